Context: an optimization exercise on an open-source flow, tuned for small area, a short achievable clock period and few clock cycles per item. The choices shown serve that exercise and are no tape-out recipe. The RTL was checked by simulation tests, not by an equivalence proof against the original design. Runs are listed by start time; runs that overlapped did not see each other's results, and the first one shown may already differ from the original design. Some runs may be left out. An edit can pass the tests and still lose a function that they never use. Power is estimated from default activity; no workload was simulated.

==> design.v <==
module rv_multicycle_core #(
  parameter int unsigned     XLEN     = 32,
  parameter int unsigned     NREGS    = 32,
  parameter logic [XLEN-1:0] PC_RESET = '0
) (
  input  logic            clk,
  input  logic            reset,
  output logic            imem_req,
  output logic [XLEN-1:0] imem_addr,
  input  logic            imem_rvalid,
  input  logic [31:0]     imem_rdata,
  input  logic [4:0]      dbg_addr,
  output logic [XLEN-1:0] dbg_data,
  output logic            retire,
  output logic            zero_f,
  output logic            halt
);
  localparam int unsigned SW = $clog2(XLEN);
  localparam int unsigned IW = $clog2(NREGS);
  localparam logic [6:0] OPC_R = 7'b0110011;
  localparam logic [6:0] OPC_I = 7'b0010011;
  typedef enum logic [2:0] {
    S_FETCH, S_DECODE, S_EXECUTE, S_WRITEBACK, S_HALT
  } state_t;
  state_t          state;
  logic [31:0]     ir;
  logic [XLEN-1:0] pc;
  logic [XLEN-1:0] op_a;
  logic [XLEN-1:0] op_b;
  logic [XLEN-1:0] result_q;
  logic [2:0]      f3_q;
  logic            alt_q;
  logic [4:0]      rd_q;
  logic [XLEN-1:0] regs [NREGS];
  logic [6:0]      opcode;
  logic [2:0]      funct3;
  logic [6:0]      funct7;
  logic [4:0]      rd;
  logic [4:0]      rs1;
  logic [4:0]      rs2;
  logic [XLEN-1:0] imm;
  assign opcode = ir[6:0];
  assign rd     = ir[11:7];
  assign funct3 = ir[14:12];
  assign rs1    = ir[19:15];
  assign rs2    = ir[24:20];
  assign funct7 = ir[31:25];
  assign imm    = {{(XLEN-12){ir[31]}}, ir[31:20]};
  assign imem_addr = pc;
  logic [XLEN-1:0] rs1_val;
  logic [XLEN-1:0] rs2_val;
  always_comb begin
    rs1_val  = '0;
    rs2_val  = '0;
    dbg_data = '0;
    if (rs1 != 5'd0 && 32'(rs1) < NREGS) rs1_val = regs[rs1[IW-1:0]];
    if (rs2 != 5'd0 && 32'(rs2) < NREGS) rs2_val = regs[rs2[IW-1:0]];
    if (dbg_addr != 5'd0 && 32'(dbg_addr) < NREGS) dbg_data = regs[dbg_addr[IW-1:0]];
  end
  logic shift_hi_zero;
  logic shift_hi_sra;
  logic illegal_c;
  logic alt_c;
  logic is_r;
  always_comb begin
    shift_hi_zero = (XLEN == 64) ? (ir[31:26] == 6'b000000) : (ir[31:25] == 7'b0000000);
    shift_hi_sra  = (XLEN == 64) ? (ir[31:26] == 6'b010000) : (ir[31:25] == 7'b0100000);
    illegal_c = 1'b0;
    alt_c     = 1'b0;
    is_r      = 1'b0;
    case (opcode)
      OPC_R: begin
        is_r  = 1'b1;
        alt_c = (funct7 == 7'b0100000);
        if (!(funct7 == 7'b0000000 || (alt_c && (funct3 == 3'b000 || funct3 == 3'b101))))
          illegal_c = 1'b1;
      end
      OPC_I: begin
        case (funct3)
          3'b001: illegal_c = !shift_hi_zero;
          3'b101: begin
            alt_c     = shift_hi_sra;
            illegal_c = !(shift_hi_zero || shift_hi_sra);
          end
          default: ;
        endcase
      end
      default: illegal_c = 1'b1;
    endcase
    if (NREGS < 32 && (rd[4] || rs1[4] || (is_r && rs2[4]))) illegal_c = 1'b1;
  end
  logic [SW-1:0]   shamt;
  logic [XLEN-1:0] alu_c;
  always_comb begin
    shamt = op_b[SW-1:0];
    case (f3_q)
      3'b000:  alu_c = alt_q ? (op_a - op_b) : (op_a + op_b);
      3'b001:  alu_c = op_a << shamt;
      3'b010:  alu_c = XLEN'($signed(op_a) < $signed(op_b));
      3'b011:  alu_c = XLEN'(op_a < op_b);
      3'b100:  alu_c = op_a ^ op_b;
      3'b101:  alu_c = alt_q ? XLEN'($signed(op_a) >>> shamt) : (op_a >> shamt);
      3'b110:  alu_c = op_a | op_b;
      default: alu_c = op_a & op_b;
    endcase
  end
  always_ff @(posedge clk or negedge reset) begin
    if (!reset) begin
      state    <= S_FETCH;
      pc       <= PC_RESET;
      ir       <= '0;
      op_a     <= '0;
      op_b     <= '0;
      result_q <= '0;
      f3_q     <= '0;
      alt_q    <= 1'b0;
      rd_q     <= '0;
      imem_req <= 1'b0;
      retire   <= 1'b0;
      zero_f   <= 1'b0;
      halt     <= 1'b0;
      for (int unsigned i = 0; i < NREGS; i++) regs[IW'(i)] <= '0;
    end else begin
      retire <= 1'b0;
      case (state)
        S_FETCH: begin
          if (imem_req && imem_rvalid) begin
            ir       <= imem_rdata;
            imem_req <= 1'b0;
            state    <= S_DECODE;
          end else begin
            imem_req <= 1'b1;
          end
        end
        S_DECODE: begin
          if (illegal_c) begin
            halt  <= 1'b1;
            state <= S_HALT;
          end else begin
            op_a  <= rs1_val;
            op_b  <= is_r ? rs2_val : imm;
            f3_q  <= funct3;
            alt_q <= alt_c;
            rd_q  <= rd;
            state <= S_EXECUTE;
          end
        end
        S_EXECUTE: begin
          result_q <= alu_c;
          zero_f   <= (alu_c == '0);
          retire   <= 1'b1;
          state    <= S_WRITEBACK;
        end
        S_WRITEBACK: begin
          if (rd_q != 5'd0) regs[rd_q[IW-1:0]] <= result_q;
          pc       <= pc + XLEN'(4);
          imem_req <= 1'b1;
          state    <= S_FETCH;
        end
        S_HALT: begin
          imem_req <= 1'b0;
          halt     <= 1'b1;
        end
        default: state <= S_HALT;
      endcase
    end
  end
endmodule
==> run.sh <==
#!/bin/bash
# synth_recipe.tcl (not shown) runs the flow's synth.tcl, then flattens the netlist and writes it again
# the make line also repeats each setting of config.mk as NAME=value (left out here)
make -C /OpenROAD-flow-scripts/flow DESIGN_CONFIG=/design/flow/config.mk WORK_HOME=/design/flow/orfs CLKGATE_MAP_FILE= SYNTH_SCRIPT=/design/flow/synth_recipe.tcl finish
==> config.mk <==
export PLATFORM = sky130hd
export DESIGN_NAME = rv_multicycle_core
export DESIGN_NICKNAME = rv_multicycle_core
export VERILOG_FILES = /design/flow/design.v
export SDC_FILE = /design/flow/constraint.sdc
export NUM_CORES = 4
export LEC_CHECK = 0
export CAP_MARGIN = 20
export CELL_PAD_IN_SITES_DETAIL_PLACEMENT = 2
export CELL_PAD_IN_SITES_GLOBAL_PLACEMENT = 2
export CORE_MARGIN = 2
export CORE_UTILIZATION = 30
export SLEW_MARGIN = 20
==> constraint.sdc <==
create_clock -name core_clock -period 7.0 [get_ports {clk}]
set_input_delay 1.4000 -clock core_clock [delete_from_list [all_inputs] [get_ports {clk}]]
set_output_delay 1.4000 -clock core_clock [all_outputs]
set_load 0.01 [all_outputs]
==> results of run 1 <==
## cell families (layout without fill, tap and decap cells)
| logic type | count (synthesis) | after routing | share of synthesized area |
|---|---|---|---|
| and+or+nand+nor | 1328 | 1328 | 0.0940 |
| other | 1 | 26 | 0.0000536 |
| xor gates and xnor gates | 51 | 51 | 0.00639 |
| muxes | 1143 | 1143 | 0.191 |
| AOI/OAI and AO/OA | 2122 | 2122 | 0.231 |
| adders and majority gates | 100 | 100 | 0.0181 |
| buffers and inverters | 764 | 807 | 0.0426 |
| DFF | 1166 | 1166 | 0.417 |
## Yosys cell counts, types with 15 or more instances
library cell / n
a211oi_1: 46
a21o_1: 15
a21oi_1: 231
a221oi_1: 292
a222oi_1: 98
a22o_1: 283
a22oi_1: 765
a31oi_1: 21
and3_1: 24
buf_1: 86
buf_2: 37
clkbuf_1: 527
dfrtp_1: 1166
ha_1: 98
inv_1: 94
mux2_2: 1044
mux2i_1: 52
mux4_2: 45
nand2_1: 285
nand2b_1: 29
nand3_1: 221
nand4_1: 178
nor2_1: 321
nor2b_1: 29
nor3_1: 68
nor4_1: 47
o211ai_1: 31
o21ai_0: 102
o21ai_1: 22
o22ai_1: 54
o31ai_1: 18
or3_1: 29
or4_1: 28
xnor2_1: 38
## per-layer routing
| layer | share of wire | track usage |
|---|---|---|
| met2 | 0.42 | 0.597 |
| met5 | 0.00088 | 0 |
| met3 | 0.12 | 0.156 |
| met1 | 0.38 | 0.509 |
| met4 | 0.084 | 0.289 |
## where the power goes
part | internal [mW] | switching [mW]
registers | 6.84 | 0.209
logic | 0.513 | 2.98
clock network | 4.45 | 3.33
## flip-flops by register name, indices dropped and copies added, names as in the netlist, 3 cells and up
register and flops:
regs 992, ir 32, op_a 32, op_b 32
result_q 32, pc 30, rd_q 5, f3_q 3
state 3
## worst paths after layout
kind / slack (ns) / endpoint / cells after the start
min reg2reg: 0.48 / pc[11]$_DFFE_PN0P_ / 1
max: 0.21 / dbg_data[13] / 9
max in group asynchronous: 4.91 / regs[10][27]$_DFFE_PN0P_ / 2
min in group core_clock: 0.48 / pc[11]$_DFFE_PN0P_ / 1
min: 0.43 / op_a[4]$_DFFE_PN0P_ / 1
max reg2reg: 1.20 / zero_f$_DFFE_PN0P_ / 14
## area by class of cell
class,count,share of cell area
clock buffers,195,0.0495
well taps,3043,0.0469
diodes,24,0.000739
repair buffers,454,0.0522
flip-flops and latches,1166,0.359
inverters,101,0.00467
clock inverters,57,0.00876
multi-input cells,4746,0.478
## per-stage QoR
| stage | total power [mW] | area, um^2 | cells |
|---|---|---|---|
| 6_report | 18.3 | 81200 | 9786 |
| 3_5_place_dp | 10.3 | 76200 | 9500 |
| 5_1_grt | 18.4 | 81200 | 9767 |
| 4_1_cts | 18.0 | 80900 | 9752 |
| 2_1_floorplan | 7.95 | 69900 | 6676 |
| 3_3_place_gp | 10.2 | 76100 | 9497 |
==> run notes, run 1 <==
* Core Box Area at 232000 um^2
* Crit end category: primary output
* First-pass GRT wire length at 673000 um
* Max-Cap Viols at 0
* GPL Wtd Cong at 1.03
* Slowest CP cell: nor2_4
* Count of unique library cells instantiated by Yosys at 97
* P_leak at 34.7 nW
* Nets at 6750
* Top cells by area, synth: dfrtp_1 42%, mux2_2 17%, a22oi_1 8.2%
* Num rows at 177
* Final worst path period share at 0.970
* Sequential share of the synthesized area at 0.417
* Maximum vdd drop at 0.311 mV
* Routed Antenna Nets at 0
* Total track usage at 0.415
* Gate Count Post-Synth at 6675
* #FFs+latches synth at 1166
* Vias in the first global route at 71900
* H-tree lvl count at 4
* PwrDens at 226 nW/um^2
* Dpl ws at 0.444 ns
* Filler cell count in the final layout at 24500
* Async SR Flop Fraction at 1.00
* Critical path arrival at 5.39 ns
* Vias at 72600
* Commonest non-fill, non-tap cell in the layout: dfrtp_1
* Crit path time final at 6.79 ns
* Top Family by Delay on Critical Path: buffers and inverters
* Num ports at 108
* Sequential cell area at 29200 um^2
* Outcome: timing/DRC/antenna clean
* Die height at 487 um
* Unrepaired setup endpoints after global routing: false
* Die X at 487 um
* Hold-fix buffers, CTS at 0
* DRC viols at 0
* Synth warnings at 2
* Final Hold Viols at 0
* Crit-path cells: clkdlybuf4s50_1 -> nand2b_1 -> buf_4 -> nor2_4 -> buf_4 -> a22oi_1 -> nand3_1 -> or4_1 -> clkdlybuf4s50_1
* Mean Syn Cell Area at 10.5 um^2
* Final setup margin at 0.209 ns
* CTS sink cnt at 1166
* Total CTS buffers at 141
* Share of cells above drive strength 1 at 0.278
* Final setup viols at 0
* Worst r2r src: op_b[2]$_DFFE_PN0P_
* Initial antenna violation count at 46
* CP bufs+invs at 4
* Pins Over Slew Limit at 0
* Nature of the critical path startpoint: input port
* Most used DFF post-synth: dfrtp_1
* Largest area contributor in the synthesized netlist: dfrtp_1
* Clock buffer depth at 3
* CP startpoint: dbg_addr[0]
* Clk root buf: clkbuf_16
* Post-synth top area share at 0.417
* Fin Hold WS at 0.433 ns
* Critical path class: in -> out
* Initial DRC Count at 11900
* Largest net degree at the start of global routing at 158
* Skew final at 0.0393 ns
* Worst Hold Class: in -> async
* Hpwl dp at 332000 um
* Postcts setup bufs at 0
* Drt pass-1 iters at 11
* Total die area at 237000 um^2
* Slew margin rel. at 0.0932
* Area Overhead vs Synth at 16.2%
* Number of port buffers at 105
* Setup TNS at 0 ns
* Later-pin clock latency in the skew report at 0.87 ns
* Routed WL at 505000 um
* Leading cell types in the layout, fill and taps excluded: 1154 x dfrtp_1, 1044 x mux2_2, 765 x a22oi_1, 309 x buf_4, 292 x a221oi_1
* Syn Std Cell Area at 69900 um^2
* Grt ovf at 0
* WP data required at 5.60 ns
* Post-layout util at 0.350
* CP peak stage delay at 0.87 ns
* Multi-input logic area at 38800 um^2
* Post-CTS Resized at 0
* Clock-pin slew on the worst setup and hold paths at 0.07 ns
* CTS tree: built
* DR WL/cell at 51.6 um
* Tightest Pin Transition at 1.35 ns
* Initial Util at 0.301
* Max Fclk at 147 MHz
* Vias per inst at 7.42
* CP Max Fanout at 16
* EDFF count, synth at 0
Testbench counts, summed over its fixed seeds: cycles 14,253, instrs 3,200.
==> run 2: changes to the inputs <==
==> design.v (replaced) <==
module rv_multicycle_core #(
  parameter int unsigned     XLEN     = 32,
  parameter int unsigned     NREGS    = 32,
  parameter logic [XLEN-1:0] PC_RESET = '0
) (
  input  logic            clk,
  input  logic            reset,
  output logic            imem_req,
  output logic [XLEN-1:0] imem_addr,
  input  logic            imem_rvalid,
  input  logic [31:0]     imem_rdata,
  input  logic [4:0]      dbg_addr,
  output logic [XLEN-1:0] dbg_data,
  output logic            retire,
  output logic            zero_f,
  output logic            halt
);
  localparam logic [6:0] OPC_R = 7'b0110011;
  localparam logic [6:0] OPC_I = 7'b0010011;
  logic        req_q;
  logic [29:0] pc_q;
  logic        acc;
  assign imem_req  = req_q;
  assign imem_addr = {pc_q, 2'b00};
  assign acc       = req_q & imem_rvalid;
  logic [31:0] w;
  logic [4:0]  w_rs1, w_rs2;
  logic [2:0]  w_f3;
  logic        w_is_r, w_legal;
  assign w      = imem_rdata;
  assign w_rs1  = w[19:15];
  assign w_rs2  = w[24:20];
  assign w_f3   = w[14:12];
  assign w_is_r = w[5];
  always_comb begin
    w_legal = 1'b0;
    if (w[6:0] == OPC_R)
      w_legal = (w[31:25] == 7'b0000000) ||
                (w[31:25] == 7'b0100000 && (w_f3 == 3'b000 || w_f3 == 3'b101));
    else if (w[6:0] == OPC_I) begin
      if (w_f3 == 3'b001)      w_legal = (w[31:25] == 7'b0000000);
      else if (w_f3 == 3'b101) w_legal = (w[31:25] == 7'b0000000) || (w[31:25] == 7'b0100000);
      else                     w_legal = 1'b1;
    end
  end
  logic [31:0] regs [1:31];
  logic [31:0] rs1_val, rs2_val;
  always_comb begin
    rs1_val  = '0;
    rs2_val  = '0;
    dbg_data = '0;
    if (w_rs1 != 5'd0)    rs1_val  = regs[w_rs1];
    if (w_rs2 != 5'd0)    rs2_val  = regs[w_rs2];
    if (dbg_addr != 5'd0) dbg_data = regs[dbg_addr];
  end
  logic        ex_v;
  logic [31:0] op_a, op_b;
  logic [2:0]  ex_f3;
  logic        ex_alt;
  logic [4:0]  ex_rd;
  logic [31:0] alu;
  logic        fwd1, fwd2;
  assign fwd1 = ex_v && (ex_rd == w_rs1) && (w_rs1 != 5'd0);
  assign fwd2 = ex_v && (ex_rd == w_rs2) && (w_rs2 != 5'd0);
  logic [32:0] diff;
  logic        lt_s, lt_u;
  logic [4:0]  shamt;
  assign diff  = {1'b0, op_a} - {1'b0, op_b};
  assign lt_u  = diff[32];
  assign lt_s  = (op_a[31] != op_b[31]) ? op_a[31] : diff[31];
  assign shamt = op_b[4:0];
  always_comb begin
    case (ex_f3)
      3'b000:  alu = ex_alt ? diff[31:0] : (op_a + op_b);
      3'b001:  alu = op_a << shamt;
      3'b010:  alu = {31'd0, lt_s};
      3'b011:  alu = {31'd0, lt_u};
      3'b100:  alu = op_a ^ op_b;
      3'b101:  alu = ex_alt ? 32'($signed(op_a) >>> shamt) : (op_a >> shamt);
      3'b110:  alu = op_a | op_b;
      default: alu = op_a & op_b;
    endcase
  end
  always_ff @(posedge clk) begin
    op_a   <= fwd1 ? alu : rs1_val;
    op_b   <= w_is_r ? (fwd2 ? alu : rs2_val) : {{20{w[31]}}, w[31:20]};
    ex_f3  <= w_f3;
    ex_alt <= w[30] & (w_is_r | w[12]);
    ex_rd  <= w[11:7];
    zero_f <= (alu == 32'd0);
  end
  always_ff @(posedge clk) begin
    for (int i = 1; i < 32; i++) begin
      if (!reset) regs[i] <= '0;
      else if (ex_v && ex_rd == 5'(i)) regs[i] <= alu;
    end
  end
  always_ff @(posedge clk or negedge reset) begin
    if (!reset) begin
      req_q  <= 1'b0;
      pc_q   <= '0;
      ex_v   <= 1'b0;
      retire <= 1'b0;
      halt   <= 1'b0;
    end else begin
      retire <= ex_v;
      ex_v   <= acc & w_legal;
      if (acc) pc_q <= pc_q + 30'd1;
      if (acc & ~w_legal) halt <= 1'b1;
      req_q  <= ~(halt | (acc & ~w_legal));
    end
  end
endmodule
==> run 2 against run 1 <==
Now fails the layout checks on negative setup slack; routed wire length up 14%; worst setup slack lost 0.28 ns; clock skew is 0.023 ns higher; count of clock-buffer cells in the layout is 1 lower; core utilization rose by 0.63 points; hold slack lost 0.046 ns; first-iteration DRC count is 29% higher; global-route usage grew 8.0 points; register-to-register slack worse by 0.30 ns; flip-flop and latch count fell by 66; synthesized area fell by 5.4%; total power fell by 11%; largest power group unchanged; highest routed layer unchanged.
==> run notes, run 2 <==
* Post-CTS Resized at 0
* Largest area contributor in the synthesized netlist: dfxtp_1
* PwrDens at 207 nW/um^2
* Initial Util at 0.301
* Routed WL at 576000 um
* CP Max Fanout at 18
* CTS tree: built
* Dpl ws at 0.218 ns
* Pins Over Slew Limit at 0
* DR WL/cell at 51.7 um
* Net Sw Power at 4.90 mW
* Initial DRC Count at 15200
* Number of port buffers at 105
* Largest registers: regs: 992 flops, op_a: 32 flops, op_b: 32 flops
* Gate Count Post-Synth at 8275
* WP data required at 5.60 ns
* Failing Checks: negative setup slack
* Clk root buf: clkbuf_16
* EDFF count, synth at 0
* Post-synthesis compound-gate area fraction at 0.360
* Total die area at 224000 um^2
* First-pass GRT wire length at 758000 um
* Hold-fix buffers, CTS at 0
* Syn Std Cell Area at 66100 um^2
* Clock power share at 0.483
* Drt pass-1 iters at 14
* Hpwl dp at 378000 um
* Power consumption at 16.2 mW
* Final worst path period share at 1.01
* #FFs+latches synth at 1100
* Slew margin rel. at 0.103
* Max-Cap Viols at 0
* Most used DFF post-synth: dfxtp_1
* H-tree lvl count at 4
* Core Box Area at 220000 um^2
* Worst r2r src: op_a[0]$_DFF_P_
* Register share of total power at 0.392
* Later-pin clock latency in the skew report at 0.86 ns
* Sw Share at 0.302
* Clock buffer depth at 3
* Routed Antenna Nets at 0
* Post-layout util at 0.356
* Largest Register: regs
* Vias per inst at 7.56
* Most common library cells after synthesis: 1608 x nand2_1, 1066 x dfxtp_1, 779 x clkbuf_1
* Num ports at 108
* Clock-pin slew on the worst setup and hold paths at 0.06 ns
* Area Overhead vs Synth at 18.2%
* Skew final at 0.0624 ns
* Synth warnings at 34
* Critical path arrival at 5.67 ns
* Initial antenna violation count at 86
* Max reg flops at 992
* Num rows at 172
* GPL Wtd Cong at 1.03
* Adder-cell share of the synthesized area at 0.0194
* Post-synthesis simple-gate area fraction at 0.190
* Leading cell types in the layout, fill and taps excluded: 1577 x nand2_1, 1059 x dfxtp_1, 506 x a22oi_1, 405 x a21boi_0, 388 x a221oi_1
* Largest net degree at the start of global routing at 192
* Vias in the first global route at 81000
* Total CTS buffers at 140
* Mean Syn Cell Area at 7.99 um^2
* Fin Hold WS at 0.387 ns
* Combinational fraction of design power at 0.125
* Outcome: complete, but fails checks
* Grt ovf at 0
* Sequential share of the synthesized area at 0.335
* Max Fclk at 141 MHz
* Final Hold Viols at 0
* Internal at 11.3 mW
* Worst Hold Class: reg -> reg
* Final setup viols at 1
* Critical path class: in -> out
* Total track usage at 0.495
* CTS sink cnt at 1100
* Count leader, synth: nand2_1
* DRC viols at 0
* Vias at 84300
* Postcts setup bufs at 0
* Main combinational cell family by area after synthesis: compound AO/OA/AOI/OAI gates
* P_leak at 30.6 nW
* Tightest Pin Transition at 1.34 ns
* Unrepaired setup endpoints after global routing: false
* Xor-xnor portion of the synthesized cell area at 0.00689
* Die height at 474 um
* Die X at 474 um
* Crit end category: primary output
* Commonest non-fill, non-tap cell in the layout: nand2_1
* Share of cells above drive strength 1 at 0.124
* Final setup margin at -0.0741 ns
* Maximum vdd drop at 0.253 mV
* Worst hold start: ex_v$_DFF_PN0_
* Mux cell area share after synthesis at 0.0321
* Crit path time final at 7.07 ns
* Nets at 8266
* Async SR Flop Fraction at 0.0309
* Count of unique library cells instantiated by Yosys at 86
* CP startpoint: dbg_addr[4]
* Post-synth top area share at 0.323
* Nature of the critical path startpoint: input port
* Top cells by area, synth: dfxtp_1 32%, nand2_1 9.1%, a22oi_1 5.7%
[run 2: critical path, stage by stage]
cell and delay, ns:
clkdlybuf4s50_1 0.56, nand2b_1 0.49, nor2_4 1.10, buf_4 0.47
a22o_1 0.20, a221oi_1 0.05, nand4_1 0.13, nor3_1 0.16
buf_4 0.19, nor2_1 0.22, clkdlybuf4s50_1 0.60
[run 2: through the flow]
stage	area [um^2]	cells	setup TNS (ns)
after floorplan	66200	8276	0
after global placement	72900	10800	0
after detailed placement	73200	10900	0
after CTS	78000	11100	0
after global routing	78100	11100	0
final	78200	11200	-0.0741
[run 2: power by group through the flow]
| stage | clock [mW] | combinational [mW] | sequential, mW |
|---|---|---|---|
| 2_1_floorplan | 0 | 0.932 | 6.47 |
| 3_3_place_gp | 0 | 1.89 | 6.50 |
| 3_5_place_dp | 0 | 1.92 | 6.50 |
| 4_1_cts | 7.85 | 1.92 | 6.36 |
| 5_1_grt | 8.11 | 2.03 | 6.36 |
| 6_report | 7.83 | 2.02 | 6.36 |
[run 2: cell type report]
cell class                      instances  area [um^2]
Fill cell                           24500       141000
Multi-Input combinational cell       6214        41500
Sequential cell                      1100        22200
Timing Repair Buffer                  572         5630
Clock buffer                          194         4080
Tap cell                             2871         3590
Clock inverter                         51          706
Inverter                               97          364
Antenna cell                           55          138
[run 2: cells by family (layout without fill, tap and decap cells)]
logic type,count (synthesis),in the layout
and+or+nand+nor,2847,2847
AOI/OAI and AO/OA,3065,3065
muxes,147,147
DFF,1100,1100
buffers and inverters,962,914
adders and majority gates,101,101
xor gates and xnor gates,52,52
other,1,57
[run 2: worst paths after layout]
check,to,slack (ns),depth (start not counted)
max,dbg_data[2],-0.07,11
min,retire$_DFF_PN0_,0.39,0
max reg2reg,regs[6][0]$_SDFFE_PN0P_,0.90,26
min reg2reg,retire$_DFF_PN0_,0.39,0
max in group asynchronous,pc_q[3]$_DFFE_PN0P_,5.34,2
min in group asynchronous,pc_q[16]$_DFFE_PN0P_,1.16,2
[run 2: layer usage]
metal | up-vias | routed length (um) | track usage
met2 | 7444 | 231000 | 0.697
met4 | 64 | 52800 | 0.373
met3 | 2539 | 72400 | 0.186
li1 | 30900 | - | -
met5 | - | 605 | 0.00735
met1 | 43400 | 219000 | 0.606
Testbench counts for the RTL of run 2, summed over its fixed seeds: cycles 4,589, instrs 3,200.
==> run 3: changes to the inputs <==
--- a/design.v
+++ b/design.v
@@ -45,56 +45,71 @@
   end
   logic [31:0] regs [1:31];
   logic [31:0] rs1_val, rs2_val;
+  logic [31:1] sel1, sel2, seld;
   always_comb begin
     rs1_val  = '0;
     rs2_val  = '0;
     dbg_data = '0;
-    if (w_rs1 != 5'd0)    rs1_val  = regs[w_rs1];
-    if (w_rs2 != 5'd0)    rs2_val  = regs[w_rs2];
-    if (dbg_addr != 5'd0) dbg_data = regs[dbg_addr];
+    for (int i = 1; i < 32; i++) begin
+      sel1[i]  = (w_rs1 == 5'(i));
+      sel2[i]  = (w_rs2 == 5'(i));
+      seld[i]  = (dbg_addr == 5'(i));
+      rs1_val  = rs1_val  | (regs[i] & {32{sel1[i]}});
+      rs2_val  = rs2_val  | (regs[i] & {32{sel2[i]}});
+      dbg_data = dbg_data | (regs[i] & {32{seld[i]}});
+    end
   end
   logic        ex_v;
   logic [31:0] op_a, op_b;
-  logic [2:0]  ex_f3;
-  logic        ex_alt;
   logic [4:0]  ex_rd;
+  logic        ex_sub, ex_sra, ex_left;
+  logic        s_add, s_sll, s_slt, s_sltu, s_xor, s_sr, s_or, s_and;
   logic [31:0] alu;
   logic        fwd1, fwd2;
   assign fwd1 = ex_v && (ex_rd == w_rs1) && (w_rs1 != 5'd0);
   assign fwd2 = ex_v && (ex_rd == w_rs2) && (w_rs2 != 5'd0);
-  logic [32:0] diff;
+  logic [33:0] sum;
   logic        lt_s, lt_u;
-  logic [4:0]  shamt;
-  assign diff  = {1'b0, op_a} - {1'b0, op_b};
-  assign lt_u  = diff[32];
-  assign lt_s  = (op_a[31] != op_b[31]) ? op_a[31] : diff[31];
-  assign shamt = op_b[4:0];
-  always_comb begin
-    case (ex_f3)
-      3'b000:  alu = ex_alt ? diff[31:0] : (op_a + op_b);
-      3'b001:  alu = op_a << shamt;
-      3'b010:  alu = {31'd0, lt_s};
-      3'b011:  alu = {31'd0, lt_u};
-      3'b100:  alu = op_a ^ op_b;
-      3'b101:  alu = ex_alt ? 32'($signed(op_a) >>> shamt) : (op_a >> shamt);
-      3'b110:  alu = op_a | op_b;
-      default: alu = op_a & op_b;
-    endcase
+  assign sum  = {1'b0, op_a, 1'b1} + {1'b0, op_b ^ {32{ex_sub}}, ex_sub};
+  assign lt_u = ~sum[33];
+  assign lt_s = (op_a[31] != op_b[31]) ? op_a[31] : sum[32];
+  logic [31:0] sh_in, sh_out, sh_rev;
+  always_comb
+    for (int i = 0; i < 32; i++) sh_in[i] = ex_left ? op_a[31-i] : op_a[i];
+  assign sh_out = 32'($signed({ex_sra & op_a[31], sh_in}) >>> op_b[4:0]);
+  always_comb
+    for (int i = 0; i < 32; i++) sh_rev[i] = sh_out[31-i];
+  assign alu = ({32{s_add}} & sum[32:1])
+             | ({32{s_sll}} & sh_rev)
+             | ({32{s_sr }} & sh_out)
+             | ({32{s_xor}} & (op_a ^ op_b))
+             | ({32{s_or }} & (op_a | op_b))
+             | ({32{s_and}} & (op_a & op_b))
+             | {31'd0, (s_slt & lt_s) | (s_sltu & lt_u)};
+  always_ff @(posedge clk) begin
+    op_a    <= fwd1 ? alu : rs1_val;
+    op_b    <= w_is_r ? (fwd2 ? alu : rs2_val) : {{20{w[31]}}, w[31:20]};
+    ex_rd   <= w[11:7];
+    ex_sub  <= (w[30] & w_is_r) | (w_f3[2:1] == 2'b01);
+    ex_sra  <= w[30];
+    ex_left <= ~w_f3[2];
+    s_add   <= (w_f3 == 3'b000);
+    s_sll   <= (w_f3 == 3'b001);
+    s_slt   <= (w_f3 == 3'b010);
+    s_sltu  <= (w_f3 == 3'b011);
+    s_xor   <= (w_f3 == 3'b100);
+    s_sr    <= (w_f3 == 3'b101);
+    s_or    <= (w_f3 == 3'b110);
+    s_and   <= (w_f3 == 3'b111);
+    zero_f  <= (alu == 32'd0);
   end
-  always_ff @(posedge clk) begin
-    op_a   <= fwd1 ? alu : rs1_val;
-    op_b   <= w_is_r ? (fwd2 ? alu : rs2_val) : {{20{w[31]}}, w[31:20]};
-    ex_f3  <= w_f3;
-    ex_alt <= w[30] & (w_is_r | w[12]);
-    ex_rd  <= w[11:7];
-    zero_f <= (alu == 32'd0);
-  end
-  always_ff @(posedge clk) begin
-    for (int i = 1; i < 32; i++) begin
-      if (!reset) regs[i] <= '0;
-      else if (ex_v && ex_rd == 5'(i)) regs[i] <= alu;
-    end
-  end
+  logic [31:0] wdata;
+  logic [31:1] wen;
+  assign wdata = alu & {32{reset}};
+  always_comb
+    for (int i = 1; i < 32; i++) wen[i] = (ex_v && ex_rd == 5'(i)) || !reset;
+  always_ff @(posedge clk)
+    for (int i = 1; i < 32; i++) if (wen[i]) regs[i] <= wdata;
   always_ff @(posedge clk or negedge reset) begin
     if (!reset) begin
       req_q  <= 1'b0;
--- a/config.mk
+++ b/config.mk
@@ -10,4 +10,5 @@
 export CELL_PAD_IN_SITES_GLOBAL_PLACEMENT = 2
 export CORE_MARGIN = 2
 export CORE_UTILIZATION = 30
+export SETUP_SLACK_MARGIN = 2.5
 export SLEW_MARGIN = 20
==> run 3 against run 2 <==
The run now finishes clean; routed wire length decreased by 23%; register-to-register slack improved by 1.7 ns; combinational power increased by 130%; critical path depth is 1 lower; sequential power increased by 49%; sequential share of layout area increased by 15 points; total power rose by 31%; cell count fell by 29%; synthesized cell count is 42% lower; flip-flop and latch count is 7 higher; first-iteration DRC count shrank 6.7%; clock power shrank 8.2%; critical path type unchanged; critical endpoint is now dbg_data[20]; largest power group is now sequential cells; highest routed layer unchanged.
==> run notes, run 3 <==
* Outcome: timing/DRC/antenna clean
* Count of unique library cells instantiated by Yosys at 87
* Leading cell types in the layout, fill and taps excluded: 992 x edfxtp_1, 650 x a22oi_1, 385 x buf_4, 332 x a22o_1, 290 x a221oi_1
* GPL Wtd Cong at 1.02
* WP depth at 10
* Later-pin clock latency in the skew report at 0.85 ns
* Largest area contributor in the synthesized netlist: edfxtp_1
* Most common library cells after synthesis: 992 x edfxtp_1, 692 x a22oi_1, 346 x a221oi_1
* Die height at 443 um
* Power consumption at 21.3 mW
* Internal at 13.7 mW
* Num ports at 108
* Final worst path period share at 0.715
* Most used DFF post-synth: edfxtp_1
* Placed cell area at 64900 um^2
* Worst Hold Class: reg -> reg
* Routed Antenna Nets at 0
* Initial antenna violation count at 32
* Slew margin rel. at 0.0512
* Unrepaired setup endpoints after global routing: true
* DR WL/cell at 56.6 um
* EDFF count, synth at 992
* Uppermost routed layer: met5
* Crit end category: primary output
* Sequential share of the synthesized area at 0.558
* Clock power share at 0.337
* CP most frequent cell: buf_6
* Hpwl dp at 266000 um
* Worst flop-to-flop path endpoint: regs[24][4]$_DFFE_PP_
* CP bufs+invs at 5
* Net Sw Power at 7.57 mW
* Vias at 62100
* Total CTS buffers at 132
* Die X at 443 um
* CP startpoint: dbg_addr[3]
* Max-Cap Viols at 0
* First-pass GRT wire length at 576000 um
* Clock buffer depth at 3
* Fin Hold WS at 0.486 ns
* Nature of the critical path startpoint: input port
* Post-layout util at 0.385
* P_leak at 26.2 nW
* Post-synth top area share at 0.515
* Largest Register: regs
* PwrDens at 288 nW/um^2
* Slowest CP cell: or4_4
* H-tree lvl count at 4
* Register share of total power at 0.445
* CP peak stage delay at 0.66 ns
* Vias in the first global route at 59300
* Post-route cell area at 74000 um^2
* Final setup viols at 0
* Critical Path Sink: dbg_data[20]
* Largest net degree at the start of global routing at 72
* Synth warnings at 2
* Clock-pin slew on the worst setup and hold paths at 0.06 ns
* Routed WL at 446000 um
* Share of cells above drive strength 1 at 0.236
* Final Hold Viols at 0
* Crit-path cells: buf_12 -> nand3b_1 -> buf_6 -> buf_6 -> nor2_4 -> clkbuf_16 -> a222oi_1 -> nand3_1 -> or4_4 -> buf_6
* DRC viols at 0
* Initial DRC Count at 14200
* Drt pass-1 iters at 14
* Sw Share at 0.355
* Top Family by Delay on Critical Path: simple AND/OR/NAND/NOR gates
* WP data required at 5.60 ns
* Commonest non-fill, non-tap cell in the layout: edfxtp_1
* Critical path arrival at 3.61 ns
* Critical path class: in -> out
* Max Fclk at 200 MHz
* Pins Over Slew Limit at 0
* Syn Std Cell Area at 57800 um^2
* Skew final at 0.0506 ns
* Reg2Reg Depth at 9
* Largest registers: regs: 992 flops, op_a: 32 flops, op_b: 32 flops
* Setup TNS at 0 ns
* CP Max Fanout at 8
* Hold-fix buffers, CTS at 0
* Count leader, synth: edfxtp_1
* Initial Util at 0.301
* Gate Count Post-Synth at 4777
* Max reg flops at 992
* Num rows at 161
* Met2 routed WL at 177000 um
* Met3 Routed Length at 69400 um
* Combinational fraction of design power at 0.218
* Crit path time final at 5.01 ns
* Core Box Area at 192000 um^2
* Clk root buf: clkbuf_16
* Maximum vdd drop at 0.272 mV
* Total track usage at 0.436
* Number of port buffers at 105
* Async SR Flop Fraction at 0.0307
* M1 WL at 152000 um
* Top cells by area, synth: edfxtp_1 52%, a22oi_1 9.0%, a221oi_1 5.2%
* #FFs+latches synth at 1107
* Tightest Pin Transition at 1.42 ns
* Area Overhead vs Synth at 28.0%
* Vias per inst at 7.90
* Grt ovf at 0
* Worst r2r src: ex_sub$_DFF_P_
* Nets at 5344
* Mean Syn Cell Area at 12.1 um^2
* CTS sink cnt at 1107
* Reg2Reg Setup Slack at 2.57 ns
* CTS tree: built
* Total die area at 196000 um^2
run 3: changes by cell type in the layout (fill, tap and decap cells not counted), moves of 48 or more:
cell      before  now
dfxtp_1     1059   78
o211a_1      377    4
and2_1       135   10
edfxtp_1       0  992
nor2_1       272  107
o21ai_0      323   79
a22oi_1      506  650
buf_12        70  118
nand2_1     1577  154
a21boi_0     405    3
a21oi_1      269  102
buf_6          1   75
a221oi_2       1   53
a221oi_1     388  290
run 3: per-stage QoR:
stage / instances / setup WS, ns
3_5_place_dp: 7350 / 0.681
3_3_place_gp: 7339 / 0.649
5_1_grt: 7843 / 1.99
6_report: 7868 / 1.99
2_1_floorplan: 4778 / 2.54
4_1_cts: 7775 / 2.11
run 3: logic make-up (layout without fill, tap and decap cells):
kind of cell	count (synthesis)	after routing	synth area share
compound gates	1854	1854	0.252
other cells	1	31	0.0000649
flops	1107	1107	0.558
mux	114	114	0.0300
simple gates	1025	1027	0.0920
fa+ha+maj	97	97	0.0210
buf+inv	489	1022	0.0329
xor+xnor	90	90	0.0138
run 3: worst min path at each step:
stage,startpoint,endpoint,slack [ns],cells after the start
final,pc_q[29]$_DFFE_PN0P_,pc_q[29]$_DFFE_PN0P_,0.49,1
after global routing,pc_q[29]$_DFFE_PN0P_,pc_q[29]$_DFFE_PN0P_,0.50,1
after global placement,pc_q[29]$_DFFE_PN0P_,pc_q[29]$_DFFE_PN0P_,0.47,1
after detailed placement,pc_q[29]$_DFFE_PN0P_,pc_q[29]$_DFFE_PN0P_,0.47,1
after CTS,pc_q[29]$_DFFE_PN0P_,pc_q[29]$_DFFE_PN0P_,0.48,1
after floorplan,ex_v$_DFF_PN0_,retire$_DFF_PN0_,0.47,0
run 3: repair_timing:
item | 4_1_cts | 5_1_grt
cloned | 19 | 5
pin swaps | 127 | 99
setup buffers | 166 | 55
endpoints found under the setup margin | 778 | 383
resized for setup | 440 | 114
endpoints found under the hold margin | 0 | 0
run 3: layout make-up:
class                      count  area, um^2
fill                       19400      118000
clock buffer                 160        3510
sequential                  1107       32300
antenna                       29        72.6
multi-input combinational   3184       25900
timing repair buffer         691        7870
clock inverter                80         838
inverter                      91         345
tap                         2526        3160
run 3: power groups by stage:
| stage | logic [mW] | clock network (mW) | registers (mW) |
|---|---|---|---|
| finish | 4.64 | 7.19 | 9.49 |
| global route | 4.72 | 7.39 | 9.48 |
| CTS | 4.30 | 7.18 | 9.36 |
| detailed placement | 4.08 | 0 | 9.48 |
| global placement | 3.99 | 0 | 9.50 |
| floorplan | 2.05 | 0 | 8.94 |
run 3: per-layer routing:
layer	GRT usage	vias up
met3	0.213	2569
li1	-	21100
met5	0.0227	-
met2	0.606	7023
met4	0.342	29
met1	0.506	31400
Testbench counts for the RTL of run 3, summed over its fixed seeds: cycles 4,589, instrs 3,200.
==> run 4: changes to the inputs <==
--- a/design.v
+++ b/design.v
@@ -79,13 +79,22 @@
   assign sh_out = 32'($signed({ex_sra & op_a[31], sh_in}) >>> op_b[4:0]);
   always_comb
     for (int i = 0; i < 32; i++) sh_rev[i] = sh_out[31-i];
-  assign alu = ({32{s_add}} & sum[32:1])
-             | ({32{s_sll}} & sh_rev)
-             | ({32{s_sr }} & sh_out)
-             | ({32{s_xor}} & (op_a ^ op_b))
-             | ({32{s_or }} & (op_a | op_b))
-             | ({32{s_and}} & (op_a & op_b))
-             | {31'd0, (s_slt & lt_s) | (s_sltu & lt_u)};
+  logic g_add, g_sll, g_slt, g_sltu, g_xor, g_sr, g_or, g_and;
+  assign g_add  = s_add  & reset;
+  assign g_sll  = s_sll  & reset;
+  assign g_slt  = s_slt  & reset;
+  assign g_sltu = s_sltu & reset;
+  assign g_xor  = s_xor  & reset;
+  assign g_sr   = s_sr   & reset;
+  assign g_or   = s_or   & reset;
+  assign g_and  = s_and  & reset;
+  assign alu = ({32{g_add}} & sum[32:1])
+             | ({32{g_sll}} & sh_rev)
+             | ({32{g_sr }} & sh_out)
+             | ({32{g_xor}} & (op_a ^ op_b))
+             | ({32{g_or }} & (op_a | op_b))
+             | ({32{g_and}} & (op_a & op_b))
+             | {31'd0, (g_slt & lt_s) | (g_sltu & lt_u)};
   always_ff @(posedge clk) begin
     op_a    <= fwd1 ? alu : rs1_val;
     op_b    <= w_is_r ? (fwd2 ? alu : rs2_val) : {{20{w[31]}}, w[31:20]};
@@ -103,13 +112,11 @@
     s_and   <= (w_f3 == 3'b111);
     zero_f  <= (alu == 32'd0);
   end
-  logic [31:0] wdata;
   logic [31:1] wen;
-  assign wdata = alu & {32{reset}};
   always_comb
     for (int i = 1; i < 32; i++) wen[i] = (ex_v && ex_rd == 5'(i)) || !reset;
   always_ff @(posedge clk)
-    for (int i = 1; i < 32; i++) if (wen[i]) regs[i] <= wdata;
+    for (int i = 1; i < 32; i++) if (wen[i]) regs[i] <= alu;
   always_ff @(posedge clk or negedge reset) begin
     if (!reset) begin
       req_q  <= 1'b0;
--- a/config.mk
+++ b/config.mk
@@ -9,6 +9,8 @@
 export CELL_PAD_IN_SITES_DETAIL_PLACEMENT = 2
 export CELL_PAD_IN_SITES_GLOBAL_PLACEMENT = 2
 export CORE_MARGIN = 2
-export CORE_UTILIZATION = 30
-export SETUP_SLACK_MARGIN = 2.5
+export CORE_UTILIZATION = 40
+export CTS_CLUSTER_DIAMETER = 60
+export CTS_CLUSTER_SIZE = 30
+export SETUP_SLACK_MARGIN = 2.3
 export SLEW_MARGIN = 20
==> run 4 against run 3 <==
Now fails the layout checks on max-capacitance violations, max-slew violations; cell count shrank 8.6%; via count is 4.5% higher; register-to-register slack got worse by 0.37 ns; cell area down 2.3%; total power down 0.95%; critical path depth is the same.
==> run notes, run 4 <==
* Total die area at 147000 um^2
* EDFF count, synth at 992
* Fin Hold WS at 0.476 ns
* CTS tree: built
* Hpwl dp at 254000 um
* Routed Antenna Nets at 0
* Clk root buf: clkbuf_16
* Total CTS buffers at 106
* Max reg flops at 992
* Placed instance count at 6689
* Largest area contributor in the synthesized netlist: edfxtp_1
* Unrepaired setup endpoints after global routing: true
* Later-pin clock latency in the skew report at 0.82 ns
* CP bufs+invs at 4
* Grt ovf at 0
* Filler cell count in the final layout at 13600
* Cell Count, Final, Fillers Out at 7189
* Initial Util at 0.402
* Area Overhead vs Synth at 25.6%
* Final Hold Viols at 0
* Initial antenna violation count at 44
* Routed WL at 436000 um
* Vias at 65000
* Die X at 383 um
* Most common library cells after synthesis: 992 x edfxtp_1, 705 x a22oi_1, 349 x clkbuf_1
* CP Max Fanout at 8
* Initial DRC Count at 16600
* CP peak stage delay at 0.54 ns
* Count leader, synth: edfxtp_1
* Total track usage at 0.571
* Hold-fix buffers, CTS at 0
* Commonest non-fill, non-tap cell in the layout: edfxtp_1
* Async SR Flop Fraction at 0.0307
* Top cells by area, synth: edfxtp_1 52%, a22oi_1 9.2%, a221oi_1 5.3%
* Critical path arrival at 3.62 ns
* Critical path class: in -> out
* Gate Count Post-Synth at 4752
* Slew margin rel. at -0.676
* Skew final at 0.0698 ns
* Synth warnings at 2
* Syn Std Cell Area at 57600 um^2
* Largest Register: regs
* Vias per inst at 9.04
* Num ports at 108
* Number of port buffers at 105
* Nets at 5261
* First-pass GRT wire length at 564000 um
* Vias in the first global route at 60700
* Final worst path period share at 0.718
* Clock-pin slew on the worst setup and hold paths at 0.07 ns
* Max-Cap Viols at 1
* Sequential share of the synthesized area at 0.561
* WP data required at 5.60 ns
* Share of cells above drive strength 1 at 0.234
* Num rows at 139
* Maximum vdd drop at 0.321 mV
* Leading cell types in the layout, fill and taps excluded: 992 x edfxtp_1, 680 x a22oi_1, 351 x buf_4, 336 x a22o_1, 284 x a221oi_1
* PwrDens at 292 nW/um^2
* Crit path time final at 5.02 ns
* Most used DFF post-synth: edfxtp_1
* P_leak at 25.5 nW
* Pins Over Slew Limit at 6
* Final setup viols at 0
* Outcome: complete, but fails checks
* Drt pass-1 iters at 15
* Largest net degree at the start of global routing at 42
* CTS sink cnt at 1107
* DRC viols at 0
* Multi-input logic area at 25800 um^2
* Largest registers: regs: 992 flops, op_a: 32 flops, op_b: 32 flops
* Die height at 383 um
* Post-synth top area share at 0.518
* Count of unique library cells instantiated by Yosys at 83
* Failing Checks: max-capacitance violations, max-slew violations
* Core Box Area at 143000 um^2
* Tightest Pin Transition at 2.51 ns
* Max Fclk at 199 MHz
* Mean Syn Cell Area at 12.1 um^2
* #FFs+latches synth at 1107
* GPL Wtd Cong at 1.04
* Worst Hold Class: reg -> reg
* Crit-path cells: buf_12 -> nand3b_1 -> buf_6 -> nor2_4 -> buf_12 -> a22o_1 -> a221oi_2 -> nand3_1 -> or4_4 -> buf_6
* DR WL/cell at 60.7 um
* Slowest CP cell: or4_4
* Crit end category: primary output
* Clock buffer depth at 3
* Sequential cell area at 32300 um^2
* H-tree lvl count at 3
* Setup TNS at 0 ns
* Nature of the critical path startpoint: input port
* Top Family by Delay on Critical Path: simple AND/OR/NAND/NOR gates
[run 4: cell count changes after synthesis, sizes merged, moves of 9 or more]
cell and delta:
a21o -12, a221o +9, a22oi +13, and2 -13
buf -18, clkbuf +12, mux2i -14, nand2 -21
nor2b -19, o211ai +12
[run 4: logic make-up (layout without fill, tap and decap cells)]
| kind of cell | count (synthesis) | after routing | synth area share |
|---|---|---|---|
| AO/OA/AOI/OAI | 1876 | 1877 | 0.256 |
| flip-flops | 1107 | 1107 | 0.561 |
| AND/OR/NAND/NOR | 993 | 994 | 0.0894 |
| buffers and inverters | 490 | 952 | 0.0326 |
| multiplexers | 102 | 102 | 0.0270 |
| adder cells (fa/ha/maj) | 97 | 97 | 0.0211 |
| XOR/XNOR | 86 | 86 | 0.0131 |
| other | 1 | 71 | 0.0000652 |
[run 4: metal layers]
layer | track usage | vias up | share of wire
met5 | 0.0520 | - | 0.0030
met4 | 0.500 | 51 | 0.13
met3 | 0.346 | 3477 | 0.18
met2 | 0.762 | 8487 | 0.38
met1 | 0.628 | 31900 | 0.31
li1 | - | 21100 | -
[run 4: repair_timing]
item | in CTS | in global routing
pin swaps | 117 | 72
setup buffers | 174 | 35
endpoints found under the hold margin | 0 | 0
cloned | 11 | 3
endpoints found under the setup margin | 228 | 47
gates resized for setup | 468 | 103
[run 4: power breakdown]
group / total [mW] / leakage, nW / internal [mW] / switching, mW
logic: 4.73 / 12.2 / 1.43 / 3.31
registers: 9.71 / 11.3 / 8.43 / 1.28
clock network: 6.67 / 1.93 / 3.16 / 3.51
total: 21.1 / 25.5 / 13.0 / 8.10
[run 4: path summary, 6_finish.rpt]
check	from	to	slack [ns]	cells after the start
max	dbg_addr[2]	dbg_data[26]	1.98	10
min	pc_q[29]$_DFFE_PN0P_	pc_q[29]$_DFFE_PN0P_	0.48	1
max reg2reg	op_a[31]$_DFF_P_	zero_f$_DFF_P_	2.20	10
min reg2reg	pc_q[29]$_DFFE_PN0P_	pc_q[29]$_DFFE_PN0P_	0.48	1
max in group asynchronous	reset	pc_q[14]$_DFFE_PN0P_	5.64	2
min in group asynchronous	reset	pc_q[29]$_DFFE_PN0P_	1.01	2
[run 4: worst reg2reg max path: stages, from the launching register on]
cell     delay, ns
dfxtp_1       0.70
nand2_1       0.12
buf_4         0.25
a21oi_1       1.93
o21ai_0       0.36
nand3_1       0.24
buf_4         0.37
or4b_4        0.23
nor4_4        0.05
nand4_1       0.36
nor4_2        0.06
[run 4: metrics by stage]
| stage | area (um^2) | worst slack [ns] | power, mW | util |
|---|---|---|---|---|
| after detailed placement | 63600 | 0.494 | 13.6 | 0.444 |
| after global routing | 72200 | 2.03 | 21.2 | 0.504 |
| after CTS | 71000 | 2.14 | 20.3 | 0.496 |
| after floorplan | 57600 | 2.32 | 11.0 | - |
| after global placement | 63500 | 0.568 | 13.5 | 0.443 |
| final | 72300 | 1.98 | 21.1 | 0.505 |
[run 4: cell type report]
class / count / area share
Antenna cell: 69 / 0.00239
Clock buffer: 108 / 0.0368
Clock inverter: 93 / 0.0184
Inverter: 98 / 0.00516
Multi-Input combinational cell: 3158 / 0.357
Sequential cell: 1107 / 0.446
Tap cell: 1903 / 0.0329
Timing Repair Buffer: 653 / 0.101
Testbench counts for the RTL of run 4, summed over its fixed seeds: cycles 4,589, instrs 3,200.
==> run 5: changes to the inputs <==
--- a/config.mk
+++ b/config.mk
@@ -12,5 +12,5 @@
 export CORE_UTILIZATION = 40
 export CTS_CLUSTER_DIAMETER = 60
 export CTS_CLUSTER_SIZE = 30
-export SETUP_SLACK_MARGIN = 2.3
+export SETUP_SLACK_MARGIN = 2.0
 export SLEW_MARGIN = 20
==> run 5 against run 4 <==
The run now finishes clean; via count decreased by 3.5%; critical endpoint is now op_a[26]$_DFF_P_; core utilization decreased by 2.0 points; total power decreased by 2.7%; flip-flop and latch count unchanged; non-clock buffer count decreased by 127; clock skew increased by 0.019 ns; global-route usage decreased by 1.9 points; critical path depth decreased by 2; count of clock-buffer cells in the layout decreased by 5; maximum frequency decreased by 5.4%; hold slack improved by 0.013 ns.
==> run notes, run 5 <==
* Routed Antenna Nets at 0
* Slew margin rel. at 0.0756
* Total CTS buffers at 102
* Number of port buffers at 105
* Total track usage at 0.553
* PwrDens at 296 nW/um^2
* Num rows at 139
* Placed instance count at 6682
* Share of cells above drive strength 1 at 0.191
* Critical path arrival at 5.89 ns
* Later-pin clock latency in the skew report at 0.83 ns
* Pins Over Slew Limit at 0
* Filler cell count in the final layout at 13800
* First-pass GRT wire length at 547000 um
* M1 WL at 132000 um
* Clock buffer depth at 3
* CP Max Fanout at 15
* Leading cell types in the layout, fill and taps excluded: 992 x edfxtp_1, 696 x a22oi_1, 336 x a22o_1, 321 x buf_4, 312 x a221oi_1
* Count of unique library cells instantiated by Yosys at 83
* P_leak at 24.3 nW
* GPL Wtd Cong at 1.04
* Skew final at 0.0889 ns
* Num ports at 108
* Sequential share of the synthesized area at 0.561
* Largest net degree at the start of global routing at 57
* WP data required at 7.57 ns
* Commonest non-fill, non-tap cell in the layout: edfxtp_1
* Final Hold Viols at 0
* Most used DFF post-synth: edfxtp_1
* Met3 Routed Length at 75100 um
* Max Fclk at 188 MHz
* Worst Hold Class: reg -> reg
* Top cells by area, synth: edfxtp_1 52%, a22oi_1 9.2%, a221oi_1 5.3%
* EDFF count, synth at 992
* Async SR Flop Fraction at 0.0307
* Initial antenna violation count at 33
* Multi-input logic area at 25100 um^2
* Tightest Pin Transition at 1.39 ns
* Routed WL at 420000 um
* Unrepaired setup endpoints after global routing: true
* Vias per inst at 8.92
* DR WL/cell at 59.7 um
* Hold-fix buffers, CTS at 0
* Core Box Area at 143000 um^2
* Crit end category: flop
* Outcome: timing/DRC/antenna clean
* Maximum vdd drop at 0.297 mV
* Mean Syn Cell Area at 12.1 um^2
* Reg2Reg Setup Slack at 1.94 ns
* Initial DRC Count at 15200
* Initial Util at 0.402
* Final worst path period share at 0.759
* Nature of the critical path startpoint: input port
* #FFs+latches synth at 1107
* Area Overhead vs Synth at 20.6%
* Vias at 62700
* Largest registers: regs: 992 flops, op_a: 32 flops, op_b: 32 flops
* Cell Count, Final, Fillers Out at 7026
* Syn Std Cell Area at 57600 um^2
* Sequential cell area at 32300 um^2
* H-tree lvl count at 3
* Largest Register: regs
* Uppermost routed layer: met5
* Drt pass-1 iters at 14
* CTS tree: built
* Die X at 383 um
* Clk root buf: clkbuf_16
* Gate Count Post-Synth at 4752
* Max reg flops at 992
* Critical path class: in -> reg
* Hpwl dp at 251000 um
* DRC viols at 0
* Crit path time final at 5.31 ns
* Total die area at 147000 um^2
* Largest area contributor in the synthesized netlist: edfxtp_1
* Vias in the first global route at 59400
* Nets at 5129
* Die height at 383 um
* Final setup viols at 0
* Count leader, synth: edfxtp_1
* Max-Cap Viols at 0
* Grt ovf at 0
* Most common library cells after synthesis: 992 x edfxtp_1, 705 x a22oi_1, 349 x clkbuf_1
* Setup TNS at 0 ns
* Post-synth top area share at 0.518
* Synth warnings at 2
* Met2 routed WL at 163000 um
* CTS sink cnt at 1107
* Clock-pin slew on the worst setup and hold paths at 0.08 ns
run 5: cell counts after synthesis:
Identical to the previous run, type by type.
run 5: critical path, cell delays in order:
cell and delay [ns]:
clkdlybuf4s50_1 0.72, nand2_1 0.60, nor2_4 1.26, buf_4 0.65, a22oi_1 0.22, nand3_1 0.15, nor3_1 0.12, a21oi_1 0.72
run 5: cells by family after synthesis:
kind of cell    after synthesis  synth area share
buf+inv                     490            0.0326
fa+ha+maj                    97            0.0211
flops                      1107             0.561
simple gates                993            0.0894
compound gates             1876             0.256
mux                         102            0.0270
xor+xnor                     86            0.0131
other cells                   1         0.0000652
run 5: area by class of cell:
type	count	share of cell area
diodes	42	0.00151
clock buffers	103	0.0368
clock inverters	90	0.0198
inverters	98	0.00534
multi-input cells	3157	0.362
flip-flops and latches	1107	0.465
well taps	1903	0.0343
repair buffers	526	0.0751
run 5: power breakdown:
part / internal (mW) / switching, mW
Clock: 3.31 / 3.27
Combinational: 1.22 / 3.08
Sequential: 8.43 / 1.22
Total: 13.0 / 7.57
run 5: through the flow:
stage	setup slack, ns	util	area, um^2	power, mW	hold WS [ns]
floorplan	2.04	-	57600	11.0	0.462
global placement	0.679	0.443	63400	13.5	0.463
detailed placement	0.640	0.443	63400	13.5	0.477
CTS	1.98	0.480	68700	20.0	0.489
global route	1.92	0.484	69300	20.7	0.523
finish	1.69	0.485	69400	20.5	0.489
run 5: per-layer routing:
metal,vias to the layer above,track usage
met5,-,0.0432
met4,51,0.461
met3,3059,0.323
met2,7858,0.748
met1,30900,0.616
li1,20800,-
run 5: path summary, 6_finish.rpt:
path	start	to	cells after the start
worst max-delay path	imem_rdata[15]	op_a[26]$_DFF_P_	8
worst min-delay path	pc_q[15]$_DFFE_PN0P_	pc_q[15]$_DFFE_PN0P_	1
worst max register to register	ex_sub$_DFF_P_	zero_f$_DFF_P_	12
worst min register to register	pc_q[15]$_DFFE_PN0P_	pc_q[15]$_DFFE_PN0P_	1
max in group asynchronous	reset	pc_q[13]$_DFFE_PN0P_	1
min in group asynchronous	reset	req_q$_DFF_PN0_	1
run 5: timing repair:
item                                    CTS  global route
resized for setup                       181            89
pin swaps                                49            31
endpoints found under the setup margin  249            57
cloned                                    2             2
setup buffers                            87             9
==> run 6: changes to the inputs <==
==> flow/run.sh (new file) <==
#!/bin/bash
# The standard layout (standard.sh) with one change: clock tree synthesis runs without
# dummy loads. Everything else, synthesis included, is the standard flow with config.mk's knobs.
set -euo pipefail
cat >> config.mk <<'EOT'
export CTS_ARGS = -sink_clustering_enable -repair_clock_nets -sink_clustering_size 30 -sink_clustering_max_diameter 60 -dont_use_dummy_load
EOT
bash standard.sh > standard.log 2>&1
==> standard.sh (new file) <==
#!/bin/bash
# synth_recipe.tcl (not shown) runs the flow's synth.tcl, then flattens the netlist and writes it again
# the make line also repeats each setting of config.mk as NAME=value (left out here)
make -C /OpenROAD-flow-scripts/flow DESIGN_CONFIG=/design/flow/config.mk WORK_HOME=/design/flow/orfs CLKGATE_MAP_FILE= SYNTH_SCRIPT=/design/flow/synth_recipe.tcl "${@:-finish}"
--- a/config.mk
+++ b/config.mk
@@ -9,8 +9,7 @@
 export CELL_PAD_IN_SITES_DETAIL_PLACEMENT = 2
 export CELL_PAD_IN_SITES_GLOBAL_PLACEMENT = 2
 export CORE_MARGIN = 2
-export CORE_UTILIZATION = 40
-export CTS_CLUSTER_DIAMETER = 60
-export CTS_CLUSTER_SIZE = 30
-export SETUP_SLACK_MARGIN = 2.0
+export CORE_UTILIZATION = 30
+export SETUP_SLACK_MARGIN = 2.5
 export SLEW_MARGIN = 20
+export CTS_ARGS = -sink_clustering_enable -repair_clock_nets -sink_clustering_size 30 -sink_clustering_max_diameter 60 -dont_use_dummy_load
removed: run.sh
==> run 6 against run 5 <==
Sequential share of layout area shrank 1.9 points; worst setup slack better by 0.32 ns; now fails the layout checks on max-capacitance violations, max-slew violations; clock skew rose by 0.063 ns; total power fell by 4.4%; via count is 0.36% lower; flip-flop and latch count unchanged; clock power fell by about 20%; first-iteration DRC count is 6.7% lower; sequential power rose by 0.9%; die area up 33%.
==> run notes, run 6 <==
* Most used DFF post-synth: edfxtp_1
* Critical path class: in -> out
* Final Hold Viols at 0
* Die height at 442 um
* CTS tree: built
* Initial Util at 0.302
* Setup TNS at 0 ns
* Clk root buf: clkbuf_16
* Largest area contributor in the synthesized netlist: edfxtp_1
* Drt pass-1 iters at 13
* Initial DRC Count at 14200
* WP data required at 5.60 ns
* DR WL/cell at 58.1 um
* Final setup viols at 0
* CP peak stage delay at 0.45 ns
* Met3 Routed Length at 69500 um
* Pins Over Slew Limit at 5
* Crit-path cells: buf_12 -> nand3b_1 -> buf_12 -> nor2_4 -> buf_12 -> buf_4 -> a22o_1 -> a221oi_2 -> nand4_1 -> or3_4 -> clkdlybuf4s15_2
* Tightest Pin Transition at 1.66 ns
* Largest net degree at the start of global routing at 53
* Share of cells above drive strength 1 at 0.232
* Most common library cells after synthesis: 992 x edfxtp_1, 705 x a22oi_1, 349 x clkbuf_1
* Async SR Flop Fraction at 0.0307
* Crit path time final at 4.99 ns
* Routed Antenna Nets at 0
* Unrepaired setup endpoints after global routing: true
* Total track usage at 0.438
* Final worst path period share at 0.713
* Top cells by area, synth: edfxtp_1 52%, a22oi_1 9.2%, a221oi_1 5.3%
* Num rows at 160
* CP bufs+invs at 5
* Register share of total power at 0.496
* Largest Register: regs
* Max reg flops at 992
* DRC viols at 0
* Total CTS buffers at 109
* Worst Hold Class: reg -> reg
* Vias at 62400
* Routed WL at 449000 um
* Num ports at 108
* Top Family by Delay on Critical Path: simple AND/OR/NAND/NOR gates
* Mean Syn Cell Area at 12.1 um^2
* Filler cell count in the final layout at 19200
* Dpl ws at 0.506 ns
* Slowest CP cell: or3_4
* P_leak at 25.2 nW
* Clock-pin slew on the worst setup and hold paths at 0.06 ns
* Core Box Area at 190000 um^2
* H-tree lvl count at 3
* Clock buffer depth at 3
* Net Sw Power at 7.09 mW
* First-pass GRT wire length at 578000 um
* GPL Wtd Cong at 0.998
* Count leader, synth: edfxtp_1
* Met2 routed WL at 178000 um
* Placed cell area at 64400 um^2
* Vias per inst at 8.07
* Crit end category: primary output
* Hpwl dp at 265000 um
* Slew margin rel. at -0.104
* Fin Hold WS at 0.483 ns
* Grt ovf at 0
* Internal at 12.5 mW
* Critical path arrival at 3.59 ns
* Failing Checks: max-capacitance violations, max-slew violations
* Post-route cell area at 72300 um^2
* Synth warnings at 2
* M1 WL at 153000 um
* #FFs+latches synth at 1107
* Post-layout util at 0.380
* Syn Std Cell Area at 57600 um^2
* Area Overhead vs Synth at 25.6%
* Clock power share at 0.269
* Commonest non-fill, non-tap cell in the layout: edfxtp_1
* Combinational fraction of design power at 0.235
* Vias in the first global route at 58500
* Nature of the critical path startpoint: input port
* Largest registers: regs: 992 flops, op_a: 32 flops, op_b: 32 flops
* Die X at 442 um
* Number of port buffers at 105
* CTS sink cnt at 1107
* Nets at 5309
* CP most frequent cell: buf_12
* Max Fclk at 200 MHz
* Gate Count Post-Synth at 4752
* Outcome: complete, but fails checks
* EDFF count, synth at 992
* Sequential share of the synthesized area at 0.561
* Leading cell types in the layout, fill and taps excluded: 992 x edfxtp_1, 665 x a22oi_1, 387 x buf_4, 336 x a22o_1, 290 x a221oi_1
* PwrDens at 271 nW/um^2
* Sw Share at 0.361
* Uppermost routed layer: met5
* Total die area at 195000 um^2
* Initial antenna violation count at 47
* Later-pin clock latency in the skew report at 0.86 ns
* Count of unique library cells instantiated by Yosys at 83
* Max-Cap Viols at 1
* Maximum vdd drop at 0.248 mV
* CP Max Fanout at 10
* Final setup margin at 2.01 ns
* Post-synth top area share at 0.518
* Hold-fix buffers, CTS at 0
* Skew final at 0.151 ns
[run 6: cell counts after synthesis]
Identical to the previous run, type by type.
[run 6: worst paths after layout]
kind	from	end	slack, ns	cells after the start
hold / removal	halt$_DFFE_PN0P_	halt$_DFFE_PN0P_	0.48	1
min in group asynchronous	reset	pc_q[23]$_DFFE_PN0P_	1.04	2
setup / recovery	dbg_addr[4]	dbg_data[5]	2.01	11
hold reg to reg	halt$_DFFE_PN0P_	halt$_DFFE_PN0P_	0.48	1
max in group asynchronous	reset	pc_q[26]$_DFFE_PN0P_	5.60	2
setup reg to reg	op_b[3]$_DFF_P_	zero_f$_DFF_P_	2.54	11
[run 6: what timing repair did]
| action | CTS | global route |
|---|---|---|
| endpoints found under the setup margin | 334 | 87 |
| cloned | 22 | 4 |
| pin swaps | 150 | 75 |
| resized for setup | 511 | 98 |
| setup buffers | 186 | 59 |
[run 6: worst register-to-register path: stages, from the launching register on]
cell      delay (ns)
dfxtp_2         0.40
buf_6           0.39
mux4_2          0.42
mux2_2          0.32
a221oi_4        0.37
a221o_1         0.39
o211ai_1        0.20
a221o_2         0.45
or4_4           0.64
nor4_2          0.24
nand4_1         0.18
nor4_4          0.32
[run 6: final cells by class]
cell class | instances | area (um^2) | area share
inverters | 98 | 382 | 0.00528
diodes | 55 | 138 | 0.00190
well taps | 2511 | 3140 | 0.0435
multi-input cells | 3161 | 25900 | 0.358
repair buffers | 695 | 7730 | 0.107
clock buffers | 109 | 2730 | 0.0377
flip-flops and latches | 1107 | 32300 | 0.446
[run 6: routing by layer]
layer  global-route usage  up-vias
li1                     -    21100
met1                0.514    31400
met2                0.613     7197
met3                0.199     2704
met4                0.352       59
met5               0.0159        -
[run 6: stage by stage]
stage                     power [mW]  instances
after CTS                       19.1       7613
after global routing            19.8       7696
after floorplan                 11.0       4753
after detailed placement        13.6       7296
after global placement          13.6       7292
final                           19.6       7736
[run 6: power by group through the flow]
stage	clock, mW	sequential, mW	combinational, mW
2_1_floorplan	0	9.08	1.96
3_3_place_gp	0	9.73	3.85
3_5_place_dp	0	9.69	3.91
4_1_cts	5.27	9.58	4.25
5_1_grt	5.44	9.70	4.69
6_report	5.28	9.73	4.62
[run 6: logic make-up after synthesis]
kind of cell	count (synthesis)	synth area share
AOI/OAI and AO/OA	1876	0.256
xor gates and xnor gates	86	0.0131
adders and majority gates	97	0.0211
buffers and inverters	490	0.0326
DFF	1107	0.561
muxes	102	0.0270
other	1	0.0000652
and+or+nand+nor	993	0.0894
==> run 7: changes to the inputs <==
==> run.sh (new file) <==
#!/bin/bash
# synth_recipe.tcl (not shown) runs the flow's synth.tcl, then flattens the netlist and writes it again
# the make line also repeats each setting of config.mk as NAME=value (left out here)
make -C /OpenROAD-flow-scripts/flow DESIGN_CONFIG=/design/flow/config.mk WORK_HOME=/design/flow/orfs CLKGATE_MAP_FILE= SYNTH_SCRIPT=/design/flow/synth_recipe.tcl finish
--- a/config.mk
+++ b/config.mk
@@ -10,6 +10,7 @@
 export CELL_PAD_IN_SITES_GLOBAL_PLACEMENT = 2
 export CORE_MARGIN = 2
 export CORE_UTILIZATION = 30
+export CTS_CLUSTER_DIAMETER = 60
+export CTS_CLUSTER_SIZE = 30
 export SETUP_SLACK_MARGIN = 2.5
 export SLEW_MARGIN = 20
-export CTS_ARGS = -sink_clustering_enable -repair_clock_nets -sink_clustering_size 30 -sink_clustering_max_diameter 60 -dont_use_dummy_load
removed: flow/run.sh
removed: standard.sh
==> run 7 against run 6 <==
Now clean on timing, DRC and antenna; total power is 7.8% higher; core utilization is 0.75 points higher; via count fell by 0.26%; non-clock buffer count decreased by 4; routed wire length about the same; clock skew shrank 0.048 ns; largest cell class unchanged; largest power group unchanged.
==> run notes, run 7 <==
* Worst Hold Class: reg -> reg
* Met1 Track Usage GR at 0.511
* Internal at 13.2 mW
* Slew margin rel. at 0.0909
* CP startpoint: dbg_addr[4]
* Final worst path period share at 0.713
* Sw Share at 0.374
* Clock-pin slew on the worst setup and hold paths at 0.07 ns
* Filler cell count in the final layout at 19100
* Largest registers: regs: 992 flops, op_a: 32 flops, op_b: 32 flops
* Placed cell area at 64400 um^2
* Most used DFF post-synth: edfxtp_1
* DR WL/cell at 57.2 um
* Vias per inst at 7.93
* Outcome: timing/DRC/antenna clean
* Largest net degree at the start of global routing at 53
* Pins Over Slew Limit at 0
* Mean Syn Cell Area at 12.1 um^2
* Cell depth of the worst hold path at 1
* Sequential share of the synthesized area at 0.561
* Post-route cell area at 73700 um^2
* Hold-fix buffers, CTS at 0
* GRT met3 Usage at 0.198
* Reg2Reg Depth at 11
* Clock buffer depth at 3
* P_leak at 25.9 nW
* Reg2Reg Setup Slack at 2.55 ns
* Setup TNS at 0 ns
* Worst r2r src: op_b[0]$_DFF_P_
* Later-pin clock latency in the skew report at 0.87 ns
* Unrepaired setup endpoints after global routing: true
* Leading cell types in the layout, fill and taps excluded: 992 x edfxtp_1, 666 x a22oi_1, 386 x buf_4, 336 x a22o_1, 288 x a221oi_1
* Initial Util at 0.302
* Count of unique library cells instantiated by Yosys at 83
* Worst Hold End: pc_q[29]$_DFFE_PN0P_
* Grt ovf at 0
* Gate Count Post-Synth at 4752
* DRC viols at 0
* Clock power share at 0.324
* Max-Cap Viols at 0
* Vias at 62300
* Final Hold Viols at 0
* Total track usage at 0.436
* Cell Count, Final, Fillers Out at 7851
* Area Overhead vs Synth at 28.1%
* GPL Wtd Cong at 0.998
* Die height at 442 um
* Routed Antenna Nets at 0
* Num rows at 160
* CTS tree: built
* Synth warnings at 2
* Top Family by Delay on Critical Path: simple AND/OR/NAND/NOR gates
* Vias in the first global route at 58300
* Crit path time final at 4.99 ns
* Crit-path cells: buf_12 -> or3b_4 -> buf_12 -> nor2_4 -> buf_12 -> buf_4 -> buf_12 -> a22oi_1 -> nand4_1 -> or3_4 -> buf_6
* Count leader, synth: edfxtp_1
* Routed WL at 449000 um
* #FFs+latches synth at 1107
* PwrDens at 287 nW/um^2
* CP Max Fanout at 8
* Initial DRC Count at 13800
* EDFF count, synth at 992
* Worst flop-to-flop path endpoint: zero_f$_DFF_P_
* Core Box Area at 190000 um^2
* Gr busiest metal: met2
* Critical path arrival at 3.59 ns
* Post-layout util at 0.387
* CP most frequent cell: buf_12
* CP bufs+invs at 6
* WP data required at 5.60 ns
* CTS sink cnt at 1107
* CP peak stage delay at 0.49 ns
* Largest Register: regs
* Nature of the critical path startpoint: input port
* Most common library cells after synthesis: 992 x edfxtp_1, 705 x a22oi_1, 349 x clkbuf_1
* First-pass GRT wire length at 576000 um
* H-tree lvl count at 3
* Total die area at 195000 um^2
* Async SR Flop Fraction at 0.0307
* Top cells by area, synth: edfxtp_1 52%, a22oi_1 9.2%, a221oi_1 5.3%
* Maximum vdd drop at 0.245 mV
* Nets at 5305
* Worst hold start: pc_q[29]$_DFFE_PN0P_
* Register share of total power at 0.459
* Skew final at 0.103 ns
* Post-synth top area share at 0.518
* Hpwl dp at 265000 um
* Drt pass-1 iters at 12
* Num ports at 108
* Placed instance count at 7296
* Power consumption at 21.2 mW
* M2 GR Usage at 0.613
* Max Fclk at 200 MHz
* Final setup viols at 0
* Critical path class: in -> out
* Tightest Pin Transition at 1.36 ns
* Net Sw Power at 7.92 mW
* Initial antenna violation count at 44
* Largest area contributor in the synthesized netlist: edfxtp_1
* Die X at 442 um
* Syn Std Cell Area at 57600 um^2
* Total CTS buffers at 109
* Number of port buffers at 105
* Clk root buf: clkbuf_16
* Share of cells above drive strength 1 at 0.243
* Combinational fraction of design power at 0.216
* Slowest CP cell: nor2_4
* Commonest non-fill, non-tap cell in the layout: edfxtp_1
* Crit end category: primary output
* Max reg flops at 992
## run 7: cell counts after synthesis
Identical to the previous run, type by type.
## run 7: what timing repair did
action                                  in CTS  in global routing
endpoints found under the setup margin     374                 69
hold endpoints to repair                     0                  0
pin swaps                                  146                101
gates cloned                                17                 11
setup buffers                              167                 71
resized for setup                          466                118
## run 7: cells by family after synthesis
logic type | count (synthesis) | synth area share
AO/OA/AOI/OAI | 1876 | 0.256
XOR/XNOR | 86 | 0.0131
adder cells (fa/ha/maj) | 97 | 0.0211
buffers and inverters | 490 | 0.0326
flip-flops | 1107 | 0.561
multiplexers | 102 | 0.0270
other | 1 | 0.0000652
AND/OR/NAND/NOR | 993 | 0.0894
## run 7: worst max path at each step
| stage | end | slack (ns) | depth (start not counted) |
|---|---|---|---|
| 2_1_floorplan | op_b[0]$_DFF_P_ | 2.52 | 16 |
| 3_3_place_gp | dbg_data[30] | 0.41 | 8 |
| 3_5_place_dp | dbg_data[22] | 0.51 | 8 |
| 4_1_cts | dbg_data[4] | 2.12 | 10 |
| 5_1_grt | dbg_data[27] | 2.03 | 11 |
| 6_report | dbg_data[2] | 2.01 | 11 |
## run 7: power by group through the flow
stage / sequential (mW) / combinational (mW) / clock, mW
final: 9.72 / 4.58 / 6.86
after global routing: 9.69 / 4.66 / 7.06
after CTS: 9.57 / 4.28 / 6.86
after detailed placement: 9.69 / 3.91 / 0
after global placement: 9.73 / 3.85 / 0
after floorplan: 9.08 / 1.96 / 0
## run 7: area by class of cell
class / count / area [um^2] / share of cell area
Timing Repair Buffer: 691 / 7740 / 0.105
Clock buffer: 112 / 2780 / 0.0377
Multi-Input combinational cell: 3161 / 25800 / 0.350
Inverter: 98 / 378 / 0.00513
Tap cell: 2511 / 3140 / 0.0426
Sequential cell: 1107 / 32300 / 0.438
Antenna cell: 77 / 193 / 0.00261
Clock inverter: 94 / 1390 / 0.0188
## run 7: metrics by stage
step                setup WS (ns)  hold slack, ns
floorplan                    2.52           0.462
global placement            0.410           0.467
detailed placement          0.506           0.477
CTS                          2.12           0.492
global route                 2.03           0.503
finish                       2.01           0.488
## run 7: per-layer routing
| metal | part of all wire | wire length (um) | up-vias |
|---|---|---|---|
| li1 | - | - | 21200 |
| met1 | 0.34 | 153000 | 31500 |
| met2 | 0.40 | 180000 | 7092 |
| met3 | 0.15 | 69000 | 2479 |
| met4 | 0.10 | 46200 | 36 |
| met5 | 0.0014 | 634 | - |
==> run 8: changes to the inputs <==
==> flow/run.sh (new file) <==
#!/bin/bash
# The standard layout (standard.sh) with one change: clock tree synthesis runs without
# dummy loads. Everything else, synthesis included, is the standard flow with config.mk's knobs.
set -euo pipefail
cat >> config.mk <<'EOT'
export CTS_ARGS = -sink_clustering_enable -repair_clock_nets -sink_clustering_size 30 -sink_clustering_max_diameter 60 -dont_use_dummy_load
EOT
bash standard.sh > standard.log 2>&1
==> standard.sh (new file) <==
#!/bin/bash
# synth_recipe.tcl (not shown) runs the flow's synth.tcl, then flattens the netlist and writes it again
# the make line also repeats each setting of config.mk as NAME=value (left out here)
make -C /OpenROAD-flow-scripts/flow DESIGN_CONFIG=/design/flow/config.mk WORK_HOME=/design/flow/orfs CLKGATE_MAP_FILE= SYNTH_SCRIPT=/design/flow/synth_recipe.tcl "${@:-finish}"
--- a/config.mk
+++ b/config.mk
@@ -10,7 +10,7 @@
 export CELL_PAD_IN_SITES_GLOBAL_PLACEMENT = 2
 export CORE_MARGIN = 2
 export CORE_UTILIZATION = 30
-export CTS_CLUSTER_DIAMETER = 60
-export CTS_CLUSTER_SIZE = 30
 export SETUP_SLACK_MARGIN = 2.5
 export SLEW_MARGIN = 20
+export TNS_END_PERCENT = 30
+export CTS_ARGS = -sink_clustering_enable -repair_clock_nets -sink_clustering_size 30 -sink_clustering_max_diameter 60 -dont_use_dummy_load
removed: run.sh
==> run 8 against run 7 <==
Critical endpoint is now dbg_data[5]; cell count fell by 1.7%; largest cell class unchanged; first-iteration DRC count fell by 0.48%; global-route usage rose by 0.10 points; maximum frequency fell by 0.97%; cell area fell by 2.5%; synthesized cell count did not move; critical path depth did not move; critical path type unchanged; sequential share of layout area rose by 1.1 points.
==> run notes, run 8 <==
* Initial DRC Count at 13700
* Clock buffer depth at 3
* Maximum vdd drop at 0.246 mV
* Internal at 12.5 mW
* Max-Cap Viols at 0
* Vias per inst at 7.98
* Gate Count Post-Synth at 4752
* Number of port buffers at 105
* DR WL/cell at 57.7 um
* P_leak at 25.0 nW
* Top cells by area, synth: edfxtp_1 52%, a22oi_1 9.2%, a221oi_1 5.3%
* Outcome: timing/DRC/antenna clean
* WP data required at 5.60 ns
* Clk root buf: clkbuf_16
* Syn Std Cell Area at 57600 um^2
* Leading cell types in the layout, fill and taps excluded: 992 x edfxtp_1, 670 x a22oi_1, 380 x buf_4, 335 x a22o_1, 296 x a221oi_1
* Total die area at 195000 um^2
* Critical path arrival at 3.64 ns
* Max Fclk at 198 MHz
* Final worst path period share at 0.720
* Commonest non-fill, non-tap cell in the layout: edfxtp_1
* H-tree lvl count at 3
* Num ports at 108
* Setup TNS at 0 ns
* Initial antenna violation count at 47
* Nature of the critical path startpoint: input port
* Crit path time final at 5.04 ns
* Vias in the first global route at 58400
* CTS tree: built
* Count of unique library cells instantiated by Yosys at 83
* Worst Hold Class: reg -> reg
* Routed WL at 445000 um
* Unrepaired setup endpoints after global routing: true
* Sw Share at 0.359
* Clock power share at 0.271
* Tightest Pin Transition at 1.32 ns
* Combinational fraction of design power at 0.231
* Share of cells above drive strength 1 at 0.222
* Net Sw Power at 7.00 mW
* CTS sink cnt at 1107
* EDFF count, synth at 992
* Critical path class: in -> out
* Slew margin rel. at 0.121
* Largest area contributor in the synthesized netlist: edfxtp_1
* Drt pass-1 iters at 10
* Post-synth top area share at 0.518
* Max reg flops at 992
* First-pass GRT wire length at 577000 um
* Largest Register: regs
* Die X at 442 um
* Initial Util at 0.302
* Most common library cells after synthesis: 992 x edfxtp_1, 705 x a22oi_1, 349 x clkbuf_1
* Crit end category: primary output
* Total CTS buffers at 109
* GPL Wtd Cong at 0.998
* Final Hold Viols at 0
* PwrDens at 271 nW/um^2
* Num rows at 160
* Filler cell count in the final layout at 19300
* CP Max Fanout at 8
* Vias at 61600
* Largest net degree at the start of global routing at 53
* Register share of total power at 0.499
* Clock-pin slew on the worst setup and hold paths at 0.04 ns
* Skew final at 0.161 ns
* Hpwl dp at 265000 um
* Later-pin clock latency in the skew report at 0.87 ns
* Area Overhead vs Synth at 24.9%
* Nets at 5288
* Largest registers: regs: 992 flops, op_a: 32 flops, op_b: 32 flops
* Final setup viols at 0
* Sequential cell area at 32300 um^2
* DRC viols at 0
* Die height at 442 um
* Sequential share of the synthesized area at 0.561
* Count leader, synth: edfxtp_1
* Pins Over Slew Limit at 0
* Multi-input logic area at 25700 um^2
* Synth warnings at 2
* Mean Syn Cell Area at 12.1 um^2
* Routed Antenna Nets at 0
* Core Box Area at 190000 um^2
* Total track usage at 0.437
* Most used DFF post-synth: edfxtp_1
* Async SR Flop Fraction at 0.0307
* #FFs+latches synth at 1107
* Power consumption at 19.5 mW
* Grt ovf at 0
run 8: cell types whose count changed in the layout (fill, tap and decap cells not counted), moves of 11 or more:
cell	before	now
inv_12	11	0
diode_2	77	57
clkinv_8	26	0
buf_12	113	99
inv_6	15	0
inv_8	11	0
run 8: area by class of cell:
cell class | count | area share
repair buffers | 676 | 0.104
flip-flops and latches | 1107 | 0.449
clock buffers | 109 | 0.0380
well taps | 2511 | 0.0437
multi-input cells | 3159 | 0.358
diodes | 57 | 0.00198
inverters | 98 | 0.00528
run 8: timing repair:
item / in CTS / in global routing
hold buffers: 0 / 0
cloned: 22 / 2
pin swaps: 149 / 61
setup buffers: 185 / 41
setup endpoints to repair: 334 / 88
gates resized for setup: 508 / 49
run 8: critical path: stages:
cell	delay [ns]
buf_12	0.10
nand3b_1	0.20
buf_12	0.17
nor2_4	0.05
buf_12	0.15
buf_4	0.19
a22o_1	0.26
a221oi_2	0.27
nand4_1	0.18
or3_4	0.40
clkdlybuf4s15_2	0.24
run 8: through the flow:
| step | utilization | instance area [um^2] | hold WS (ns) | setup slack, ns | instances |
|---|---|---|---|---|---|
| detailed placement | 0.338 | 64400 | 0.477 | 0.506 | 7296 |
| global route | 0.377 | 71700 | 0.498 | 1.98 | 7665 |
| CTS | 0.373 | 71000 | 0.488 | 2.11 | 7612 |
| global placement | 0.337 | 64300 | 0.467 | 0.410 | 7292 |
| floorplan | - | 57600 | 0.462 | 2.52 | 4753 |
| finish | 0.377 | 71900 | 0.483 | 1.96 | 7717 |
run 8: kinds of logic after synthesis:
| logic type | after synthesis | synth area share |
|---|---|---|
| AO/OA/AOI/OAI | 1876 | 0.256 |
| XOR/XNOR | 86 | 0.0131 |
| adder cells (fa/ha/maj) | 97 | 0.0211 |
| buffers and inverters | 490 | 0.0326 |
| flip-flops | 1107 | 0.561 |
| multiplexers | 102 | 0.0270 |
| other | 1 | 0.0000652 |
| AND/OR/NAND/NOR | 993 | 0.0894 |
run 8: path summary, 6_finish.rpt:
check                      slack, ns                    to  cells past startpoint            startpoint
setup / recovery                1.96           dbg_data[5]                     11           dbg_addr[4]
hold / removal                  0.48  pc_q[29]$_DFFE_PN0P_                      1  pc_q[29]$_DFFE_PN0P_
setup reg to reg                2.39        zero_f$_DFF_P_                     14        ex_sub$_DFF_P_
hold reg to reg                 0.48  pc_q[29]$_DFFE_PN0P_                      1  pc_q[29]$_DFFE_PN0P_
max in group asynchronous       5.60  pc_q[29]$_DFFE_PN0P_                      2                 reset
min in group asynchronous       1.03  pc_q[23]$_DFFE_PN0P_                      2                 reset
run 8: power groups by stage:
| stage | Combinational (mW) | Sequential [mW] | Clock [mW] |
|---|---|---|---|
| after global placement | 3.85 | 9.73 | 0 |
| final | 4.50 | 9.72 | 5.28 |
| after global routing | 4.59 | 9.70 | 5.44 |
| after CTS | 4.25 | 9.58 | 5.27 |
| after detailed placement | 3.91 | 9.69 | 0 |
| after floorplan | 1.96 | 9.08 | 0 |
run 8: routing by layer:
layer,GRT usage,up-vias,wire (um)
met2,0.617,6951,179000
met3,0.198,2482,68100
met1,0.514,31100,152000
met5,0.00391,-,345
met4,0.341,33,45700
li1,-,21000,-
==> run 9: changes to the inputs <==
==> run.sh (new file) <==
#!/bin/bash
# synth_recipe.tcl (not shown) runs the flow's synth.tcl, then flattens the netlist and writes it again
# the make line also repeats each setting of config.mk as NAME=value (left out here)
make -C /OpenROAD-flow-scripts/flow DESIGN_CONFIG=/design/flow/config.mk WORK_HOME=/design/flow/orfs CLKGATE_MAP_FILE= SYNTH_SCRIPT=/design/flow/synth_recipe.tcl finish
--- a/config.mk
+++ b/config.mk
@@ -10,7 +10,8 @@
 export CELL_PAD_IN_SITES_GLOBAL_PLACEMENT = 2
 export CORE_MARGIN = 2
 export CORE_UTILIZATION = 30
+export CTS_CLUSTER_DIAMETER = 60
+export CTS_CLUSTER_SIZE = 30
 export SETUP_SLACK_MARGIN = 2.5
 export SLEW_MARGIN = 20
 export TNS_END_PERCENT = 30
-export CTS_ARGS = -sink_clustering_enable -repair_clock_nets -sink_clustering_size 30 -sink_clustering_max_diameter 60 -dont_use_dummy_load
removed: flow/run.sh
removed: standard.sh
==> run 9 against run 8 <==
Sequential power barely moved; sequential share of layout area fell by 0.67 points; critical path depth fell by 1; die area did not move; global-route usage fell by 0.10 points; critical path type unchanged; largest cell class unchanged; highest routed layer unchanged.
==> run notes, run 9 <==
* Outcome: timing/DRC/antenna clean
* Gate Count Post-Synth at 4752
* Skew final at 0.101 ns
* Final worst path period share at 0.715
* Hpwl dp at 265000 um
* Unrepaired setup endpoints after global routing: true
* Reg2Reg Setup Slack at 2.38 ns
* Largest Register: regs
* Vias at 62300
* #FFs+latches synth at 1107
* Synth warnings at 2
* CTS sink cnt at 1107
* Sequential share of the synthesized area at 0.561
* EDFF count, synth at 992
* Async SR Flop Fraction at 0.0307
* Total die area at 195000 um^2
* Final setup viols at 0
* Routed Antenna Nets at 0
* Critical path class: in -> out
* Critical Path Sink: dbg_data[30]
* Vias in the first global route at 58300
* H-tree lvl count at 3
* Total CTS buffers at 109
* First-pass GRT wire length at 576000 um
* DR WL/cell at 57.2 um
* Clock buffer depth at 3
* Nets at 5266
* Crit path time final at 5.00 ns
* Routed WL at 446000 um
* CTS tree: built
* Max Fclk at 200 MHz
* Slew margin rel. at 0.104
* Tightest Pin Transition at 1.34 ns
* Multi-input logic area at 25700 um^2
* Clk root buf: clkbuf_16
* Leading cell types in the layout, fill and taps excluded: 992 x edfxtp_1, 672 x a22oi_1, 377 x buf_4, 336 x a22o_1, 293 x a221oi_1
* Number of port buffers at 105
* Largest area contributor in the synthesized netlist: edfxtp_1
* WP data required at 5.60 ns
* Post-synth top area share at 0.518
* Reg2Reg Depth at 15
* GPL Wtd Cong at 0.998
* Sequential cell area at 32300 um^2
* Initial Util at 0.302
* Max reg flops at 992
* Die height at 442 um
* Setup TNS at 0 ns
* Final Hold Viols at 0
* Vias per inst at 7.99
* Grt ovf at 0
* Power consumption at 21.1 mW
* Later-pin clock latency in the skew report at 0.87 ns
* Most used DFF post-synth: edfxtp_1
* Largest registers: regs: 992 flops, op_a: 32 flops, op_b: 32 flops
* Count of unique library cells instantiated by Yosys at 83
* Largest net degree at the start of global routing at 53
* Area Overhead vs Synth at 26.8%
* Drt pass-1 iters at 14
* Core Box Area at 190000 um^2
* Clock-pin slew on the worst setup and hold paths at 0.07 ns
* DRC viols at 0
* Syn Std Cell Area at 57600 um^2
* Num rows at 160
* Mean Syn Cell Area at 12.1 um^2
* CP Max Fanout at 8
* CP startpoint: dbg_addr[4]
* Max-Cap Viols at 0
* Most common library cells after synthesis: 992 x edfxtp_1, 705 x a22oi_1, 349 x clkbuf_1
* Total track usage at 0.436
* Initial antenna violation count at 47
* Worst r2r src: ex_sub$_DFF_P_
* PwrDens at 289 nW/um^2
* Top cells by area, synth: edfxtp_1 52%, a22oi_1 9.2%, a221oi_1 5.3%
* Worst flop-to-flop path endpoint: zero_f$_DFF_P_
* Pins Over Slew Limit at 0
* Worst Hold Class: reg -> reg
* Num ports at 108
* Crit end category: primary output
* P_leak at 25.5 nW
* Share of cells above drive strength 1 at 0.232
* Critical path arrival at 3.60 ns
* Count leader, synth: edfxtp_1
* Filler cell count in the final layout at 19200
* Nature of the critical path startpoint: input port
* Die X at 442 um
* Maximum vdd drop at 0.243 mV
* Initial DRC Count at 13500
* Commonest non-fill, non-tap cell in the layout: edfxtp_1
## run 9: cell counts after synthesis
Identical to the previous run, type by type.
## run 9: how the worst min path moves through the flow
stage                               startpoint                   end  slack (ns)  depth (start not counted)
final                     pc_q[29]$_DFFE_PN0P_  pc_q[29]$_DFFE_PN0P_        0.49                          1
after global routing      pc_q[29]$_DFFE_PN0P_  pc_q[29]$_DFFE_PN0P_        0.50                          1
after CTS                 pc_q[29]$_DFFE_PN0P_  pc_q[29]$_DFFE_PN0P_        0.49                          1
after detailed placement      halt$_DFFE_PN0P_      halt$_DFFE_PN0P_        0.48                          1
after global placement    pc_q[29]$_DFFE_PN0P_  pc_q[29]$_DFFE_PN0P_        0.47                          1
after floorplan                 ex_v$_DFF_PN0_      retire$_DFF_PN0_        0.46                          0
## run 9: per-layer routing
metal  GRT usage  part of all wire  up-vias
li1            -                 -    21100
met1       0.511              0.34    31400
met2       0.613              0.40     7239
met3       0.198              0.15     2570
met4       0.346              0.10       34
met5      0.0151            0.0016        -
## run 9: what timing repair did
action	in CTS	in global routing
pin swaps	146	62
setup endpoints to repair	374	69
hold buffers	0	0
resized for setup	466	64
setup buffers	167	39
cloned	17	4
## run 9: report_power, final
part / switching, mW / total (mW) / internal, mW
logic: 3.18 / 4.54 / 1.36
registers: 1.29 / 9.72 / 8.43
clock network: 3.42 / 6.85 / 3.43
## run 9: metrics by stage
stage | util | cells | hold WS, ns | setup WS, ns | instance area [um^2]
after floorplan | - | 4753 | 0.462 | 2.52 | 57600
after global placement | 0.337 | 7292 | 0.467 | 0.410 | 64300
after detailed placement | 0.338 | 7296 | 0.477 | 0.506 | 64400
after CTS | 0.378 | 7686 | 0.492 | 2.12 | 71900
after global routing | 0.382 | 7741 | 0.503 | 2.04 | 72800
final | 0.383 | 7795 | 0.488 | 2.00 | 73000
## run 9: final cells by class
cell class	instances	area share
clock buffer	112	0.0381
antenna	60	0.00206
tap	2511	0.0431
timing repair buffer	653	0.0981
clock inverter	94	0.0190
inverter	98	0.00515
sequential	1107	0.442
multi-input combinational	3160	0.352
## run 9: cells by family (layout without fill, tap and decap cells)
group           Yosys count  after routing  synth area share
compound gates         1876           1878             0.256
flops                  1107           1107             0.561
simple gates            993            995            0.0894
buf+inv                 490            957            0.0326
mux                     102            102            0.0270
fa+ha+maj                97             97            0.0211
xor+xnor                 86             86            0.0131
other cells               1             62         0.0000652
## run 9: critical path, cell delays in order
cell and delay, ns:
buf_12 0.11, or3b_4 0.44, buf_12 0.16, nor2_4 0.44, bufbuf_16 0.39, buf_4 0.12
a221oi_2 0.05, nand4_1 0.12, or3_4 0.23, buf_6 0.13
==> run 10: changes to the inputs <==
==> flow/run.sh (new file) <==
#!/bin/bash
# The standard layout (standard.sh) with one change: clock tree synthesis runs without
# dummy loads. Everything else, synthesis included, is the standard flow with config.mk's knobs.
set -euo pipefail
cat >> config.mk <<'EOT'
export CTS_ARGS = -sink_clustering_enable -repair_clock_nets -sink_clustering_size 30 -sink_clustering_max_diameter 60 -dont_use_dummy_load
EOT
bash standard.sh > standard.log 2>&1
==> standard.sh (new file) <==
#!/bin/bash
# synth_recipe.tcl (not shown) runs the flow's synth.tcl, then flattens the netlist and writes it again
# the make line also repeats each setting of config.mk as NAME=value (left out here)
make -C /OpenROAD-flow-scripts/flow DESIGN_CONFIG=/design/flow/config.mk WORK_HOME=/design/flow/orfs CLKGATE_MAP_FILE= SYNTH_SCRIPT=/design/flow/synth_recipe.tcl "${@:-finish}"
--- a/config.mk
+++ b/config.mk
@@ -10,8 +10,7 @@
 export CELL_PAD_IN_SITES_GLOBAL_PLACEMENT = 2
 export CORE_MARGIN = 2
 export CORE_UTILIZATION = 30
-export CTS_CLUSTER_DIAMETER = 60
-export CTS_CLUSTER_SIZE = 30
 export SETUP_SLACK_MARGIN = 2.5
 export SLEW_MARGIN = 20
-export TNS_END_PERCENT = 30
+export TNS_END_PERCENT = 10
+export CTS_ARGS = -sink_clustering_enable -repair_clock_nets -sink_clustering_size 30 -sink_clustering_max_diameter 60 -dont_use_dummy_load
removed: run.sh
==> run 10 against run 9 <==
Core utilization is 0.67 points lower; critical path type unchanged; sequential power about the same; maximum frequency decreased by 0.16%; routed wire length down 0.26%.
==> run notes, run 10 <==
* Outcome: timing/DRC/antenna clean
* Hold-fix buffers, CTS at 0
* EDFF count, synth at 992
* Vias at 61600
* Setup TNS at 0 ns
* Reg2Reg Depth at 14
* Count of unique library cells instantiated by Yosys at 83
* Number of port buffers at 105
* Share of cells above drive strength 1 at 0.219
* Area Overhead vs Synth at 24.5%
* Largest net degree at the start of global routing at 53
* Gate Count Post-Synth at 4752
* Initial Util at 0.302
* Skew final at 0.159 ns
* Cell depth of the worst hold path at 1
* Async SR Flop Fraction at 0.0307
* Grt ovf at 0
* Most common library cells after synthesis: 992 x edfxtp_1, 705 x a22oi_1, 349 x clkbuf_1
* Post-layout util at 0.376
* Max-Cap Viols at 0
* CTS sink cnt at 1107
* Die X at 442 um
* Tightest Pin Transition at 1.33 ns
* Syn Std Cell Area at 57600 um^2
* GPL Wtd Cong at 0.998
* DR WL/cell at 57.7 um
* Crit path time final at 5.01 ns
* Total die area at 195000 um^2
* Drt pass-1 iters at 13
* Maximum vdd drop at 0.246 mV
* Max Fclk at 199 MHz
* Routed WL at 444000 um
* Commonest non-fill, non-tap cell in the layout: edfxtp_1
* Num ports at 108
* Worst Hold Class: reg -> reg
* Core Box Area at 190000 um^2
* Later-pin clock latency in the skew report at 0.88 ns
* Final worst path period share at 0.716
* First-pass GRT wire length at 576000 um
* Critical path class: in -> out
* H-tree lvl count at 3
* Vias in the first global route at 58300
* Largest area contributor in the synthesized netlist: edfxtp_1
* Filler cell count in the final layout at 19300
* Die height at 442 um
* Initial antenna violation count at 49
* Mean Syn Cell Area at 12.1 um^2
* Slew margin rel. at 0.117
* Routed Antenna Nets at 0
* CTS tree: built
* Hpwl dp at 265000 um
* Leading cell types in the layout, fill and taps excluded: 992 x edfxtp_1, 679 x a22oi_1, 382 x buf_4, 336 x a22o_1, 300 x a221oi_1
* CP Max Fanout at 14
* Largest Register: regs
* Count leader, synth: edfxtp_1
* WP data required at 5.60 ns
* Clock-pin slew on the worst setup and hold paths at 0.04 ns
* Total track usage at 0.437
* Final setup viols at 0
* Clock buffer depth at 3
* Critical path arrival at 3.61 ns
* Sequential share of the synthesized area at 0.561
* PwrDens at 272 nW/um^2
* Top cells by area, synth: edfxtp_1 52%, a22oi_1 9.2%, a221oi_1 5.3%
* Most used DFF post-synth: edfxtp_1
* Max reg flops at 992
* Post-synth top area share at 0.518
* Unrepaired setup endpoints after global routing: true
* Initial DRC Count at 14000
* Clk root buf: clkbuf_16
* Vias per inst at 7.99
* Final Hold Viols at 0
* Pins Over Slew Limit at 0
* Synth warnings at 2
* Crit end category: primary output
* #FFs+latches synth at 1107
* Total CTS buffers at 109
* Nature of the critical path startpoint: input port
* Num rows at 160
* Nets at 5282
* P_leak at 25.0 nW
* Largest registers: regs: 992 flops, op_a: 32 flops, op_b: 32 flops
* DRC viols at 0
==> run 10: kinds of logic (layout without fill, tap and decap cells) <==
group                    count (synthesis)  count (layout)  share of synthesized area
buffers and inverters                  490             876                     0.0326
AO/OA/AOI/OAI                         1876            1877                      0.256
adder cells (fa/ha/maj)                 97              97                     0.0211
other                                    1              51                  0.0000652
flip-flops                            1107            1107                      0.561
multiplexers                           102             102                     0.0270
AND/OR/NAND/NOR                        993             996                     0.0894
XOR/XNOR                                86              86                     0.0131
==> run 10: metrics by stage <==
step / hold WS (ns) / std cells / worst slack, ns / total power [mW] / instance area (um^2)
floorplan: 0.462 / 4753 / 2.52 / 11.0 / 57600
global placement: 0.467 / 7292 / 0.410 / 13.6 / 64300
detailed placement: 0.477 / 7296 / 0.506 / 13.6 / 64400
CTS: 0.488 / 7610 / 2.11 / 19.1 / 70900
global route: 0.498 / 7661 / 2.02 / 19.7 / 71600
finish: 0.483 / 7703 / 1.99 / 19.5 / 71700
==> run 10: critical path, stage by stage <==
cell and delay (ns):
buf_12 0.12, nand2b_4 0.17, buf_12 0.14, buf_8 0.12, nor2_4 0.63, buf_12 0.36, a221oi_1 0.15, nand4_1 0.10
or3_4 0.25, buf_6 0.13
==> run 10: timing repair <==
action	in CTS	in global routing
setup buffers	183	35
gates resized for setup	501	42
setup endpoints to repair	334	92
pin swaps	147	32
gates cloned	22	4
==> run 10: power breakdown <==
part | internal [mW] | switching [mW] | total, mW
logic | 1.36 | 3.14 | 4.50
clock network | 2.70 | 2.58 | 5.28
registers | 8.44 | 1.28 | 9.72
total | 12.5 | 7.01 | 19.5
==> run 10: worst paths after layout <==
| check | end | slack, ns | start |
|---|---|---|---|
| worst max-delay path | dbg_data[30] | 1.99 | dbg_addr[1] |
| worst min-delay path | pc_q[29]$_DFFE_PN0P_ | 0.48 | pc_q[29]$_DFFE_PN0P_ |
| max in group asynchronous | pc_q[29]$_DFFE_PN0P_ | 5.62 | reset |
| worst max register to register | zero_f$_DFF_P_ | 2.36 | ex_sub$_DFF_P_ |
| worst min register to register | pc_q[29]$_DFFE_PN0P_ | 0.48 | pc_q[29]$_DFFE_PN0P_ |
| min in group asynchronous | pc_q[23]$_DFFE_PN0P_ | 1.02 | reset |
==> run 10: routing by layer <==
metal | vias up | wire (um) | GRT usage | share of wire
met5 | - | 535 | 0.0139 | 0.0012
met4 | 30 | 45600 | 0.340 | 0.10
met3 | 2455 | 68100 | 0.197 | 0.15
met2 | 6934 | 178000 | 0.614 | 0.40
met1 | 31100 | 152000 | 0.515 | 0.34
li1 | 21000 | - | - | -
==> run 10: final cells by class <==
cell class                 instances  area, um^2  share of cell area
inverter                          98         382             0.00532
clock buffer                     109        2730              0.0381
antenna                           49         123             0.00171
tap                             2511        3140              0.0438
multi-input combinational       3160       25600               0.358
timing repair buffer             669        7390               0.103
sequential                      1107       32300               0.450
==> run 11: changes to the inputs <==
--- a/config.mk
+++ b/config.mk
@@ -10,7 +10,7 @@
 export CELL_PAD_IN_SITES_GLOBAL_PLACEMENT = 2
 export CORE_MARGIN = 2
 export CORE_UTILIZATION = 30
-export SETUP_SLACK_MARGIN = 2.5
+export SETUP_SLACK_MARGIN = 2.2
 export SLEW_MARGIN = 20
-export TNS_END_PERCENT = 10
+export TNS_END_PERCENT = 30
 export CTS_ARGS = -sink_clustering_enable -repair_clock_nets -sink_clustering_size 30 -sink_clustering_max_diameter 60 -dont_use_dummy_load
==> run 11 against run 10 <==
Synthesized cell count unchanged; critical path depth unchanged; cell area decreased by 2.2%; critical path type unchanged; non-clock buffer count decreased by 84; count of clock-buffer cells in the layout decreased by 3; first-iteration DRC count decreased by 5.3%; maximum frequency increased by 0.20%; routed wire length decreased by 1.3%; largest cell class unchanged; hold slack got worse by 0.0085 ns; highest routed layer unchanged; global-route usage decreased by 0.55 points.
==> run notes, run 11 <==
* Outcome: timing/DRC/antenna clean
* Slew margin rel. at 0.0913
* Clock power share at 0.271
* Crit-path cells: buf_12 -> nand3b_1 -> buf_4 -> nor2_4 -> buf_12 -> buf_12 -> a222oi_1 -> nand3_1 -> or4_4 -> buf_6
* Share of cells above drive strength 1 at 0.194
* WP depth at 10
* Later-pin clock latency in the skew report at 0.84 ns
* Routed Antenna Nets at 0
* Total track usage at 0.431
* CP most frequent cell: buf_12
* Nets at 5192
* Initial DRC Count at 13300
* Num ports at 108
* Fin Hold WS at 0.475 ns
* #FFs+latches synth at 1107
* Final worst path period share at 0.715
* Largest area contributor in the synthesized netlist: edfxtp_1
* Register share of total power at 0.506
* Num rows at 160
* Sequential share of the synthesized area at 0.561
* Crit path time final at 5.00 ns
* First-pass GRT wire length at 569000 um
* EDFF count, synth at 992
* Sw Share at 0.359
* Synth warnings at 2
* Vias at 61200
* CTS tree: built
* WP data required at 5.60 ns
* Reg2Reg Depth at 10
* Filler cell count in the final layout at 19400
* Core Box Area at 190000 um^2
* Largest registers: regs: 992 flops, op_a: 32 flops, op_b: 32 flops
* Tightest Pin Transition at 1.35 ns
* Die X at 442 um
* CP startpoint: dbg_addr[3]
* Most common library cells after synthesis: 992 x edfxtp_1, 705 x a22oi_1, 349 x clkbuf_1
* CP Max Fanout at 8
* Vias per inst at 8.05
* Syn Std Cell Area at 57600 um^2
* Pins Over Slew Limit at 0
* Most used DFF post-synth: edfxtp_1
* Leading cell types in the layout, fill and taps excluded: 992 x edfxtp_1, 696 x a22oi_1, 336 x a22o_1, 327 x buf_4, 301 x a221oi_1
* Area Overhead vs Synth at 21.8%
* Number of port buffers at 105
* Initial antenna violation count at 34
* CP bufs+invs at 5
* Clock-pin slew on the worst setup and hold paths at 0.07 ns
* Crit end category: primary output
* Reg2Reg Setup Slack at 2.09 ns
* DR WL/cell at 57.7 um
* Critical path class: in -> out
* Top Family by Delay on Critical Path: simple AND/OR/NAND/NOR gates
* Largest Register: regs
* P_leak at 24.3 nW
* Top cells by area, synth: edfxtp_1 52%, a22oi_1 9.2%, a221oi_1 5.3%
* Drt pass-1 iters at 14
* GPL Wtd Cong at 1.03
* Count of unique library cells instantiated by Yosys at 83
* Final setup viols at 0
* Critical path arrival at 3.60 ns
* Setup TNS at 0 ns
* Internal at 12.3 mW
* Combinational fraction of design power at 0.223
* Initial Util at 0.302
* Gate Count Post-Synth at 4752
* Cell depth of the worst hold path at 1
* Worst Hold Class: reg -> reg
* Max reg flops at 992
* GRT met3 Usage at 0.201
* Clk root buf: clkbuf_16
* Grt ovf at 0
* Met1 Track Usage GR at 0.501
* Count leader, synth: edfxtp_1
* Worst Hold End: pc_q[29]$_DFFE_PN0P_
* Gr busiest metal: met2
* Hpwl dp at 265000 um
* Async SR Flop Fraction at 0.0307
* Maximum vdd drop at 0.242 mV
* Vias in the first global route at 57800
* Worst flop-to-flop path endpoint: zero_f$_DFF_P_
* Total die area at 195000 um^2
* Total CTS buffers at 106
* H-tree lvl count at 3
* Final Hold Viols at 0
* Commonest non-fill, non-tap cell in the layout: edfxtp_1
* Max Fclk at 200 MHz
* Skew final at 0.129 ns
* M2 GR Usage at 0.605
* Routed WL at 439000 um
* CP peak stage delay at 0.59 ns
* Post-synth top area share at 0.518
* CTS sink cnt at 1107
* Clock buffer depth at 3
* Max-Cap Viols at 0
* Largest net degree at the start of global routing at 51
* Unrepaired setup endpoints after global routing: true
* Net Sw Power at 6.89 mW
* Worst hold start: pc_q[29]$_DFFE_PN0P_
* PwrDens at 274 nW/um^2
* DRC viols at 0
* Worst r2r src: op_b[2]$_DFF_P_
* Mean Syn Cell Area at 12.1 um^2
* Die height at 442 um
* Slowest CP cell: or4_4
* Nature of the critical path startpoint: input port
[run 11: cell types whose count changed in the layout (fill, tap and decap cells not counted), sizes merged, moves of 2 or more]
cell,delta
buf,-80
bufbuf,-5
clkbuf,-3
diode,-8
or4,-2
[run 11: power groups by stage]
| stage | logic [mW] | clock network (mW) | registers [mW] |
|---|---|---|---|
| floorplan | 1.96 | 0 | 9.07 |
| global placement | 3.84 | 0 | 9.72 |
| CTS | 4.06 | 5.19 | 9.58 |
| detailed placement | 3.92 | 0 | 9.70 |
| finish | 4.29 | 5.21 | 9.72 |
| global route | 4.37 | 5.40 | 9.69 |
[run 11: logic make-up (layout without fill, tap and decap cells)]
group | count (synthesis) | count (layout) | synth area share
compound gates | 1876 | 1876 | 0.256
flops | 1107 | 1107 | 0.561
simple gates | 993 | 993 | 0.0894
buf+inv | 490 | 790 | 0.0326
mux | 102 | 102 | 0.0270
fa+ha+maj | 97 | 97 | 0.0211
xor+xnor | 86 | 86 | 0.0131
other cells | 1 | 43 | 0.0000652
[run 11: worst reg2reg max path, stage by stage, from the launching register on]
cell,delay [ns]
dfxtp_1,0.49
inv_2,0.81
a21oi_1,0.54
o2111ai_1,0.51
o31ai_1,0.31
a221o_1,0.43
buf_4,0.26
or4_1,0.65
nor4_1,0.33
nand4_1,0.19
nor4_4,0.25
[run 11: layout make-up]
class / count / area (um^2) / share of cell area
diodes: 41 / 103 / 0.00146
flip-flops and latches: 1107 / 32300 / 0.460
repair buffers: 585 / 6380 / 0.0910
well taps: 2511 / 3140 / 0.0448
multi-input cells: 3156 / 25200 / 0.359
repair inverters: 1 / 5.00 / 0.0000714
inverters: 98 / 374 / 0.00534
clock buffers: 106 / 2650 / 0.0378
[run 11: worst max-delay path by stage]
stage | to | slack, ns
finish | dbg_data[11] | 2.00
global route | zero_f$_DFF_P_ | 1.95
CTS | zero_f$_DFF_P_ | 2.12
detailed placement | dbg_data[30] | 0.56
global placement | dbg_data[30] | 0.60
floorplan | op_b[0]$_DFF_P_ | 2.21
[run 11: what timing repair did]
item                                    CTS  global route
endpoints found under the setup margin  103            55
hold buffers                              0             0
pin swaps                               104            33
resized for setup                       353            40
setup buffers                           114            22
cloned                                   14             3
hold endpoints to repair                  0             0
[run 11: through the flow]
step | instance area, um^2 | cells | setup WS (ns) | total power [mW] | utilization
floorplan | 57600 | 4753 | 2.21 | 11.0 | -
global placement | 64200 | 7290 | 0.597 | 13.6 | 0.337
detailed placement | 64400 | 7298 | 0.557 | 13.6 | 0.338
CTS | 69400 | 7532 | 2.12 | 18.8 | 0.364
global route | 70000 | 7572 | 1.95 | 19.5 | 0.368
finish | 70100 | 7605 | 2.00 | 19.2 | 0.368
[run 11: routing by layer]
| layer | up-vias | wire length, um |
|---|---|---|
| met5 | - | 331 |
| met4 | 16 | 46000 |
| met3 | 2503 | 66600 |
| met2 | 7046 | 176000 |
| met1 | 30900 | 150000 |
| li1 | 20800 | - |
==> run 12: changes to the inputs <==
--- a/config.mk
+++ b/config.mk
@@ -10,7 +10,7 @@
 export CELL_PAD_IN_SITES_GLOBAL_PLACEMENT = 2
 export CORE_MARGIN = 2
 export CORE_UTILIZATION = 30
-export SETUP_SLACK_MARGIN = 2.2
+export SETUP_SLACK_MARGIN = 2.0
 export SLEW_MARGIN = 20
 export TNS_END_PERCENT = 30
 export CTS_ARGS = -sink_clustering_enable -repair_clock_nets -sink_clustering_size 30 -sink_clustering_max_diameter 60 -dont_use_dummy_load
==> run 12 against run 11 <==
Still clean; cell count down 1.4%; global-route usage down 1.6 points; critical path depth up 1; clock skew down 0.032 ns; worst setup slack worse by 0.11 ns; sequential power down 0.5%; count of clock-buffer cells in the layout unchanged; flip-flop and latch count unchanged; synthesized area unchanged; cell area down 2.1%; sequential share of layout area up 1.0 points; largest power group unchanged.
==> run notes, run 12 <==
* Vias in the first global route at 57400
* Final worst path period share at 0.731
* GPL Wtd Cong at 1.01
* Clock buffer depth at 3
* Most used DFF post-synth: edfxtp_1
* Nature of the critical path startpoint: input port
* Count leader, synth: edfxtp_1
* Critical Path Sink: op_b[5]$_DFF_P_
* Initial DRC Count at 14300
* WP data required at 7.66 ns
* Initial antenna violation count at 32
* Skew final at 0.0980 ns
* Most common library cells after synthesis: 992 x edfxtp_1, 705 x a22oi_1, 349 x clkbuf_1
* GRT met3 Usage at 0.184
* Tightest Pin Transition at 1.35 ns
* Vias per inst at 8.02
* Number of port buffers at 105
* Reg2Reg Depth at 11
* Unrepaired setup endpoints after global routing: true
* H-tree lvl count at 3
* Sequential share of the synthesized area at 0.561
* PwrDens at 277 nW/um^2
* CTS sink cnt at 1107
* Placed instance count at 7279
* Final Hold Viols at 0
* Worst r2r src: ex_sub$_DFF_P_
* Top cells by area, synth: edfxtp_1 52%, a22oi_1 9.2%, a221oi_1 5.3%
* CP Max Fanout at 22
* Area Overhead vs Synth at 19.2%
* Power consumption at 19.0 mW
* Post-synth top area share at 0.518
* M2 GR Usage at 0.582
* Reg2Reg Setup Slack at 2.07 ns
* Setup TNS at 0 ns
* CP startpoint: imem_rdata[21]
* Total CTS buffers at 106
* Later-pin clock latency in the skew report at 0.82 ns
* Synth warnings at 2
* Hpwl dp at 256000 um
* Total track usage at 0.415
* Maximum vdd drop at 0.265 mV
* Initial Util at 0.302
* Pins Over Slew Limit at 0
* Share of cells above drive strength 1 at 0.166
* Async SR Flop Fraction at 0.0307
* Largest registers: regs: 992 flops, op_a: 32 flops, op_b: 32 flops
* Num rows at 160
* Drt pass-1 iters at 12
* DR WL/cell at 56.0 um
* Die X at 442 um
* Num ports at 108
* Clock-pin slew on the worst setup and hold paths at 0.06 ns
* EDFF count, synth at 992
* Mean Syn Cell Area at 12.1 um^2
* Leading cell types in the layout, fill and taps excluded: 992 x edfxtp_1, 703 x a22oi_1, 336 x a22o_1, 323 x a221oi_1, 277 x buf_4
* Vias at 60100
* Die height at 442 um
* Max reg flops at 992
* Commonest non-fill, non-tap cell in the layout: edfxtp_1
* Largest Register: regs
* Largest area contributor in the synthesized netlist: edfxtp_1
* Final setup viols at 0
* Worst flop-to-flop path endpoint: op_a[27]$_DFF_P_
* Dpl ws at 0.613 ns
* Routed WL at 420000 um
* Met1 Track Usage GR at 0.494
* #FFs+latches synth at 1107
* Total die area at 195000 um^2
* Post-route cell area at 68600 um^2
* Critical path class: in -> reg
* Max Fclk at 195 MHz
* Gate Count Post-Synth at 4752
* Placed cell area at 64300 um^2
* DRC viols at 0
* Cell Count, Final, Fillers Out at 7497
* P_leak at 23.6 nW
* Nets at 5097
* Critical path arrival at 5.78 ns
* CTS tree: built
* Worst Hold Class: reg -> reg
* Slew margin rel. at 0.0975
* Outcome: timing/DRC/antenna clean
* Syn Std Cell Area at 57600 um^2
* Grt ovf at 0
* Crit path time final at 5.12 ns
* Count of unique library cells instantiated by Yosys at 83
* First-pass GRT wire length at 552000 um
* Largest net degree at the start of global routing at 48
* Crit end category: flop
* Routed Antenna Nets at 0
* Hold-fix buffers, CTS at 0
* Clk root buf: clkbuf_16
* Core Box Area at 190000 um^2
* Gr busiest metal: met2
* Final setup margin at 1.88 ns
* Max-Cap Viols at 0
[run 12: area by class of cell]
class / count / area (um^2)
diodes: 28 / 70.1
inverters: 98 / 368
well taps: 2511 / 3140
multi-input cells: 3156 / 24900
fillers: 19500 / 122000
flip-flops and latches: 1107 / 32300
clock buffers: 106 / 2650
repair buffers: 491 / 5180
[run 12: power breakdown]
part / leakage [nW] / internal, mW / total (mW) / switching, mW
logic: 10.9 / 1.20 / 4.15 / 2.95
clock network: 1.31 / 2.63 / 5.16 / 2.52
registers: 11.3 / 8.44 / 9.67 / 1.24
total: 23.6 / 12.3 / 19.0 / 6.72
[run 12: worst max-delay path, cell delays in order]
cell and delay, ns:
clkdlybuf4s50_1 0.63, inv_1 0.12, nand2_1 0.70, nor2_4 0.37
buf_12 0.30, a22o_1 0.23, a221oi_1 0.23, nand4_1 0.19
nor3_1 1.01, a21oi_1 0.19, mux2_2 0.31
[run 12: metrics by stage]
stage / util / hold slack [ns]
4_1_cts: 0.358 / 0.477
3_3_place_gp: 0.337 / 0.464
5_1_grt: 0.360 / 0.508
3_5_place_dp: 0.338 / 0.468
6_report: 0.360 / 0.474
2_1_floorplan: - / 0.462
[run 12: repair_timing]
item	CTS	global route
setup buffers	72	1
endpoints found under the setup margin	104	183
pin swaps	57	7
resized for setup	204	27
gates cloned	2	0
hold endpoints to repair	0	0
[run 12: per-layer routing]
| metal | part of all wire | up-vias | routed length, um |
|---|---|---|---|
| met2 | 0.40 | 6735 | 169000 |
| met3 | 0.15 | 2429 | 63600 |
| met5 | 0.0016 | - | 653 |
| met1 | 0.34 | 30300 | 145000 |
| met4 | 0.10 | 34 | 42200 |
| li1 | - | 20600 | - |
[run 12: cell families after synthesis]
group | after synthesis | synth area share
buffers and inverters | 490 | 0.0326
AND/OR/NAND/NOR | 993 | 0.0894
XOR/XNOR | 86 | 0.0131
AO/OA/AOI/OAI | 1876 | 0.256
other | 1 | 0.0000652
adder cells (fa/ha/maj) | 97 | 0.0211
multiplexers | 102 | 0.0270
flip-flops | 1107 | 0.561
[run 12: worst min-delay path by stage]
stage	depth (start not counted)	to	slack, ns	from
after global placement	1	pc_q[29]$_DFFE_PN0P_	0.46	pc_q[29]$_DFFE_PN0P_
after detailed placement	1	pc_q[29]$_DFFE_PN0P_	0.47	pc_q[29]$_DFFE_PN0P_
after CTS	1	pc_q[29]$_DFFE_PN0P_	0.48	pc_q[29]$_DFFE_PN0P_
final	1	pc_q[29]$_DFFE_PN0P_	0.47	pc_q[29]$_DFFE_PN0P_
after global routing	1	pc_q[29]$_DFFE_PN0P_	0.51	pc_q[29]$_DFFE_PN0P_
after floorplan	0	retire$_DFF_PN0_	0.46	ex_v$_DFF_PN0_
==> run 13: changes to the inputs <==
--- a/config.mk
+++ b/config.mk
@@ -10,7 +10,7 @@
 export CELL_PAD_IN_SITES_GLOBAL_PLACEMENT = 2
 export CORE_MARGIN = 2
 export CORE_UTILIZATION = 30
-export SETUP_SLACK_MARGIN = 2.0
+export SETUP_SLACK_MARGIN = 1.8
 export SLEW_MARGIN = 20
 export TNS_END_PERCENT = 30
 export CTS_ARGS = -sink_clustering_enable -repair_clock_nets -sink_clustering_size 30 -sink_clustering_max_diameter 60 -dont_use_dummy_load
==> run 13 against run 12 <==
Still clean on timing, DRC and antenna; global-route usage grew 0.43 points; flip-flop and latch count is the same; worst setup slack lost 0.20 ns; via count shrank 0.51%; combinational power is essentially flat; count of clock-buffer cells in the layout grew 1; routed wire length grew 1.2%; total power is essentially flat; critical path type is now in -> out; critical endpoint is now dbg_data[17]; largest power group unchanged; highest routed layer unchanged.
==> run notes, run 13 <==
* Vias at 59800
* Max reg flops at 992
* Routed Antenna Nets at 0
* DR WL/cell at 56.9 um
* Slew margin rel. at 0.0953
* DRC viols at 0
* Share of cells above drive strength 1 at 0.155
* Largest Register: regs
* Number of port buffers at 105
* Power consumption at 19.0 mW
* Initial Util at 0.302
* Crit path time final at 5.32 ns
* Grt ovf at 0
* Num ports at 108
* Critical path arrival at 3.92 ns
* Die X at 442 um
* Tightest Pin Transition at 1.35 ns
* Combinational fraction of design power at 0.220
* Crit end category: primary output
* Setup TNS at 0 ns
* Reg2Reg Setup Slack at 1.87 ns
* Initial antenna violation count at 38
* Register share of total power at 0.508
* Count leader, synth: edfxtp_1
* PwrDens at 278 nW/um^2
* Sequential share of the synthesized area at 0.561
* Unrepaired setup endpoints after global routing: true
* Skew final at 0.156 ns
* Worst hold start: pc_q[13]$_DFFE_PN0P_
* WP data required at 5.60 ns
* Net Sw Power at 6.71 mW
* Vias per inst at 8.00
* Worst Hold End: pc_q[13]$_DFFE_PN0P_
* CP startpoint: dbg_addr[2]
* Area Overhead vs Synth at 18.5%
* Later-pin clock latency in the skew report at 0.84 ns
* Die height at 442 um
* Count of unique library cells instantiated by Yosys at 83
* Worst Hold Class: reg -> reg
* Outcome: timing/DRC/antenna clean
* Drt pass-1 iters at 10
* Largest area contributor in the synthesized netlist: edfxtp_1
* Nature of the critical path startpoint: input port
* Vias in the first global route at 57400
* Total CTS buffers at 107
* Largest net degree at the start of global routing at 50
* Hpwl dp at 259000 um
* Most used DFF post-synth: edfxtp_1
* Cell depth of the worst hold path at 1
* Core Box Area at 190000 um^2
* Synth warnings at 2
* Syn Std Cell Area at 57600 um^2
* Final setup viols at 0
* Critical path class: in -> out
* Commonest non-fill, non-tap cell in the layout: edfxtp_1
* Clock power share at 0.273
* Clock buffer depth at 3
* Clock-pin slew on the worst setup and hold paths at 0.04 ns
* CP Max Fanout at 8
* Gate Count Post-Synth at 4752
* P_leak at 23.5 nW
* Total track usage at 0.419
* Largest registers: regs: 992 flops, op_a: 32 flops, op_b: 32 flops
* GPL Wtd Cong at 1.01
* CTS sink cnt at 1107
* H-tree lvl count at 3
* Initial DRC Count at 13100
* Async SR Flop Fraction at 0.0307
* Internal at 12.3 mW
* Worst flop-to-flop path endpoint: zero_f$_DFF_P_
* First-pass GRT wire length at 555000 um
* Post-synth top area share at 0.518
* Mean Syn Cell Area at 12.1 um^2
* CTS tree: built
* Most common library cells after synthesis: 992 x edfxtp_1, 705 x a22oi_1, 349 x clkbuf_1
* Max-Cap Viols at 0
* Top cells by area, synth: edfxtp_1 52%, a22oi_1 9.2%, a221oi_1 5.3%
* Pins Over Slew Limit at 0
* EDFF count, synth at 992
* Num rows at 160
* #FFs+latches synth at 1107
* Routed WL at 425000 um
* Final Hold Viols at 0
* Total die area at 195000 um^2
* Worst r2r src: op_b[0]$_DFF_P_
* Leading cell types in the layout, fill and taps excluded: 992 x edfxtp_1, 703 x a22oi_1, 338 x a221oi_1, 336 x a22o_1, 269 x buf_4
* Filler cell count in the final layout at 19500
* Reg2Reg Depth at 13
* Sw Share at 0.353
* Maximum vdd drop at 0.197 mV
* Max Fclk at 188 MHz
* Final worst path period share at 0.760
* Clk root buf: clkbuf_16
* Nets at 5075
run 13: cell counts after synthesis:
No cell type changed its count.
run 13: cell families after synthesis:
family                   Yosys count  share of synthesized area
multiplexers                     102                     0.0270
adder cells (fa/ha/maj)           97                     0.0211
AO/OA/AOI/OAI                   1876                      0.256
buffers and inverters            490                     0.0326
flip-flops                      1107                      0.561
XOR/XNOR                          86                     0.0131
AND/OR/NAND/NOR                  993                     0.0894
other                              1                  0.0000652
run 13: power by group through the flow:
| stage | clock network (mW) | registers, mW | logic (mW) |
|---|---|---|---|
| after floorplan | 0 | 9.08 | 1.95 |
| after global placement | 0 | 9.66 | 3.84 |
| after detailed placement | 0 | 9.64 | 3.92 |
| after CTS | 5.19 | 9.52 | 3.96 |
| after global routing | 5.38 | 9.63 | 4.26 |
| final | 5.18 | 9.64 | 4.17 |
run 13: worst max path at each step:
| stage | cells past startpoint | endpoint |
|---|---|---|
| 2_1_floorplan | 14 | regs[10][16]$_DFFE_PP_ |
| 6_report | 9 | dbg_data[17] |
| 3_5_place_dp | 9 | dbg_data[16] |
| 3_3_place_gp | 9 | dbg_data[16] |
| 4_1_cts | 8 | dbg_data[11] |
| 5_1_grt | 12 | zero_f$_DFF_P_ |
run 13: stage by stage:
step / setup WS [ns] / area [um^2] / cells / hold slack (ns) / util
after floorplan: 1.67 / 57600 / 4753 / 0.462 / -
after global placement: 0.624 / 64300 / 7272 / 0.476 / 0.338
after detailed placement: 0.616 / 64400 / 7276 / 0.487 / 0.338
after CTS: 1.62 / 67800 / 7434 / 0.500 / 0.356
after global routing: 1.64 / 68100 / 7453 / 0.534 / 0.358
final: 1.68 / 68200 / 7469 / 0.500 / 0.358
run 13: metal layers:
layer / vias to the layer above / global-route usage / routed length [um]
li1: 20500 / - / -
met1: 30300 / 0.497 / 147000
met2: 6689 / 0.594 / 171000
met3: 2289 / 0.180 / 64000
met4: 28 / 0.324 / 42300
met5: - / 0.0193 / 596
run 13: area by class of cell:
cell class / instances / area, um^2 / share of cell area
sequential: 1107 / 32300 / 0.473
multi-input combinational: 3156 / 24800 / 0.364
timing repair buffer: 468 / 4890 / 0.0717
tap: 2511 / 3140 / 0.0461
clock buffer: 107 / 2680 / 0.0393
inverter: 98 / 368 / 0.00539
antenna: 22 / 55.1 / 0.000807
run 13: worst max-delay path: stages:
cell and delay, ns:
buf_2 0.21, nand3b_1 0.19, buf_12 0.15, nor2_4 0.08, buf_4 0.24, a22oi_1 0.52
nand4_1 0.16, or4_4 0.62, dlygate4sd2_1 0.31
run 13: what timing repair did:
action,4_1_cts,5_1_grt
setup buffers,50,8
setup endpoints to repair,35,51
resized for setup,95,34
hold buffers,0,0
cloned,1,0
pin swaps,24,9

==> re-timing with driven ports <==
In the flow no input, the clock included, has a driving cell. The finished layouts below were timed again as built, in two steps.
Step 1: set_driving_cell puts a clkbuf_16 on clk and a buf_2 on each other input, an assumption about the parent block.
Step 2 adds t to the input delays and takes it off the output delays; t is the mean of the earliest and latest rising clock arrival at the registers after step 1. Input paths then give back, and output paths get back, about the clock's delay inside the block.
Three values: ideal ports, drivers, drivers and shift; two values: the first two.
run	t (ns)	slack for setup (ns)	cell pins on the clock port's net
run 1	0.937	0.209 / 0.181 / 0.181	1
run 2	0.937	-0.074 / -0.191 / -0.191	1
run 3	0.921	1.993 / 1.922 / 1.588	1
run 4	0.875	1.975 / 1.901 / 1.187	1
run 5	0.866	1.688 / 1.754 / 0.888	1
run 6	0.865	2.008 / 1.878 / 1.534	1
run 7	0.905	2.010 / 1.933 / 1.502	1
run 8	0.875	1.961 / 1.869 / 1.239	1
run 9	0.909	1.995 / 1.902 / 1.216	1
run 10	0.884	1.987 / 1.913 / 1.185	1
run 11	0.866	1.997 / 1.912 / 1.196	1
run 12	0.864	1.883 / 1.833 / 1.063	1
run 13	0.872	1.681 / 1.643 / 1.059	1
The setup slack of run 12, which loses most, moves by -0.050 ns with the drivers and by -0.820 ns with both steps.
